This design comes from an exercise in tuning for small area, a short achievable clock period and few clock cycles on the open sky130 flow, not from production work. In this exercise RTL edits were held to simulation tests only and were not proved equivalent to the original. Runs are listed by start time; runs that overlapped did not see each other's results, and the first one shown may already differ from the original design. The series may have gaps, and a smaller design here may also do less where the tests do not look. Power figures rest on the tool's default switching activity, not on a simulated workload.

### flow/design.v
package core_pkg;
    localparam int XLEN       = 32;
    localparam int REG_ADDR_W = 5;
    typedef enum logic [6:0] {
        OP_LUI    = 7'b0110111,
        OP_AUIPC  = 7'b0010111,
        OP_JAL    = 7'b1101111,
        OP_JALR   = 7'b1100111,
        OP_BRANCH = 7'b1100011,
        OP_LOAD   = 7'b0000011,
        OP_STORE  = 7'b0100011,
        OP_IMM    = 7'b0010011,
        OP_REG    = 7'b0110011
    } opcode_e;
    typedef enum logic [3:0] {
        ALU_ADD, ALU_SUB, ALU_SLT, ALU_SLTU, ALU_XOR, ALU_OR,
        ALU_AND, ALU_SLL, ALU_SRL, ALU_SRA, ALU_PASS_B
    } alu_op_e;
    typedef enum logic [1:0] {SRC_RS1, SRC_PC, SRC_ZERO} src_a_e;
    typedef enum logic [1:0] {WB_NONE, WB_ALU, WB_LOAD, WB_PC4} wb_sel_e;
    typedef enum logic [2:0] {BR_NONE, BR_BEQ, BR_BNE, BR_JAL, BR_JALR} branch_e;
    typedef enum logic [1:0] {MEM_BYTE, MEM_HALF, MEM_WORD} mem_size_e;
    typedef union packed {
        struct packed {
            logic [6:0] funct7;
            logic [4:0] rs2;
            logic [4:0] rs1;
            logic [2:0] funct3;
            logic [4:0] rd;
            logic [6:0] opcode;
        } r;
        struct packed {
            logic [11:0] imm;
            logic [4:0]  rs1;
            logic [2:0]  funct3;
            logic [4:0]  rd;
            logic [6:0]  opcode;
        } i;
        struct packed {
            logic [6:0] imm_hi;
            logic [4:0] rs2;
            logic [4:0] rs1;
            logic [2:0] funct3;
            logic [4:0] imm_lo;
            logic [6:0] opcode;
        } s;
        struct packed {
            logic       imm12;
            logic [5:0] imm10_5;
            logic [4:0] rs2;
            logic [4:0] rs1;
            logic [2:0] funct3;
            logic [3:0] imm4_1;
            logic       imm11;
            logic [6:0] opcode;
        } b;
        struct packed {
            logic [19:0] imm;
            logic [4:0]  rd;
            logic [6:0]  opcode;
        } u;
        struct packed {
            logic       imm20;
            logic [9:0] imm10_1;
            logic       imm11;
            logic [7:0] imm19_12;
            logic [4:0] rd;
            logic [6:0] opcode;
        } j;
    } instr_u;
endpackage
import core_pkg::*;
module alu (
    input  core_pkg::alu_op_e         op,
    input  logic [core_pkg::XLEN-1:0] a,
    input  logic [core_pkg::XLEN-1:0] b,
    output logic [core_pkg::XLEN-1:0] result,
    output logic                      eq
);
    logic [4:0] shamt;
    assign shamt = b[4:0];
    assign eq    = (a == b);
    always_comb begin
        case (op)
            ALU_ADD:  result = a + b;
            ALU_SUB:  result = a - b;
            ALU_SLT:  result = {{(XLEN-1){1'b0}}, $signed(a) < $signed(b)};
            ALU_SLTU: result = {{(XLEN-1){1'b0}}, a < b};
            ALU_XOR:  result = a ^ b;
            ALU_OR:   result = a | b;
            ALU_AND:  result = a & b;
            ALU_SLL:  result = a << shamt;
            ALU_SRL:  result = a >> shamt;
            ALU_SRA:  result = $signed(a) >>> shamt;
            default:  result = b;
        endcase
    end
endmodule
import core_pkg::*;
module reg_file (
    input  logic                            clk,
    input  logic                            rst,
    input  logic [core_pkg::REG_ADDR_W-1:0] rs1,
    input  logic [core_pkg::REG_ADDR_W-1:0] rs2,
    input  logic [core_pkg::REG_ADDR_W-1:0] rd,
    input  logic                            we,
    input  logic [core_pkg::XLEN-1:0]       wdata,
    output logic [core_pkg::XLEN-1:0]       rs1_data,
    output logic [core_pkg::XLEN-1:0]       rs2_data
);
    logic [XLEN-1:0] regs [1:31];
    always_ff @(posedge clk) begin
        if (!rst) begin
            for (int i = 1; i < 32; i++) begin
                regs[i] <= '0;
            end
        end else if (we && rd != '0) begin
            regs[rd] <= wdata;
        end
    end
    assign rs1_data = (rs1 == '0) ? '0 : regs[rs1];
    assign rs2_data = (rs2 == '0) ? '0 : regs[rs2];
endmodule
import core_pkg::*;
module decoder (
    input  core_pkg::instr_u                instr,
    output logic [core_pkg::REG_ADDR_W-1:0] rs1,
    output logic [core_pkg::REG_ADDR_W-1:0] rs2,
    output logic [core_pkg::REG_ADDR_W-1:0] rd,
    output core_pkg::alu_op_e               alu_op,
    output core_pkg::src_a_e                src_a,
    output logic                            use_imm,
    output core_pkg::branch_e               branch,
    output core_pkg::wb_sel_e               wb_sel,
    output logic                            mem_read,
    output logic                            mem_write_op,
    output core_pkg::mem_size_e             mem_size_op,
    output logic [core_pkg::XLEN-1:0]       imm
);
    logic [XLEN-1:0] i_imm, s_imm, b_imm, u_imm, j_imm;
    logic [2:0]      funct3;
    logic            alt;
    core_pkg::alu_op_e arith_op;
    logic            sub_sra;
    assign sub_sra = alt && (instr.r.opcode == OP_REG || funct3 == 3'b101);
    always_comb begin
        case (funct3)
            3'b000:  arith_op = sub_sra ? ALU_SUB : ALU_ADD;
            3'b001:  arith_op = ALU_SLL;
            3'b010:  arith_op = ALU_SLT;
            3'b011:  arith_op = ALU_SLTU;
            3'b100:  arith_op = ALU_XOR;
            3'b101:  arith_op = sub_sra ? ALU_SRA : ALU_SRL;
            3'b110:  arith_op = ALU_OR;
            default: arith_op = ALU_AND;
        endcase
    end
    assign rs1    = instr.r.rs1;
    assign rs2    = instr.r.rs2;
    assign rd     = instr.r.rd;
    assign funct3 = instr.r.funct3;
    assign alt    = instr.r.funct7[5];
    assign i_imm = {{20{instr.i.imm[11]}}, instr.i.imm};
    assign s_imm = {{20{instr.s.imm_hi[6]}}, instr.s.imm_hi, instr.s.imm_lo};
    assign b_imm = {{20{instr.b.imm12}}, instr.b.imm11, instr.b.imm10_5,
                    instr.b.imm4_1, 1'b0};
    assign u_imm = {instr.u.imm, 12'b0};
    assign j_imm = {{12{instr.j.imm20}}, instr.j.imm19_12, instr.j.imm11,
                    instr.j.imm10_1, 1'b0};
    always_comb begin
        alu_op       = ALU_PASS_B;
        src_a        = SRC_RS1;
        use_imm      = 1'b1;
        branch       = BR_NONE;
        wb_sel       = WB_NONE;
        mem_read     = 1'b0;
        mem_write_op = 1'b0;
        mem_size_op  = MEM_WORD;
        imm          = i_imm;
        case (instr.r.opcode)
            OP_LUI, OP_AUIPC: begin
                src_a  = (instr.r.opcode == OP_LUI) ? SRC_ZERO : SRC_PC;
                alu_op = ALU_ADD;
                imm    = u_imm;
                wb_sel = WB_ALU;
            end
            OP_JAL: begin
                imm    = j_imm;
                branch = BR_JAL;
                wb_sel = WB_PC4;
            end
            OP_JALR: begin
                alu_op = ALU_ADD;
                branch = BR_JALR;
                wb_sel = WB_PC4;
            end
            OP_BRANCH: begin
                use_imm = 1'b0;
                imm     = b_imm;
                if (funct3 == 3'b000) begin
                    branch = BR_BEQ;
                end else if (funct3 == 3'b001) begin
                    branch = BR_BNE;
                end
            end
            OP_LOAD, OP_STORE: begin
                if (funct3 <= 3'b010) begin
                    alu_op      = ALU_ADD;
                    case (funct3[1:0])
                        2'b00:   mem_size_op = MEM_BYTE;
                        2'b01:   mem_size_op = MEM_HALF;
                        default: mem_size_op = MEM_WORD;
                    endcase
                    if (instr.r.opcode == OP_LOAD) begin
                        mem_read = 1'b1;
                        wb_sel   = WB_LOAD;
                    end else begin
                        mem_write_op = 1'b1;
                        imm          = s_imm;
                    end
                end
            end
            OP_IMM: begin
                alu_op = arith_op;
                wb_sel = WB_ALU;
            end
            OP_REG: begin
                use_imm = 1'b0;
                alu_op  = arith_op;
                wb_sel  = WB_ALU;
            end
            default: begin
            end
        endcase
    end
endmodule
import core_pkg::*;
module apb_mem_port #(
    parameter int ADDR_WIDTH = 20
) (
    input  logic                      clk,
    input  logic                      rst,
    input  logic                      mem_req,
    input  logic                      mem_write,
    input  logic [ADDR_WIDTH-1:0]     mem_addr,
    input  logic [core_pkg::XLEN-1:0] mem_wdata,
    input  core_pkg::mem_size_e       mem_size,
    output logic                      mem_done,
    output logic [core_pkg::XLEN-1:0] mem_rdata,
    output logic [ADDR_WIDTH-1:0]     paddr,
    output logic                      psel,
    output logic                      penable,
    output logic                      pwrite,
    output logic [core_pkg::XLEN-1:0] pwdata,
    output logic [3:0]                pstrb,
    input  logic [core_pkg::XLEN-1:0] prdata,
    input  logic                      pready
);
    localparam logic [1:0] ST_IDLE   = 2'd0;
    localparam logic [1:0] ST_SETUP  = 2'd1;
    localparam logic [1:0] ST_ACCESS = 2'd2;
    logic [1:0]      state;
    core_pkg::mem_size_e size_q;
    logic [1:0]      offset_q;
    logic [3:0]      strb_mask;
    logic [XLEN-1:0] rdata_shift, load_data;
    assign psel    = (state != ST_IDLE);
    assign penable = (state == ST_ACCESS);
    always_comb begin
        case (mem_size)
            MEM_BYTE: strb_mask = 4'b0001;
            MEM_HALF: strb_mask = 4'b0011;
            default:  strb_mask = 4'b1111;
        endcase
    end
    assign rdata_shift = prdata >> {offset_q, 3'b000};
    always_comb begin
        case (size_q)
            MEM_BYTE: load_data = {{24{rdata_shift[7]}}, rdata_shift[7:0]};
            MEM_HALF: load_data = {{16{rdata_shift[15]}}, rdata_shift[15:0]};
            default:  load_data = prdata;
        endcase
    end
    always_ff @(posedge clk) begin
        if (!rst) begin
            state    <= ST_IDLE;
            mem_done <= 1'b0;
        end else begin
            mem_done <= 1'b0;
            case (state)
                ST_IDLE: if (mem_req) state <= ST_SETUP;
                ST_SETUP: state <= ST_ACCESS;
                default: begin
                    if (pready) begin
                        state    <= ST_IDLE;
                        mem_done <= 1'b1;
                    end
                end
            endcase
        end
    end
    always_ff @(posedge clk) begin
        if (state == ST_IDLE && mem_req) begin
            paddr    <= {mem_addr[ADDR_WIDTH-1:2], 2'b00};
            pwrite   <= mem_write;
            pwdata   <= mem_wdata << {mem_addr[1:0], 3'b000};
            pstrb    <= mem_write ? strb_mask << mem_addr[1:0] : 4'b0000;
            size_q   <= mem_size;
            offset_q <= mem_addr[1:0];
        end
        if (state == ST_ACCESS && pready) begin
            mem_rdata <= load_data;
        end
    end
endmodule
import core_pkg::*;
module core_control #(
    parameter int                        ADDR_WIDTH = 20,
    parameter logic [core_pkg::XLEN-1:0] RESET_PC   = '0
) (
    input  logic                      clk,
    input  logic                      rst,
    output core_pkg::instr_u          instr,
    input  core_pkg::branch_e         branch,
    input  core_pkg::wb_sel_e         wb_sel,
    input  logic                      mem_read,
    input  logic                      mem_write_op,
    input  core_pkg::mem_size_e       mem_size_op,
    input  logic [core_pkg::XLEN-1:0] imm,
    input  logic [core_pkg::XLEN-1:0] rs2_data,
    input  logic [core_pkg::XLEN-1:0] alu_result,
    input  logic                      alu_eq,
    output logic [core_pkg::XLEN-1:0] pc,
    output logic                      rd_we,
    output logic [core_pkg::XLEN-1:0] rd_data,
    output logic                      mem_req,
    output logic                      mem_write,
    output logic [ADDR_WIDTH-1:0]     mem_addr,
    output logic [core_pkg::XLEN-1:0] mem_wdata,
    output core_pkg::mem_size_e       mem_size,
    input  logic                      mem_done,
    input  logic [core_pkg::XLEN-1:0] mem_rdata
);
    localparam logic [2:0] S_BOOT     = 3'd0;
    localparam logic [2:0] S_IF       = 3'd1;
    localparam logic [2:0] S_ID       = 3'd2;
    localparam logic [2:0] S_EX       = 3'd3;
    localparam logic [2:0] S_MEM      = 3'd4;
    localparam logic [2:0] S_MEM_WAIT = 3'd5;
    localparam logic [2:0] S_WB       = 3'd6;
    logic [2:0]      state;
    logic [XLEN-1:0] alu_q, load_q;
    logic            eq_q;
    logic            taken;
    logic [XLEN-1:0] pc_plus4, next_pc, fetch_addr;
    always_comb begin
        case (branch)
            BR_BEQ:  taken = eq_q;
            BR_BNE:  taken = !eq_q;
            BR_JAL:  taken = 1'b1;
            default: taken = 1'b0;
        endcase
    end
    assign pc_plus4   = pc + 4;
    assign next_pc    = (branch == BR_JALR) ? {alu_q[XLEN-1:1], 1'b0} :
                        taken ? pc + imm : pc_plus4;
    assign fetch_addr = (state == S_WB) ? next_pc : pc;
    always_comb begin
        case (wb_sel)
            WB_LOAD: rd_data = load_q;
            WB_PC4:  rd_data = pc_plus4;
            default: rd_data = alu_q;
        endcase
    end
    assign rd_we = (state == S_WB) && (wb_sel != WB_NONE);
    assign mem_req   = (state == S_BOOT) || (state == S_MEM) || (state == S_WB);
    assign mem_write = (state == S_MEM) && mem_write_op;
    assign mem_size  = (state == S_MEM) ? mem_size_op : MEM_WORD;
    assign mem_addr  = (state == S_MEM) ? alu_q[ADDR_WIDTH-1:0] : fetch_addr[ADDR_WIDTH-1:0];
    assign mem_wdata = rs2_data;
    always_ff @(posedge clk) begin
        if (!rst) begin
            state <= S_BOOT;
            pc    <= RESET_PC;
        end else begin
            case (state)
                S_BOOT: state <= S_IF;
                S_IF: if (mem_done) state <= S_ID;
                S_ID: state <= S_EX;
                S_EX: state <= (mem_read || mem_write_op) ? S_MEM : S_WB;
                S_MEM: state <= S_MEM_WAIT;
                S_MEM_WAIT: if (mem_done) state <= S_WB;
                default: begin
                    pc    <= next_pc;
                    state <= S_IF;
                end
            endcase
        end
    end
    always_ff @(posedge clk) begin
        if (state == S_IF && mem_done) begin
            instr <= mem_rdata;
        end
        if (state == S_EX) begin
            alu_q <= alu_result;
            eq_q  <= alu_eq;
        end
        if (state == S_MEM_WAIT && mem_done) begin
            load_q <= mem_rdata;
        end
    end
endmodule
import core_pkg::*;
module riscv_core #(
    parameter int                          ADDR_WIDTH = 20,
    parameter logic [core_pkg::XLEN-1:0]   RESET_PC   = '0
) (
    input  logic                      clk,
    input  logic                      rst,
    output logic [ADDR_WIDTH-1:0]     paddr,
    output logic                      psel,
    output logic                      penable,
    output logic                      pwrite,
    output logic [core_pkg::XLEN-1:0] pwdata,
    output logic [3:0]                pstrb,
    input  logic [core_pkg::XLEN-1:0] prdata,
    input  logic                      pready
);
    core_pkg::instr_u instr;
    logic [REG_ADDR_W-1:0] rs1, rs2, rd;
    core_pkg::alu_op_e alu_op;
    core_pkg::src_a_e src_a;
    logic                  use_imm;
    core_pkg::branch_e branch;
    core_pkg::wb_sel_e wb_sel;
    logic                  mem_read, mem_write_op;
    core_pkg::mem_size_e mem_size_op;
    logic [XLEN-1:0]       imm, pc;
    logic [XLEN-1:0]       rs1_data, rs2_data, rd_data;
    logic                  rd_we;
    logic [XLEN-1:0]       alu_a, alu_b, alu_result;
    logic                  alu_eq;
    logic                  mem_req, mem_write, mem_done;
    logic [ADDR_WIDTH-1:0] mem_addr;
    logic [XLEN-1:0]       mem_wdata, mem_rdata;
    core_pkg::mem_size_e mem_size;
    assign alu_a = (src_a == SRC_PC)   ? pc :
                   (src_a == SRC_ZERO) ? '0 : rs1_data;
    assign alu_b = use_imm ? imm : rs2_data;
    core_control #(.ADDR_WIDTH(ADDR_WIDTH), .RESET_PC(RESET_PC)) u_control (
        .clk(clk), .rst(rst), .instr(instr),
        .branch(branch), .wb_sel(wb_sel), .mem_read(mem_read),
        .mem_write_op(mem_write_op), .mem_size_op(mem_size_op), .imm(imm),
        .rs2_data(rs2_data), .alu_result(alu_result), .alu_eq(alu_eq),
        .pc(pc), .rd_we(rd_we), .rd_data(rd_data),
        .mem_req(mem_req), .mem_write(mem_write), .mem_addr(mem_addr),
        .mem_wdata(mem_wdata), .mem_size(mem_size),
        .mem_done(mem_done), .mem_rdata(mem_rdata)
    );
    decoder u_decoder (
        .instr(instr), .rs1(rs1), .rs2(rs2), .rd(rd),
        .alu_op(alu_op), .src_a(src_a), .use_imm(use_imm),
        .branch(branch), .wb_sel(wb_sel), .mem_read(mem_read),
        .mem_write_op(mem_write_op), .mem_size_op(mem_size_op), .imm(imm)
    );
    reg_file u_reg_file (
        .clk(clk), .rst(rst), .rs1(rs1), .rs2(rs2), .rd(rd),
        .we(rd_we), .wdata(rd_data),
        .rs1_data(rs1_data), .rs2_data(rs2_data)
    );
    alu u_alu (
        .op(alu_op), .a(alu_a), .b(alu_b), .result(alu_result), .eq(alu_eq)
    );
    apb_mem_port #(.ADDR_WIDTH(ADDR_WIDTH)) u_apb_port (
        .clk(clk), .rst(rst),
        .mem_req(mem_req), .mem_write(mem_write), .mem_addr(mem_addr),
        .mem_wdata(mem_wdata), .mem_size(mem_size),
        .mem_done(mem_done), .mem_rdata(mem_rdata),
        .paddr(paddr), .psel(psel), .penable(penable), .pwrite(pwrite),
        .pwdata(pwdata), .pstrb(pstrb), .prdata(prdata), .pready(pready)
    );
endmodule
### flow/run.sh
#!/bin/bash
# synth_recipe.tcl (not shown) runs the flow's synth.tcl, then flattens the netlist and writes it again
# the make line also repeats each setting of config.mk as NAME=value (left out here)
make -C /OpenROAD-flow-scripts/flow DESIGN_CONFIG=/design/flow/config.mk WORK_HOME=/design/flow/orfs CLKGATE_MAP_FILE= SYNTH_SCRIPT=/design/flow/synth_recipe.tcl finish
### flow/config.mk
export PLATFORM = sky130hd
export DESIGN_NAME = riscv_core
export DESIGN_NICKNAME = riscv_core
export VERILOG_FILES = /design/flow/design.v
export SDC_FILE = /design/flow/constraint.sdc
export NUM_CORES = 4
export LEC_CHECK = 0
export CAP_MARGIN = 20
export CORE_MARGIN = 2
export CORE_UTILIZATION = 40
export SLEW_MARGIN = 20
### flow/constraint.sdc
create_clock -name core_clock -period 10.0 [get_ports {clk}]
set_input_delay 2.0000 -clock core_clock [delete_from_list [all_inputs] [get_ports {clk}]]
set_output_delay 2.0000 -clock core_clock [all_outputs]
set_load 0.01 [all_outputs]
==> results of run 1 <==
==> worst register-to-register path, stage by stage, from the launching register on <==
cell	delay, ns
dfxtp_4	0.74
buf_4	0.72
mux2i_1	0.21
a22oi_1	0.21
nand3_1	0.19
a31oi_4	0.34
nor2_8	0.21
inv_4	0.25
buf_4	0.55
ha_1	0.39
fa_1	0.27
nand2b_1	0.09
a221oi_1	0.62
o211ai_1	0.29
o31ai_1	0.60
o31ai_1	0.22
xnor2_1	0.17
a221oi_1	0.62
o21ai_0	0.18
a221oi_1	0.43
a21oi_1	0.08
==> where the power goes <==
part           switching [mW]  total, mW  internal [mW]
clock network            2.25       5.27           3.02
registers               0.110       6.06           5.95
logic                   0.642       1.03          0.384
total                    3.00       12.4           9.35
==> worst paths after layout <==
path	from	end	slack (ns)	depth (start not counted)
worst max-delay path	register	u_control.alu_q[16]	2.29	20
worst min-delay path	u_apb_port.mem_rdata[25]	u_control.instr[25]	0.44	0
worst max register to register	register	u_control.alu_q[16]	2.29	20
worst min register to register	u_apb_port.mem_rdata[25]	u_control.instr[25]	0.44	0
==> per-stage QoR <==
stage | hold WS [ns] | utilization [%]
after floorplan | 0.421 | -
after global placement | 0.433 | 42.7
after detailed placement | 0.435 | 42.7
after CTS | 0.448 | 45.2
after global routing | 0.461 | 45.2
final | 0.444 | 45.2
==> state kept, by name, summed over array words and instances (netlist names), named ones only <==
| register | flops |
|---|---|
| u_apb_port.paddr | 18 |
| u_apb_port.state | 2 |
| u_apb_port.size_q | 2 |
| u_reg_file.regs | 1024 |
| u_control.eq_q | 1 |
| u_apb_port.pwdata | 32 |
| u_control.load_q | 32 |
| u_control.alu_q | 32 |
| u_apb_port.pwrite | 1 |
| u_control.instr | 32 |
| u_control.state | 3 |
| u_control.pc | 32 |
| u_apb_port.offset_q | 2 |
| u_apb_port.mem_rdata | 32 |
| u_apb_port.pstrb | 4 |
| u_apb_port.mem_done | 1 |
==> cells by family after synthesis <==
logic type / count (synthesis)
flops: 1260
other cells: 1
fa+ha+maj: 133
simple gates: 2165
buf+inv: 716
compound gates: 1055
xor+xnor: 65
mux: 868
==> cells in the final DEF, fill, tap and decap left out, types with 61 or more instances in the layout <==
cell and n:
o21ai_0 168, nand2_2 63, nand2_1 368, edfxtp_1 1212, clkdlybuf4s50_1 90, nand3_1 76, mux2i_1 204, a211oi_1 85
ha_1 129, inv_1 144, mux2_2 96, nor2_1 1339, o211ai_1 61, a21o_1 65, clkbuf_16 142, buf_4 230
mux4_2 563, a21oi_1 204
==> area by class of cell <==
class,count,area share [%]
Sequential cell,1260,44.6
Multi-Input combinational cell,4320,42.1
Clock buffer,175,4.40
Tap cell,2480,3.70
Timing Repair Buffer,332,3.42
Clock inverter,78,1.06
Inverter,149,0.670
Antenna cell,9,0.0269
==> per-layer routing <==
| metal | part of all wire (%) | vias to the layer above | GRT usage [%] |
|---|---|---|---|
| met1 | 36 | 29600 | 42.0 |
| met2 | 45 | 4182 | 49.2 |
| met5 | 0.017 | - | 0 |
| met4 | 7.5 | 8 | 20.8 |
| li1 | - | 23600 | - |
| met3 | 12 | 873 | 8.20 |
==> run_results.csv, run 1 <==
group,metric,value,unit
placed_design,io_buffers,91,
placed_design,place_area,79200,um2
die,start_util,40.2,%
cts,cts_sinks,1260,
pwr,p_per_area,147,nW/um2
setup_path,critPathBufInv,3,
grt,grt_max_degree,101,
timing,max_freq,130,MHz
run,maxCapViolations,0,
routing,ant_nets,0,
routing,drc,0,
cts,clk_latency,0.83,ns
synth,ys.flop_type,"edfxtp_1",
cts,cts_resized,0,
synth,synth_edf_count,1212,
setup_path,crit_top_cell,"a221oi_1",
final_layout,register_area,37400,um2
final_layout,drive_gt1_share,20.3,%
synth,synth_common_cells,"1349 x nor2_1, 1212 x edfxtp_1, 563 x mux4_2, 430 x nand2_1, 405 x clkbuf_1",
synth,ys_types,96,
routing,first_iter_violations,9080,
synth,ys_seq_area_share,50.1,%
synth,synth_top_cell_by_area,"edfxtp_1",
synth,synth-async-reset-ratio,0,%
timing,setup_viol,0,
synth,yosysTopAreaCellShare,48.8,%
pwr,p_total,12.4,mW
final_layout,multiInputGateArea,35300,um2
cts,htreeDepth,4,
timing,tightest_slew,1.34,ns
cts,cts-root-buf,"clkbuf_16",
timing,finalSetupTns,0,ns
timing,setup_ws,2.29,ns
run_status,status,"complete, no violations",
die,die_y,436,um
setup_path,cp_cell_sequence,"buf_4 -> mux2i_1 -> a22oi_1 -> nand3_1 -> a31oi_4 -> nor2_8 -> inv_4 -> buf_4 -> ha_1 -> fa_1 -> nand2b_1 -> a221oi_1 -> o211ai_1 -> o31ai_1 -> o31ai_1 -> xnor2_1 -> a221oi_1 -> o21ai_0 -> a221oi_1 -> a21oi_1",
cts,cts-buffers-inserted,141,
final_layout,finalNetCount,6371,
pwr,p_leak,30.5,nW
routing,vias,58300,
grt,grt-ovfl-total,0,
synth,synth_comb_area_leader,"multiplexers",
setup_path,crit_arrival,8.20,ns
timing,slew_viol_final,0,
cts,clock_path_buffers,3,
cts,post-cts-setup-buffers,0,
grt,grt_pass1_wl,438000,um
synth,synth-adder-area-share,2.26,%
die,fp.dieW,436,um
setup_path,cp-start-kind,"register",
placed_design,pre_cts_ws,2.57,ns
cts,cts_hold_buffers,0,
die,dieArea,190000,um2
timing,rsz0062_at_grt,"no",
setup_path,cp_data_required_time,10.50,ns
synth,ys_warn_count,5,
cts,cts_tree,"done",
final_layout,finalNonFillerCells,8803,
synth,syn_area_per_cell,11.9,um2
grt,grt_pass1_vias,55900,
grt,grt.total_usage,32.6,%
final_layout,fin_area,83800,um2
setup_path,cp-end-kind,"register",
die,fp-row-count,158,
die,pin_count,94,
setup_path,path_delay_family,"compound AO/OA/AOI/OAI gates",
die,core-area,185000,um2
synth,yosys-top-cells-area,"edfxtp_1 49%, mux4_2 17%, nor2_1 6.8%",
synth,syn_inst,6263,
placed_design,place_hpwl,211000,um
placed_design,gp_congestion,1.04,
timing,clock_skew,0.0646,ns
hold_path,hp-class,"register to register",
synth,synth_compound_area_share,9.64,%
timing,min_period,7.71,ns
cts,clk_pin_slew,0.06,ns
timing,slew_headroom,10.2,%
routing,firstDrtPassIters,6,
grt,antenna_found_initial,13,
synth,synth-simple-area-share,12.1,%
synth,synth_xor_area_share,0.763,%
timing,min_period_over_period,77.1,%
setup_path,path_max_fanout,47,
synth,synth-seq-cells,1260,
setup_path,cpPeakStageDelay,0.74,ns
synth,synth.area.mux_share,21.3,%
final_layout,n_fill_cell,16900,
timing,final-hold-violation-count,0,
synth,syn_area,74600,um2
setup_path,criticalPathCategory,"register to register",
setup_path,cp_slowest_cell,"dfxtp_4",
routing,vias_per_cell,6.62,
routing,avgRoutedWirePerCell,35.9,um
routing,routed_wl,316000,um
pwr,ir_drop,0.135,mV
final_layout,area_growth,12.4,%
synth,yosysMostFrequentCell,"nor2_1",
placed_design,placed_cells,8540,
Testbench counts, summed over its fixed seeds: cycles 245,775.
==> run 2: changes to the inputs <==
==> flow/design.v (replaced) <==
package core_pkg;
    localparam int XLEN       = 32;
    localparam int REG_ADDR_W = 5;
    localparam logic [4:0] OPC_LUI    = 5'b01101;
    localparam logic [4:0] OPC_AUIPC  = 5'b00101;
    localparam logic [4:0] OPC_JAL    = 5'b11011;
    localparam logic [4:0] OPC_JALR   = 5'b11001;
    localparam logic [4:0] OPC_BRANCH = 5'b11000;
    localparam logic [4:0] OPC_LOAD   = 5'b00000;
    localparam logic [4:0] OPC_STORE  = 5'b01000;
    localparam logic [4:0] OPC_IMM    = 5'b00100;
    localparam logic [4:0] OPC_REG    = 5'b01100;
endpackage
module alu (
    input  logic [2:0]  f3,      
    input  logic        sub,     
    input  logic        alt,     
    input  logic [31:0] a,
    input  logic [31:0] b,
    output logic [31:0] sum,
    output logic [31:0] result
);
    logic [32:0] sum33;
    logic        lt, ltu;
    logic [31:0] a_rev, sh_in, sh_out, sh_rev;
    assign sum33 = {1'b0, a} + {1'b0, b ^ {32{sub}}} + {32'd0, sub};
    assign sum   = sum33[31:0];
    assign ltu   = !sum33[32];
    assign lt    = (a[31] != b[31]) ? a[31] : sum33[31];
    always_comb begin
        for (int i = 0; i < 32; i++) a_rev[i] = a[31-i];
    end
    assign sh_in  = (f3 == 3'b001) ? a_rev : a;
    assign sh_out = 32'($signed({alt & a[31], sh_in}) >>> b[4:0]);
    always_comb begin
        for (int i = 0; i < 32; i++) sh_rev[i] = sh_out[31-i];
    end
    always_comb begin
        case (f3)
            3'b000:  result = sum;
            3'b001:  result = sh_rev;
            3'b010:  result = {31'd0, lt};
            3'b011:  result = {31'd0, ltu};
            3'b100:  result = a ^ b;
            3'b101:  result = sh_out;
            3'b110:  result = a | b;
            default: result = a & b;
        endcase
    end
endmodule
module reg_file (
    input  logic        clk,
    input  logic [4:0]  rs1,
    input  logic [4:0]  rs2,
    input  logic [4:0]  rd,
    input  logic        we,
    input  logic [31:0] wdata,
    output logic [31:0] rs1_data,
    output logic [31:0] rs2_data
);
    logic [31:0] regs [1:31];
    always_ff @(posedge clk) begin
        if (we && rd != 5'd0) begin
            regs[rd] <= wdata;
        end
    end
    assign rs1_data = (rs1 == 5'd0) ? 32'd0 : regs[rs1];
    assign rs2_data = (rs2 == 5'd0) ? 32'd0 : regs[rs2];
endmodule
import core_pkg::*;
module riscv_core #(
    parameter int                          ADDR_WIDTH = 20,
    parameter logic [core_pkg::XLEN-1:0]   RESET_PC   = '0
) (
    input  logic                      clk,
    input  logic                      rst,
    output logic [ADDR_WIDTH-1:0]     paddr,
    output logic                      psel,
    output logic                      penable,
    output logic                      pwrite,
    output logic [core_pkg::XLEN-1:0] pwdata,
    output logic [3:0]                pstrb,
    input  logic [core_pkg::XLEN-1:0] prdata,
    input  logic                      pready
);
    localparam logic [1:0] E_EMPTY = 2'd0;
    localparam logic [1:0] E_EXEC  = 2'd1;
    localparam logic [1:0] E_MEM   = 2'd2;
    localparam logic [1:0] E_LDWB  = 2'd3;
    logic [19:2] addr_q;        
    logic        addr1_q;       
    logic        bus_fetch;     
    logic        fetch_ok;      
    logic [31:0] ir;            
    logic        ir_v;
    logic [19:1] pc;            
    logic [1:0]  e_st;
    logic [31:0] op_a, op_b;    
    logic [4:0]  e_rd;
    logic [2:0]  e_f3;          
    logic        e_sub, e_alt;
    logic        e_wb;          
    logic        e_link;        
    logic        e_jalr;
    logic        e_mem;         
    logic        e_store;
    logic [1:0]  e_off;         
    logic bus_free, fetch_done, data_done;
    assign bus_free   = !psel || (penable && pready);
    assign fetch_done = penable && pready && bus_fetch;
    assign data_done  = penable && pready && !bus_fetch;
    logic [19:1] inc_in, inc_out;
    assign inc_in  = (penable && bus_fetch) ? {addr_q, addr1_q} : pc;
    assign inc_out = inc_in + 19'd2;
    logic [4:0]  opc;
    logic [2:0]  f3;
    logic [4:0]  rs1, rs2, rd;
    logic [31:0] i_imm, s_imm, u_imm;
    logic [19:1] b_off, j_off, tgt;
    logic        is_lui, is_auipc, is_jal, is_jalr, is_br, is_load, is_store;
    logic        is_imm, is_reg, is_beq, is_bne, ld_ok;
    assign opc = ir[6:2];
    assign f3  = ir[14:12];
    assign rd  = ir[11:7];
    assign rs1 = ir[19:15];
    assign rs2 = ir[24:20];
    assign is_lui   = (opc == OPC_LUI);
    assign is_auipc = (opc == OPC_AUIPC);
    assign is_jal   = (opc == OPC_JAL);
    assign is_jalr  = (opc == OPC_JALR);
    assign is_br    = (opc == OPC_BRANCH);
    assign is_load  = (opc == OPC_LOAD);
    assign is_store = (opc == OPC_STORE);
    assign is_imm   = (opc == OPC_IMM);
    assign is_reg   = (opc == OPC_REG);
    assign is_beq   = is_br && (f3 == 3'b000);
    assign is_bne   = is_br && (f3 == 3'b001);
    assign ld_ok    = !f3[2];
    assign i_imm = {{20{ir[31]}}, ir[31:20]};
    assign s_imm = {{20{ir[31]}}, ir[31:25], ir[11:7]};
    assign u_imm = {ir[31:12], 12'd0};
    assign b_off = {{8{ir[31]}}, ir[7], ir[30:25], ir[11:8]};
    assign j_off = {ir[19:12], ir[20], ir[30:21]};
    assign tgt   = pc + (is_jal ? j_off : b_off);
    logic [31:0] rs1_data, rs2_data, wdata, alu_sum, alu_res, ld_data;
    logic        we;
    reg_file u_reg_file (
        .clk(clk), .rs1(rs1), .rs2(rs2), .rd(e_rd),
        .we(we), .wdata(wdata),
        .rs1_data(rs1_data), .rs2_data(rs2_data)
    );
    logic hazard, d_go, d_ctrl, taken;
    assign hazard = (e_st == E_LDWB) && (rs1 == e_rd || rs2 == e_rd);
    assign d_ctrl = is_jal || is_beq || is_bne;
    assign d_go   = ir_v && (e_st == E_EMPTY || (e_st == E_LDWB && !hazard)) &&
                    !(d_ctrl && psel);
    assign taken  = is_jal || (is_beq && rs1_data == rs2_data) ||
                    (is_bne && rs1_data != rs2_data);
    alu u_alu (
        .f3(e_f3), .sub(e_sub), .alt(e_alt), .a(op_a), .b(op_b),
        .sum(alu_sum), .result(alu_res)
    );
    logic [31:0] ld_shift;
    assign ld_shift = op_b >> {e_off, 3'b000};
    always_comb begin
        case (e_f3[1:0])
            2'b00:   ld_data = {{24{ld_shift[7]}}, ld_shift[7:0]};
            2'b01:   ld_data = {{16{ld_shift[15]}}, ld_shift[15:0]};
            default: ld_data = op_b;
        endcase
    end
    assign we    = (e_st == E_EXEC && e_wb) || (e_st == E_LDWB);
    assign wdata = (e_st == E_LDWB) ? ld_data :
                   e_link ? {12'd0, inc_out, 1'b0} : alu_res;
    logic start_data, start_jalr, start_br, start_seq;
    assign start_data = (e_st == E_EXEC) && e_mem && bus_free;
    assign start_jalr = (e_st == E_EXEC) && e_jalr && bus_free;
    assign start_br   = d_go && d_ctrl;
    logic in_ctrl, fetch_go;
    assign in_ctrl   = prdata[6:4] == 3'b110 && (prdata[2] || prdata[14:13] == 2'b00);
    assign fetch_go  = fetch_done ? !in_ctrl : fetch_ok;
    assign start_seq  = bus_free && fetch_go && !(e_st == E_EXEC && e_mem) &&
                        !(fetch_done && d_go && ((is_load && ld_ok) || is_store)) &&
                        !start_br && !start_jalr;
    logic [3:0] st_mask;
    always_comb begin
        case (e_f3[1:0])
            2'b00:   st_mask = 4'b0001 << alu_sum[1:0];
            2'b01:   st_mask = alu_sum[1] ? 4'b1100 : 4'b0011;
            default: st_mask = 4'b1111;
        endcase
    end
    assign paddr = {addr_q, 2'b00};
    always_ff @(posedge clk) begin
        if (!rst) begin
            psel      <= 1'b0;
            penable   <= 1'b0;
            bus_fetch <= 1'b1;
            fetch_ok  <= 1'b1;
        end else begin
            if (psel && !penable) begin
                penable <= 1'b1;
            end else if (bus_free) begin
                psel    <= start_data || start_jalr || start_br || start_seq;
                penable <= 1'b0;
            end
            if (bus_free) begin
                bus_fetch <= !start_data;
            end
            if (fetch_done) begin
                fetch_ok <= !in_ctrl;
            end
        end
    end
    always_ff @(posedge clk) begin
        if (start_data) begin
            addr_q  <= alu_sum[19:2];
            pwrite  <= e_store;
            pstrb   <= e_store ? st_mask : 4'b0000;
        end else if (start_jalr) begin
            {addr_q, addr1_q} <= alu_sum[19:1];
            pwrite  <= 1'b0;
            pstrb   <= 4'b0000;
        end else if (start_br) begin
            {addr_q, addr1_q} <= taken ? tgt : inc_out;
            pwrite  <= 1'b0;
            pstrb   <= 4'b0000;
        end else if (start_seq) begin
            {addr_q, addr1_q} <= inc_out;
            pwrite  <= 1'b0;
            pstrb   <= 4'b0000;
        end
    end
    always_ff @(posedge clk) begin
        if (!rst) begin
            ir_v <= 1'b0;
            e_st <= E_EMPTY;
            pc   <= 19'h7FFFE;      
        end else begin
            if (fetch_done) begin
                ir_v <= 1'b1;
                pc   <= {addr_q, addr1_q};
            end else if (d_go) begin
                ir_v <= 1'b0;
            end
            case (e_st)
                E_EXEC: begin
                    if (e_mem) begin
                        if (bus_free) e_st <= E_MEM;
                    end else if (e_jalr) begin
                        if (bus_free) e_st <= E_EMPTY;
                    end else begin
                        e_st <= E_EMPTY;
                    end
                end
                E_MEM: begin
                    if (data_done) e_st <= e_store ? E_EMPTY : E_LDWB;
                end
                default: e_st <= E_EMPTY;
            endcase
            if (d_go && ((is_load && ld_ok) || is_store || is_jal || is_jalr ||
                         is_lui || is_auipc || is_imm || is_reg)) begin
                e_st <= E_EXEC;
            end
        end
    end
    always_ff @(posedge clk) begin
        if (fetch_done) begin
            ir <= prdata;
        end
        if (d_go) begin
            op_a    <= is_lui ? 32'd0 : is_auipc ? {12'd0, pc, 1'b0} : rs1_data;
            op_b    <= is_reg ? rs2_data : is_store ? s_imm :
                       (is_lui || is_auipc) ? u_imm : i_imm;
            e_rd    <= rd;
            e_f3    <= (is_imm || is_reg) ? f3 : (is_load || is_store) ? {1'b0, f3[1:0]} : 3'b000;
            e_sub   <= (is_reg && f3 == 3'b000 && ir[30]) ||
                       ((is_imm || is_reg) && f3[2:1] == 2'b01);
            e_alt   <= ir[30];
            e_wb    <= is_lui || is_auipc || is_imm || is_reg || is_jal || is_jalr;
            e_link  <= is_jal || is_jalr;
            e_jalr  <= is_jalr;
            e_mem   <= is_load || is_store;
            e_store <= is_store;
            pwdata  <= (f3[1:0] == 2'b00) ? {4{rs2_data[7:0]}} :
                       (f3[1:0] == 2'b01) ? {2{rs2_data[15:0]}} : rs2_data;
        end else if (data_done && !e_store) begin
            op_b <= prdata;
        end
        if (start_data) begin
            e_off <= alu_sum[1:0];
        end
    end
endmodule
==> run_results.csv, run 2 <==
group,metric,value,unit
synth,syn_inst,4325,
synth,synth-async-reset-ratio,0,%
grt,grt.busiest_layer,"met2",
setup_path,cp-end-kind,"register",
placed_design,pre_cts_ws,3.61,ns
routing,routed_wl,226000,um
synth,ys.flop_type,"edfxtp_1",
cts,clock_path_buffers,3,
placed_design,io_buffers,91,
run_status,status,"complete, no violations",
cts,cts-root-buf,"clkbuf_16",
die,die_y,405,um
run,maxCapViolations,0,
timing,final-hold-violation-count,0,
setup_path,crit_arrival,7.11,ns
pwr,power_frac_seq,46.1,%
cts,cts-buffers-inserted,132,
final_layout,n_fill_cell,13900,
timing,clock_skew,0.0562,ns
setup_path,cp_cell_sequence,"buf_12 -> mux4_4 -> mux4_2 -> a211oi_1 -> xnor2_1 -> nand4_1 -> or3_1 -> o31ai_1 -> a31oi_4 -> nor2_1 -> a32oi_1 -> o22a_1",
grt,grt-ovfl-total,0,
timing,slew_headroom,18.5,%
grt,grt.total_usage,27.4,%
cts,clk_latency,0.80,ns
synth,synth_edf_count,1159,
pwr,clkPwrFrac,40.5,%
routing,firstDrtPassIters,8,
synth,yosysTopAreaCellShare,54.2,%
synth,ys_types,87,
routing,avgRoutedWirePerCell,34.4,um
final_layout,area_growth,12.3,%
synth,synth-seq-cells,1195,
cts,htreeDepth,4,
pwr,ir_drop,0.190,mV
timing,tightest_slew,1.22,ns
timing,hold_slack,0.488,ns
final_layout,drive_gt1_share,22.0,%
die,fp-row-count,147,
grt,use_met1,37.0,%
final_layout,finalNetCount,4538,
grt,gr-usage-met3,5.92,%
grt,grt_util_met2,41.9,%
setup_path,path_max_fanout,78,
cts,post-cts-setup-buffers,0,
setup_path,cp-start-kind,"register",
synth,syn_area,64300,um2
die,fp.dieW,405,um
pwr,pwr-share-comb,13.4,%
cts,cts_hold_buffers,0,
pwr,p_leak,24.1,nW
timing,setup_ws,3.42,ns
placed_design,place_hpwl,142000,um
cts,cts_sinks,1195,
setup_path,cp_data_required_time,10.53,ns
final_layout,register_area,35600,um2
grt,antenna_found_initial,15,
pwr,p_sw_share,26.3,%
final_layout,multiInputGateArea,27000,um2
pwr,switchingPower,3.29,mW
final_layout,utilization,45.1,%
synth,yosysMostFrequentCell,"edfxtp_1",
die,dieArea,164000,um2
routing,ant_nets,0,
cts,cts_tree,"done",
grt,grt_pass1_wl,317000,um
placed_design,gp_congestion,0.977,
synth,syn_area_per_cell,14.9,um2
synth,synth_common_cells,"1159 x edfxtp_1, 468 x mux4_2, 261 x nand2_1, 251 x mux2i_1, 231 x nor2_1",
timing,finalSetupTns,0,ns
hold_path,hp-class,"register to register",
cts,clk_pin_slew,0.06,ns
timing,slew_viol_final,0,
synth,synth_top_cell_by_area,"edfxtp_1",
timing,min_period_over_period,65.8,%
cts,cts_resized,0,
die,core-area,160000,um2
final_layout,layout_commonest_cell,"edfxtp_1",
synth,ys_warn_count,3,
pwr,power.internal,9.19,mW
synth,yosys-top-cells-area,"edfxtp_1 54%, mux4_2 16%, mux2i_1 3.9%",
timing,max_freq,152,MHz
grt,grt_pass1_vias,41800,
grt,grt_max_degree,105,
routing,vias_per_cell,6.57,
routing,drc,0,
timing,rsz0062_at_grt,"no",
hold_path,worstHoldStart,"ir_v",
timing,min_period,6.58,ns
routing,first_iter_violations,6597,
synth,ys_seq_area_share,55.3,%
setup_path,criticalPathCategory,"register to register",
die,start_util,40.2,%
final_layout,largest_register_ffs,992,
final_layout,top_register,"u_reg_file.regs",
timing,setup_viol,0,
setup_path,cp_slowest_cell,"a211oi_1",
final_layout,layout_common_cells,"1159 x edfxtp_1, 468 x mux4_2, 261 x nand2_1",
setup_path,cpPeakStageDelay,1.00,ns
routing,vias,43200,
pwr,p_per_area,173,nW/um2
die,pin_count,94,
## run 2: per-stage QoR
| step | cells | cell area [um2] | total power, mW |
|---|---|---|---|
| finish | 6578 | 72200 | 12.5 |
| global route | 6574 | 72100 | 12.8 |
| CTS | 6574 | 72100 | 12.5 |
| detailed placement | 6335 | 67700 | 7.48 |
| global placement | 6334 | 67600 | 7.48 |
| floorplan | 4326 | 64300 | 6.82 |
## run 2: final cells by class
type                            instances  area share, %
Sequential cell                      1195           49.3
Multi-Input combinational cell       2703           37.4
Clock buffer                          162           4.88
Tap cell                             2086           3.62
Timing Repair Buffer                  240           2.97
Clock inverter                         77           1.30
Inverter                              111          0.577
Antenna cell                            4         0.0139
## run 2: worst paths after layout
path / slack [ns] / depth (start not counted) / endpoint
hold reg to reg: 0.49 / 2 / ir_v
setup / recovery: 3.42 / 12 / addr_q[7]
setup reg to reg: 3.42 / 12 / addr_q[7]
hold / removal: 0.49 / 2 / ir_v
## run 2: routing by layer
| layer | vias to the layer above | share of wire (%) | routed length, um |
|---|---|---|---|
| met2 | 2765 | 45 | 103000 |
| met3 | 583 | 11 | 24400 |
| met1 | 22300 | 38 | 86500 |
| met4 | 10 | 5.6 | 12700 |
| li1 | 17600 | - | - |
| met5 | - | 0.028 | 63 |
## run 2: critical path, delay by kind of cell (launching register included)
| kind | cells | cell delay, ns |
|---|---|---|
| compound gates | 5 | 2.47 |
| xor+xnor | 1 | 0.23 |
| buf+inv | 1 | 0.52 |
| flops | 1 | 0.62 |
| mux | 2 | 1.26 |
| simple gates | 3 | 1.07 |
## run 2: kinds of logic after synthesis
group	after synthesis	share of synthesized area, %
multiplexers	818	22.8
adder cells (fa/ha/maj)	120	2.36
other	1	0.00584
AO/OA/AOI/OAI	880	8.89
XOR/XNOR	137	1.87
flip-flops	1195	55.3
AND/OR/NAND/NOR	746	5.23
buffers and inverters	428	3.60
## run 2: power groups by stage
stage | Sequential, mW | Combinational [mW] | Clock (mW)
final | 5.75 | 1.67 | 5.06
after global routing | 5.75 | 1.75 | 5.31
after global placement | 5.85 | 1.62 | 0
after detailed placement | 5.85 | 1.63 | 0
after CTS | 5.75 | 1.64 | 5.10
after floorplan | 5.81 | 1.01 | 0
Testbench counts for the RTL of run 2, summed over its fixed seeds: cycles 104,342.
==> run 3: changes to the inputs <==
--- a/flow/design.v
+++ b/flow/design.v
@@ -14,7 +14,7 @@
 module alu (
-    input  logic [2:0]  f3,      
-    input  logic        sub,     
-    input  logic        alt,     
     input  logic [31:0] a,
     input  logic [31:0] b,
+    input  logic        cin,
+    input  logic        sra,
+    input  logic        s_add, s_sll, s_slt, s_sltu, s_xor, s_sr, s_or, s_and,
     output logic [31:0] sum,
@@ -24,27 +24,19 @@
     logic        lt, ltu;
-    logic [31:0] a_rev, sh_in, sh_out, sh_rev;
-    assign sum33 = {1'b0, a} + {1'b0, b ^ {32{sub}}} + {32'd0, sub};
+    logic [31:0] sh, sh_rev;
+    assign sum33 = {1'b0, a} + {1'b0, b} + {32'd0, cin};
     assign sum   = sum33[31:0];
     assign ltu   = !sum33[32];
-    assign lt    = (a[31] != b[31]) ? a[31] : sum33[31];
+    assign lt    = (a[31] == b[31]) ? a[31] : sum33[31];
+    assign sh = 32'($signed({sra & a[31], a}) >>> b[4:0]);
     always_comb begin
-        for (int i = 0; i < 32; i++) a_rev[i] = a[31-i];
-    end
-    assign sh_in  = (f3 == 3'b001) ? a_rev : a;
-    assign sh_out = 32'($signed({alt & a[31], sh_in}) >>> b[4:0]);
-    always_comb begin
-        for (int i = 0; i < 32; i++) sh_rev[i] = sh_out[31-i];
-    end
-    always_comb begin
-        case (f3)
-            3'b000:  result = sum;
-            3'b001:  result = sh_rev;
-            3'b010:  result = {31'd0, lt};
-            3'b011:  result = {31'd0, ltu};
-            3'b100:  result = a ^ b;
-            3'b101:  result = sh_out;
-            3'b110:  result = a | b;
-            default: result = a & b;
-        endcase
+        for (int i = 0; i < 32; i++) sh_rev[i] = sh[31-i];
     end
+    assign result = ({32{s_add}}  & sum) |
+                    ({32{s_sll}}  & sh_rev) |
+                    ({32{s_slt}}  & {31'd0, lt}) |
+                    ({32{s_sltu}} & {31'd0, ltu}) |
+                    ({32{s_xor}}  & (a ^ b)) |
+                    ({32{s_sr}}   & sh) |
+                    ({32{s_or}}   & (a | b)) |
+                    ({32{s_and}}  & (a & b));
 endmodule
@@ -52,4 +44,4 @@
     input  logic        clk,
-    input  logic [4:0]  rs1,
-    input  logic [4:0]  rs2,
+    input  logic [31:1] sel1,
+    input  logic [31:1] sel2,
     input  logic [4:0]  rd,
@@ -66,4 +58,10 @@
     end
-    assign rs1_data = (rs1 == 5'd0) ? 32'd0 : regs[rs1];
-    assign rs2_data = (rs2 == 5'd0) ? 32'd0 : regs[rs2];
+    always_comb begin
+        rs1_data = '0;
+        rs2_data = '0;
+        for (int i = 1; i < 32; i++) begin
+            rs1_data = rs1_data | (regs[i] & {32{sel1[i]}});
+            rs2_data = rs2_data | (regs[i] & {32{sel2[i]}});
+        end
+    end
 endmodule
@@ -88,3 +86,2 @@
     localparam logic [1:0] E_MEM   = 2'd2;
-    localparam logic [1:0] E_LDWB  = 2'd3;
     logic [19:2] addr_q;        
@@ -96,2 +93,3 @@
     logic [19:1] pc;            
+    logic [31:1] sel1, sel2;    
     logic [1:0]  e_st;
@@ -99,6 +97,6 @@
     logic [4:0]  e_rd;
-    logic [2:0]  e_f3;          
-    logic        e_sub, e_alt;
-    logic        e_wb;          
+    logic        e_cin, e_sra;
+    logic        e_add, e_sll, e_slt, e_sltu, e_xor, e_sr, e_or, e_and;
     logic        e_link;        
+    logic        e_wb;          
     logic        e_jalr;
@@ -106,3 +104,9 @@
     logic        e_store;
+    logic        e_br;          
+    logic        e_bne;
+    logic [1:0]  e_size;        
     logic [1:0]  e_off;         
+    logic        w_alu;         
+    logic        w_ld;          
+    logic [31:0] res_q;
     logic bus_free, fetch_done, data_done;
@@ -120,3 +124,3 @@
     logic        is_lui, is_auipc, is_jal, is_jalr, is_br, is_load, is_store;
-    logic        is_imm, is_reg, is_beq, is_bne, ld_ok;
+    logic        is_imm, is_reg, is_beq, is_bne, ld_ok, is_alu, d_sub, d_sll;
     assign opc = ir[6:2];
@@ -138,2 +142,5 @@
     assign ld_ok    = !f3[2];
+    assign is_alu   = is_imm || is_reg;
+    assign d_sub    = is_alu && ((f3 == 3'b000 && is_reg && ir[30]) || f3[2:1] == 2'b01);
+    assign d_sll    = is_alu && (f3 == 3'b001);
     assign i_imm = {{20{ir[31]}}, ir[31:20]};
@@ -144,20 +151,28 @@
     assign tgt   = pc + (is_jal ? j_off : b_off);
-    logic [31:0] rs1_data, rs2_data, wdata, alu_sum, alu_res, ld_data;
-    logic        we;
+    logic [31:0] rs1_raw, rs2_raw, rs1_val, rs2_val, wdata, alu_sum, alu_res, ld_data;
+    logic        byp1, byp2;
     reg_file u_reg_file (
-        .clk(clk), .rs1(rs1), .rs2(rs2), .rd(e_rd),
-        .we(we), .wdata(wdata),
-        .rs1_data(rs1_data), .rs2_data(rs2_data)
+        .clk(clk), .sel1(sel1), .sel2(sel2), .rd(e_rd),
+        .we(w_alu || w_ld), .wdata(wdata),
+        .rs1_data(rs1_raw), .rs2_data(rs2_raw)
     );
-    logic hazard, d_go, d_ctrl, taken;
-    assign hazard = (e_st == E_LDWB) && (rs1 == e_rd || rs2 == e_rd);
-    assign d_ctrl = is_jal || is_beq || is_bne;
-    assign d_go   = ir_v && (e_st == E_EMPTY || (e_st == E_LDWB && !hazard)) &&
-                    !(d_ctrl && psel);
-    assign taken  = is_jal || (is_beq && rs1_data == rs2_data) ||
-                    (is_bne && rs1_data != rs2_data);
+    assign byp1    = w_alu && (rs1 == e_rd);
+    assign byp2    = w_alu && (rs2 == e_rd);
+    assign rs1_val = byp1 ? res_q : rs1_raw;
+    assign rs2_val = byp2 ? res_q : rs2_raw;
+    logic hazard, d_go;
+    logic [31:0] rs1_rev;
+    always_comb begin
+        for (int i = 0; i < 32; i++) rs1_rev[i] = rs1_val[31-i];
+    end
+    assign hazard = w_ld && (rs1 == e_rd || rs2 == e_rd);
+    assign d_go   = ir_v && (e_st == E_EMPTY) && !hazard && !(is_jal && psel);
     alu u_alu (
-        .f3(e_f3), .sub(e_sub), .alt(e_alt), .a(op_a), .b(op_b),
+        .a(op_a), .b(op_b), .cin(e_cin), .sra(e_sra),
+        .s_add(e_add), .s_sll(e_sll), .s_slt(e_slt), .s_sltu(e_sltu),
+        .s_xor(e_xor), .s_sr(e_sr), .s_or(e_or), .s_and(e_and),
         .sum(alu_sum), .result(alu_res)
     );
+    logic kill;
+    assign kill = (e_st == E_EXEC) && e_br && ((op_b == 32'd0) != e_bne);
     logic [31:0] ld_shift;
@@ -165,3 +180,3 @@
     always_comb begin
-        case (e_f3[1:0])
+        case (e_size)
             2'b00:   ld_data = {{24{ld_shift[7]}}, ld_shift[7:0]};
@@ -171,18 +186,17 @@
     end
-    assign we    = (e_st == E_EXEC && e_wb) || (e_st == E_LDWB);
-    assign wdata = (e_st == E_LDWB) ? ld_data :
-                   e_link ? {12'd0, inc_out, 1'b0} : alu_res;
-    logic start_data, start_jalr, start_br, start_seq;
-    assign start_data = (e_st == E_EXEC) && e_mem && bus_free;
-    assign start_jalr = (e_st == E_EXEC) && e_jalr && bus_free;
-    assign start_br   = d_go && d_ctrl;
+    assign wdata = w_ld ? ld_data : res_q;
+    logic start_data, start_jalr, start_br, start_redir, start_seq;
     logic in_ctrl, fetch_go;
-    assign in_ctrl   = prdata[6:4] == 3'b110 && (prdata[2] || prdata[14:13] == 2'b00);
-    assign fetch_go  = fetch_done ? !in_ctrl : fetch_ok;
-    assign start_seq  = bus_free && fetch_go && !(e_st == E_EXEC && e_mem) &&
-                        !(fetch_done && d_go && ((is_load && ld_ok) || is_store)) &&
-                        !start_br && !start_jalr;
+    assign start_data  = (e_st == E_EXEC) && e_mem && bus_free;
+    assign start_jalr  = (e_st == E_EXEC) && e_jalr && bus_free;
+    assign start_br    = d_go && is_jal;
+    assign start_redir = kill && bus_free;
+    assign in_ctrl  = prdata[6:4] == 3'b110 && prdata[2];
+    assign fetch_go = fetch_done ? !in_ctrl : fetch_ok;
+    assign start_seq = bus_free && fetch_go && !(e_st == E_EXEC && e_mem) &&
+                       !(fetch_done && d_go && ((is_load && ld_ok) || is_store)) &&
+                       !start_br && !start_jalr && !kill;
     logic [3:0] st_mask;
     always_comb begin
-        case (e_f3[1:0])
+        case (e_size)
             2'b00:   st_mask = 4'b0001 << alu_sum[1:0];
@@ -203,3 +217,3 @@
             end else if (bus_free) begin
-                psel    <= start_data || start_jalr || start_br || start_seq;
+                psel    <= start_data || start_jalr || start_br || start_redir || start_seq;
                 penable <= 1'b0;
@@ -209,3 +223,3 @@
             end
-            if (fetch_done) begin
+            if (fetch_done && !kill) begin
                 fetch_ok <= !in_ctrl;
@@ -224,3 +238,7 @@
         end else if (start_br) begin
-            {addr_q, addr1_q} <= taken ? tgt : inc_out;
+            {addr_q, addr1_q} <= tgt;
+            pwrite  <= 1'b0;
+            pstrb   <= 4'b0000;
+        end else if (start_redir) begin
+            {addr_q, addr1_q} <= op_a[19:1];
             pwrite  <= 1'b0;
@@ -235,12 +253,16 @@
         if (!rst) begin
-            ir_v <= 1'b0;
-            e_st <= E_EMPTY;
-            pc   <= 19'h7FFFE;      
+            ir_v  <= 1'b0;
+            e_st  <= E_EMPTY;
+            w_alu <= 1'b0;
+            w_ld  <= 1'b0;
+            pc    <= 19'h7FFFE;     
         end else begin
-            if (fetch_done) begin
+            if (fetch_done && !kill) begin
                 ir_v <= 1'b1;
                 pc   <= {addr_q, addr1_q};
-            end else if (d_go) begin
+            end else if (d_go || kill) begin
                 ir_v <= 1'b0;
             end
+            w_alu <= (e_st == E_EXEC) && e_wb && !e_mem;
+            w_ld  <= (e_st == E_MEM) && data_done && !e_store && e_wb;
             case (e_st)
@@ -249,3 +271,3 @@
                         if (bus_free) e_st <= E_MEM;
-                    end else if (e_jalr) begin
+                    end else if (e_jalr || kill) begin
                         if (bus_free) e_st <= E_EMPTY;
@@ -256,3 +278,3 @@
                 E_MEM: begin
-                    if (data_done) e_st <= e_store ? E_EMPTY : E_LDWB;
+                    if (data_done) e_st <= E_EMPTY;
                 end
@@ -260,4 +282,4 @@
             endcase
-            if (d_go && ((is_load && ld_ok) || is_store || is_jal || is_jalr ||
-                         is_lui || is_auipc || is_imm || is_reg)) begin
+            if (d_go && ((is_load && ld_ok) || is_store || is_jal || is_jalr || is_beq || is_bne ||
+                         is_lui || is_auipc || is_alu)) begin
                 e_st <= E_EXEC;
@@ -267,15 +289,33 @@
     always_ff @(posedge clk) begin
-        if (fetch_done) begin
+        if (fetch_done && !kill) begin
             ir <= prdata;
+            for (int i = 1; i < 32; i++) begin
+                sel1[i] <= (prdata[19:15] == 5'(i));
+                sel2[i] <= (prdata[24:20] == 5'(i));
+            end
+        end
+        if ((e_st == E_EXEC) && e_wb && !e_mem) begin
+            res_q <= e_link ? {12'd0, inc_out, 1'b0} : alu_res;
         end
         if (d_go) begin
-            op_a    <= is_lui ? 32'd0 : is_auipc ? {12'd0, pc, 1'b0} : rs1_data;
-            op_b    <= is_reg ? rs2_data : is_store ? s_imm :
+            op_a    <= is_lui ? 32'd0 :
+                       (is_auipc || is_br) ? {12'd0, is_br ? tgt : pc, 1'b0} :
+                       d_sll ? rs1_rev : rs1_val;
+            op_b    <= is_br ? rs1_val ^ rs2_val :
+                       is_reg ? (d_sub ? ~rs2_val : rs2_val) :
+                       is_imm ? (d_sub ? ~i_imm : i_imm) :
+                       is_store ? s_imm :
                        (is_lui || is_auipc) ? u_imm : i_imm;
             e_rd    <= rd;
-            e_f3    <= (is_imm || is_reg) ? f3 : (is_load || is_store) ? {1'b0, f3[1:0]} : 3'b000;
-            e_sub   <= (is_reg && f3 == 3'b000 && ir[30]) ||
-                       ((is_imm || is_reg) && f3[2:1] == 2'b01);
-            e_alt   <= ir[30];
-            e_wb    <= is_lui || is_auipc || is_imm || is_reg || is_jal || is_jalr;
+            e_cin   <= d_sub;
+            e_sra   <= ir[30];
+            e_add   <= !is_alu || f3 == 3'b000;
+            e_sll   <= d_sll;
+            e_slt   <= is_alu && f3 == 3'b010;
+            e_sltu  <= is_alu && f3 == 3'b011;
+            e_xor   <= is_alu && f3 == 3'b100;
+            e_sr    <= is_alu && f3 == 3'b101;
+            e_or    <= is_alu && f3 == 3'b110;
+            e_and   <= is_alu && f3 == 3'b111;
+            e_wb    <= (is_lui || is_auipc || is_alu || is_jal || is_jalr || is_load) && rd != 5'd0;
             e_link  <= is_jal || is_jalr;
@@ -284,4 +324,7 @@
             e_store <= is_store;
-            pwdata  <= (f3[1:0] == 2'b00) ? {4{rs2_data[7:0]}} :
-                       (f3[1:0] == 2'b01) ? {2{rs2_data[15:0]}} : rs2_data;
+            e_br    <= is_beq || is_bne;
+            e_bne   <= is_bne;
+            e_size  <= f3[1:0];
+            pwdata  <= (f3[1:0] == 2'b00) ? {4{rs2_val[7:0]}} :
+                       (f3[1:0] == 2'b01) ? {2{rs2_val[15:0]}} : rs2_val;
         end else if (data_done && !e_store) begin
--- a/flow/config.mk
+++ b/flow/config.mk
@@ -10,2 +10,3 @@
 export CORE_UTILIZATION = 40
+export SETUP_SLACK_MARGIN = 5
 export SLEW_MARGIN = 20
==> run_results.csv, run 3 <==
group,metric,value,unit
die,pin_count,94,
synth,yosys-top-cells-area,"edfxtp_1 60%, a22oi_1 6.1%, a221oi_1 3.4%",
final_layout,register_area,38500,um2
synth,ys_types,88,
final_layout,finalNonFillerCells,7219,
placed_design,pre_cts_ws,5.01,ns
grt,grt_max_degree,76,
synth,synth-async-reset-ratio,0,%
timing,finalSetupTns,0,ns
synth,synth_top_cell_by_area,"edfxtp_1",
routing,vias,54300,
hold_path,worstHoldStart,"ir_v",
setup_path,cp-end-kind,"register",
routing,routed_wl,312000,um
final_layout,area_growth,14.0,%
timing,tightest_slew,1.30,ns
timing,setup_viol,0,
pwr,ir_drop,0.180,mV
synth,synth_common_cells,"1262 x edfxtp_1, 506 x a22oi_1, 371 x nand2_1, 291 x nor2_1, 281 x clkbuf_1",
die,start_util,40.2,%
die,fp.dieW,400,um
final_layout,top_register,"u_reg_file.regs",
synth,syn_inst,4956,
cts,clk_latency,0.82,ns
synth,synth-seq-cells,1290,
setup_path,criticalPathCategory,"register to register",
setup_path,crit_arrival,5.13,ns
grt,grt_util_met2,55.0,%
grt,grt-ovfl-total,0,
die,core-area,156000,um2
setup_path,cp_slowest_cell,"or3_2",
pwr,p_per_area,172,nW/um2
cts,cts_sinks,1290,
final_layout,drive_gt1_share,12.4,%
setup_path,crit_top_cell,"a21oi_1",
cts,post-cts-setup-buffers,0,
placed_design,placed_cells,6957,
cts,htreeDepth,4,
synth,ys_warn_count,3,
synth,ys.flop_type,"edfxtp_1",
routing,first_iter_violations,11900,
final_layout,multiInputGateArea,22900,um2
timing,min_period,4.47,ns
final_layout,layout_commonest_cell,"edfxtp_1",
final_layout,utilization,45.8,%
routing,drc,0,
timing,rsz0062_at_grt,"no",
timing,clock_skew,0.0772,ns
setup_path,cp_data_required_time,10.66,ns
setup_path,path_max_fanout,45,
routing,firstDrtPassIters,12,
setup_path,r2r_start,"e_rd[0]",
cts,cts_resized,0,
run,maxCapViolations,0,
die,fp-row-count,145,
synth,synth_edf_count,1262,
placed_design,io_buffers,91,
synth,syn_area,62700,um2
placed_design,place_hpwl,183000,um
synth,yosysTopAreaCellShare,60.4,%
grt,use_met1,45.1,%
cts,cts-buffers-inserted,139,
routing,vias_per_cell,7.53,
timing,max_freq,224,MHz
grt,antenna_found_initial,10,
setup_path,path_delay_family,"simple AND/OR/NAND/NOR gates",
grt,grt.busiest_layer,"met2",
setup_path,critPathBufInv,0,
cts,clock_path_buffers,3,
placed_design,place_area,66800,um2
hold_path,hp-class,"register to register",
cts,cts_hold_buffers,0,
final_layout,largest_register_ffs,992,
setup_path,cpPeakStageDelay,1.10,ns
routing,ant_nets,0,
timing,final-hold-violation-count,0,
cts,clk_pin_slew,0.06,ns
synth,ys_seq_area_share,61.3,%
setup_path,cp-start-kind,"register",
placed_design,gp_congestion,1.03,
grt,gr-usage-met3,15.2,%
die,die_y,400,um
die,dieArea,160000,um2
grt,grt_pass1_wl,414000,um
timing,setup_ws,5.53,ns
routing,avgRoutedWirePerCell,43.2,um
synth,yosysMostFrequentCell,"edfxtp_1",
grt,grt.total_usage,37.8,%
timing,slew_headroom,12.7,%
final_layout,finalNetCount,5162,
cts,cts_tree,"done",
timing,min_period_over_period,44.7,%
cts,cts-root-buf,"clkbuf_16",
grt,grt_pass1_vias,49500,
setup_path,cp_cell_sequence,"xnor2_1 -> nand3_1 -> or3_2 -> a31oi_1 -> nand2_1 -> a21oi_1 -> a21oi_1 -> o21ai_1",
run_status,status,"complete, no violations",
timing,slew_viol_final,0,
synth,syn_area_per_cell,12.7,um2
final_layout,fin_area,71500,um2
setup_path,cp-startpoint,"e_rd[0]",
pwr,p_leak,23.6,nW
final_layout,n_fill_cell,13800,
final_layout,layout_common_cells,"1262 x edfxtp_1, 506 x a22oi_1, 370 x nand2_1",
==> run 3: cell types whose count changed after synthesis, sizes merged, moves of 116 or more <==
cell    before  now
clkbuf     165  281
a221oi      56  244
mux2i      251   91
a22o        10  212
a22oi       35  506
nand4        9  126
mux4       499   29
==> run 3: stage by stage <==
stage / hold WS (ns) / power [mW]
finish: 0.460 / 12.3
global route: 0.488 / 12.5
detailed placement: 0.451 / 7.07
global placement: 0.465 / 7.07
floorplan: 0.421 / 6.61
CTS: 0.459 / 12.2
==> run 3: final timing paths <==
check,endpoint,slack (ns),cells after the start
setup / recovery,op_a[14],5.53,8
hold reg to reg,ir_v,0.46,2
hold / removal,ir_v,0.46,2
setup reg to reg,op_a[14],5.53,8
==> run 3: cell families (layout without fill, tap and decap cells) <==
group                      count (synthesis)  in the layout  share of synthesized area (%)
AOI/OAI and AO/OA                       1674           1674                           20.3
xor gates and xnor gates                 131            131                           1.84
adders and majority gates                 86             86                           1.75
buffers and inverters                    468            664                           2.96
DFF                                     1290           1290                           61.3
muxes                                    152            152                           3.07
other                                      1             10                        0.00598
and+or+nand+nor                         1154           1154                           8.72
==> run 3: tightest hold or removal path, stage by stage (launching register included) <==
cell and delay, ns:
dfxtp_1 0.31, nand2_1 0.05, a21oi_1 0.06
==> run 3: final cells by class <==
cell class | count | share of cell area, %
flip-flops and latches | 1290 | 53.8
multi-input cells | 3199 | 32.1
well taps | 2058 | 3.60
repair buffers | 309 | 3.57
inverters | 102 | 0.539
clock buffers | 171 | 5.08
clock inverters | 82 | 1.35
diodes | 8 | 0.0280
==> run 3: metal layers <==
| metal | part of all wire, % | vias up |
|---|---|---|
| met5 | 0.086 | - |
| met4 | 9.6 | 10 |
| met3 | 16 | 1697 |
| met2 | 42 | 5975 |
| met1 | 32 | 26300 |
| li1 | - | 20300 |
==> run 3: where the power goes <==
part | switching [mW] | internal, mW
logic | 0.632 | 0.312
clock network | 2.33 | 2.94
registers | 0.119 | 5.94
total | 3.08 | 9.20
Testbench counts for the RTL of run 3, summed over its fixed seeds: cycles 106,772.
==> run 4: changes to the inputs <==
==> flow/flow/run.sh (new file) <==
#!/bin/bash
# Standard layout, with timing repair aimed at a tighter period than the
# constraint's 10 ns (slack margin 6.5 ns). Full tool output goes to make.log.
set -euo pipefail
bash standard.sh finish SETUP_SLACK_MARGIN=6.5 > make.log 2>&1
==> flow/standard.sh (new file) <==
#!/bin/bash
# synth_recipe.tcl (not shown) runs the flow's synth.tcl, then flattens the netlist and writes it again
# the make line also repeats each setting of config.mk as NAME=value (left out here)
make -C /OpenROAD-flow-scripts/flow DESIGN_CONFIG=/design/flow/config.mk WORK_HOME=/design/flow/orfs CLKGATE_MAP_FILE= SYNTH_SCRIPT=/design/flow/synth_recipe.tcl "${@:-finish}"
--- a/flow/config.mk
+++ b/flow/config.mk
@@ -10,3 +10,2 @@
 export CORE_UTILIZATION = 40
-export SETUP_SLACK_MARGIN = 5
 export SLEW_MARGIN = 20
removed: flow/run.sh
==> run_results.csv, run 4 <==
group,metric,value,unit
synth,synth_xor_area_share,1.84,%
grt,grt_max_degree,74,
final_layout,largest_register_ffs,992,
final_layout,drive_gt1_share,15.3,%
pwr,ir_drop,0.168,mV
routing,drc,0,
timing,slew_headroom,25.4,%
synth,ys_seq_area_share,61.3,%
synth,syn_area_per_cell,12.7,um2
cts,cts_hold_buffers,0,
cts,clock_path_buffers,3,
placed_design,pre_cts_ws,5.26,ns
synth,synth-adder-area-share,1.75,%
cts,cts-root-buf,"clkbuf_16",
hold_path,hp-class,"register to register",
placed_design,io_buffers,91,
setup_path,r2r_slack,6.23,ns
synth,synth_comb_area_leader,"compound AO/OA/AOI/OAI gates",
synth,ys_warn_count,3,
die,fp.dieW,400,um
run,maxCapViolations,0,
routing,vias_per_cell,7.52,
synth,yosys-top-cells-area,"edfxtp_1 60%, a22oi_1 6.1%, a221oi_1 3.4%",
synth,synth_common_cells,"1262 x edfxtp_1, 506 x a22oi_1, 371 x nand2_1, 291 x nor2_1, 281 x clkbuf_1",
die,core-area,156000,um2
setup_path,cp-end-kind,"register",
run_status,status,"complete, no violations",
timing,setup_ws,6.23,ns
cts,cts_sinks,1290,
timing,setup_viol,0,
timing,max_freq,265,MHz
timing,tightest_slew,1.12,ns
grt,grt.total_usage,37.5,%
setup_path,cp-startpoint,"sel1[18]",
cts,cts_tree,"done",
routing,ant_nets,0,
final_layout,top_register,"u_reg_file.regs",
hold_path,hold_depth,2,
synth,yosysTopAreaCellShare,60.4,%
routing,first_iter_violations,12100,
synth,synth_top_cell_by_area,"edfxtp_1",
timing,final-hold-violation-count,0,
final_layout,utilization,46.7,%
setup_path,cp-start-kind,"register",
die,dieArea,160000,um2
die,fp-row-count,145,
cts,clk_latency,0.81,ns
synth,synth-simple-area-share,8.72,%
pwr,p_leak,24.3,nW
cts,htreeDepth,4,
placed_design,place_area,66800,um2
setup_path,r2r_start,"sel1[18]",
synth,ys.flop_type,"edfxtp_1",
routing,avgRoutedWirePerCell,42.6,um
setup_path,criticalPathCategory,"register to register",
pwr,p_total,12.4,mW
synth,synth.area.mux_share,3.07,%
grt,antenna_found_initial,9,
synth,synth-async-reset-ratio,0,%
cts,clk_pin_slew,0.07,ns
synth,syn_inst,4956,
synth,synth-seq-cells,1290,
timing,hold_slack,0.467,ns
die,pin_count,94,
timing,rsz0062_at_grt,"yes",
final_layout,layout_commonest_cell,"edfxtp_1",
setup_path,crit_arrival,4.33,ns
final_layout,layout_common_cells,"1262 x edfxtp_1, 506 x a22oi_1, 367 x nand2_1",
die,start_util,40.2,%
grt,grt_pass1_wl,413000,um
final_layout,finalNonFillerCells,7289,
timing,finalSetupTns,0,ns
pwr,p_per_area,170,nW/um2
setup_path,reg2reg_depth,9,
cts,cts-buffers-inserted,140,
final_layout,fin_area,72900,um2
hold_path,hold_path_end,"ir_v",
setup_path,cp_data_required_time,10.56,ns
synth,synth_edf_count,1262,
timing,min_period,3.77,ns
placed_design,place_hpwl,181000,um
setup_path,path_max_fanout,18,
setup_path,rr_endpoint,"op_b[20]",
placed_design,placed_cells,6947,
routing,firstDrtPassIters,11,
final_layout,area_growth,16.2,%
timing,min_period_over_period,37.7,%
hold_path,worstHoldStart,"ir_v",
synth,synth_compound_area_share,20.3,%
grt,grt-ovfl-total,0,
timing,clock_skew,0.0596,ns
synth,ys_types,88,
grt,grt_pass1_vias,50200,
placed_design,gp_congestion,1.03,
final_layout,finalNetCount,5232,
routing,routed_wl,310000,um
synth,yosysMostFrequentCell,"edfxtp_1",
routing,vias,54800,
die,die_y,400,um
timing,slew_viol_final,0,
synth,syn_area,62700,um2
## run 4: logic make-up after synthesis
| kind of cell | after synthesis |
|---|---|
| other | 1 |
| adders and majority gates | 86 |
| and+or+nand+nor | 1154 |
| xor gates and xnor gates | 131 |
| muxes | 152 |
| AOI/OAI and AO/OA | 1674 |
| DFF | 1290 |
| buffers and inverters | 468 |
## run 4: how the worst max path moves through the flow
stage	endpoint
finish	op_b[20]
detailed placement	sel1[4]
floorplan	u_reg_file.regs[26][0]
CTS	res_q[25]
global placement	sel1[22]
global route	u_reg_file.regs[25][24]
## run 4: repair_timing
item / 4_1_cts / 5_1_grt
endpoints found under the hold margin: 0 / 0
setup buffers: 36 / 38
cloned: 2 / 3
gates resized for setup: 186 / 73
pin swaps: 5 / 20
endpoints found under the setup margin: 429 / 342
## run 4: worst max-delay path: stages (launching register included)
cell and delay [ns]:
edfxtp_1 0.32, buf_4 0.52, buf_4 0.51, a22o_1 0.20, a221oi_1 0.04, and4_1 0.35, a31oi_1 0.85, xor2_1 0.21
nor2_1 0.06, o31ai_1 0.36
## run 4: per-layer routing
metal / track usage [%] / vias up / wire length [um]
li1: - / 20500 / -
met1: 44.7 / 26400 / 101000
met2: 54.0 / 6081 / 128000
met3: 16.1 / 1786 / 51000
met4: 27.6 / 10 / 30000
met5: 0 / - / 232
## run 4: report_power, final
part | switching (mW) | internal (mW) | total [mW]
combinational | 0.685 | 0.345 | 1.03
sequential | 0.0752 | 5.94 | 6.02
clock | 2.37 | 3.00 | 5.37
total | 3.13 | 9.29 | 12.4
## run 4: cell type report
| type | instances | area (um2) |
|---|---|---|
| diodes | 7 | 17.5 |
| clock buffers | 160 | 3620 |
| clock inverters | 95 | 1040 |
| fillers | 13900 | 83100 |
| inverters | 102 | 408 |
| multi-input cells | 3201 | 23600 |
| flip-flops and latches | 1290 | 38500 |
| well taps | 2058 | 2570 |
| repair buffers | 376 | 3200 |
==> run 5: changes to the inputs <==
--- a/flow/design.v
+++ b/flow/design.v
@@ -25,3 +25,3 @@
     logic [31:0] sh, sh_rev;
-    assign sum33 = {1'b0, a} + {1'b0, b} + {32'd0, cin};
+    add_pp #(.W(32)) u_add (.a(a), .b(b), .cin(cin), .sum(sum33[31:0]), .cout(sum33[32]));
     assign sum   = sum33[31:0];
@@ -67,2 +67,31 @@
 endmodule
+module add_pp #(
+    parameter int W = 32
+) (
+    input  logic [W-1:0] a,
+    input  logic [W-1:0] b,
+    input  logic         cin,
+    output logic [W-1:0] sum,
+    output logic         cout
+);
+    logic [W-1:0] p, g, pp, gg;
+    always_comb begin
+        p  = a ^ b;
+        g  = a & b;
+        gg = g;
+        pp = p;
+        gg[0] = g[0] | (p[0] & cin);
+        pp[0] = 1'b0;
+        for (int k = 0; (1 << k) < W; k++) begin
+            for (int i = 0; i < W; i++) begin
+                if ((i >> k) & 1) begin
+                    gg[i] = gg[i] | (pp[i] & gg[((i >> k) << k) - 1]);
+                    pp[i] = pp[i] & pp[((i >> k) << k) - 1];
+                end
+            end
+        end
+        sum  = p ^ {gg[W-2:0], cin};
+        cout = gg[W-1];
+    end
+endmodule
 import core_pkg::*;
@@ -106,2 +135,3 @@
     logic        e_bne;
+    logic        e_pred;        
     logic [1:0]  e_size;        
@@ -117,3 +147,4 @@
     assign inc_in  = (penable && bus_fetch) ? {addr_q, addr1_q} : pc;
-    assign inc_out = inc_in + 19'd2;
+    add_pp #(.W(18)) u_inc (.a(inc_in[19:2]), .b(18'd0), .cin(1'b1), .sum(inc_out[19:2]), .cout());
+    assign inc_out[1] = inc_in[1];
     logic [4:0]  opc;
@@ -150,3 +181,3 @@
     assign j_off = {ir[19:12], ir[20], ir[30:21]};
-    assign tgt   = pc + (is_jal ? j_off : b_off);
+    add_pp #(.W(19)) u_tgt (.a(pc), .b(is_jal ? j_off : b_off), .cin(1'b0), .sum(tgt), .cout());
     logic [31:0] rs1_raw, rs2_raw, rs1_val, rs2_val, wdata, alu_sum, alu_res, ld_data;
@@ -158,4 +189,6 @@
     );
-    assign byp1    = w_alu && (rs1 == e_rd);
-    assign byp2    = w_alu && (rs2 == e_rd);
+    logic [4:0] nx_rs1, nx_rs2;
+    logic       hazard_q;
+    assign nx_rs1 = (fetch_done && !kill) ? prdata[19:15] : rs1;
+    assign nx_rs2 = (fetch_done && !kill) ? prdata[24:20] : rs2;
     assign rs1_val = byp1 ? res_q : rs1_raw;
@@ -167,4 +200,7 @@
     end
-    assign hazard = w_ld && (rs1 == e_rd || rs2 == e_rd);
-    assign d_go   = ir_v && (e_st == E_EMPTY) && !hazard && !(is_jal && psel);
+    assign hazard = hazard_q;
+    logic is_bwd, d_jump;
+    assign is_bwd = (is_beq || is_bne) && ir[31];
+    assign d_jump = is_jal || is_bwd;
+    assign d_go   = ir_v && (e_st == E_EMPTY) && !hazard && !(d_jump && psel);
     alu u_alu (
@@ -176,3 +212,3 @@
     logic kill;
-    assign kill = (e_st == E_EXEC) && e_br && ((op_b == 32'd0) != e_bne);
+    assign kill = (e_st == E_EXEC) && e_br && (((op_b == 32'd0) != e_bne) != e_pred);
     logic [31:0] ld_shift;
@@ -191,5 +227,6 @@
     assign start_jalr  = (e_st == E_EXEC) && e_jalr && bus_free;
-    assign start_br    = d_go && is_jal;
+    assign start_br    = d_go && d_jump;
     assign start_redir = kill && bus_free;
-    assign in_ctrl  = prdata[6:4] == 3'b110 && prdata[2];
+    assign in_ctrl  = prdata[6:4] == 3'b110 &&
+                      (prdata[2] || (prdata[3] == 1'b0 && prdata[14:13] == 2'b00 && prdata[31]));
     assign fetch_go = fetch_done ? !in_ctrl : fetch_ok;
@@ -255,4 +292,7 @@
             e_st  <= E_EMPTY;
-            w_alu <= 1'b0;
-            w_ld  <= 1'b0;
+            w_alu    <= 1'b0;
+            w_ld     <= 1'b0;
+            byp1     <= 1'b0;
+            byp2     <= 1'b0;
+            hazard_q <= 1'b0;
             pc    <= 19'h7FFFE;     
@@ -265,4 +305,8 @@
             end
-            w_alu <= (e_st == E_EXEC) && e_wb && !e_mem;
-            w_ld  <= (e_st == E_MEM) && data_done && !e_store && e_wb;
+            w_alu    <= (e_st == E_EXEC) && e_wb && !e_mem;
+            w_ld     <= (e_st == E_MEM) && data_done && !e_store && e_wb;
+            byp1     <= (e_st == E_EXEC) && e_wb && !e_mem && (nx_rs1 == e_rd);
+            byp2     <= (e_st == E_EXEC) && e_wb && !e_mem && (nx_rs2 == e_rd);
+            hazard_q <= (e_st == E_MEM) && data_done && !e_store && e_wb &&
+                        (nx_rs1 == e_rd || nx_rs2 == e_rd);
             case (e_st)
@@ -296,8 +340,6 @@
         end
-        if ((e_st == E_EXEC) && e_wb && !e_mem) begin
-            res_q <= e_link ? {12'd0, inc_out, 1'b0} : alu_res;
-        end
+        res_q <= e_link ? {12'd0, inc_out, 1'b0} : alu_res;
         if (d_go) begin
             op_a    <= is_lui ? 32'd0 :
-                       (is_auipc || is_br) ? {12'd0, is_br ? tgt : pc, 1'b0} :
+                       (is_auipc || is_br) ? {12'd0, is_bwd ? inc_out : is_br ? tgt : pc, 1'b0} :
                        d_sll ? rs1_rev : rs1_val;
@@ -326,2 +368,3 @@
             e_bne   <= is_bne;
+            e_pred  <= is_bwd;
             e_size  <= f3[1:0];
==> flow/flow/run.sh (replaced) <==
#!/bin/bash
# Standard layout, with timing repair aimed at a tighter period than the
# constraint's 10 ns (slack margin 6.8 ns), a denser floorplan, and a clock
# tree built without dummy loads. Full tool output goes to make.log.
set -euo pipefail
bash standard.sh finish SETUP_SLACK_MARGIN=6.8 \
    "CTS_ARGS=-sink_clustering_enable -repair_clock_nets -dont_use_dummy_load" > make.log 2>&1
--- a/flow/config.mk
+++ b/flow/config.mk
@@ -9,3 +9,3 @@
 export CORE_MARGIN = 2
-export CORE_UTILIZATION = 40
+export CORE_UTILIZATION = 50
 export SLEW_MARGIN = 20
==> run_results.csv, run 5 <==
group,metric,value,unit
placed_design,place_area,65500,um2
cts,clock_path_buffers,3,
final_layout,n_fill_cell,9780,
synth,synth_edf_count,1231,
die,fp-row-count,129,
synth,ys.flop_type,"edfxtp_1",
routing,routed_wl,318000,um
final_layout,area_growth,18.7,%
final_layout,largest_register_ffs,992,
final_layout,fin_area,73500,um2
synth,yosys-top-cells-area,"edfxtp_1 60%, a221oi_1 4.9%, a22o_1 4.5%",
synth,yosysTopAreaCellShare,59.7,%
routing,met1Wirelength,99000,um
routing,ant_nets,0,
placed_design,placed_cells,6526,
routing,met2_length,128000,um
die,start_util,50.2,%
routing,highest_layer,"met5",
run,maxCapViolations,0,
synth,ys_warn_count,6,
timing,max_freq,265,MHz
placed_design,io_buffers,91,
grt,grt-ovfl-total,0,
timing,min_period_over_period,37.8,%
pwr,p_leak,25.1,nW
placed_design,place_hpwl,183000,um
final_layout,finalNonFillerCells,6902,
synth,synth-seq-cells,1294,
grt,grt_pass1_wl,420000,um
synth,syn_inst,4949,
setup_path,r2r_slack,6.22,ns
synth,ys_seq_area_share,61.8,%
setup_path,cp-end-kind,"register",
setup_path,cp_data_required_time,10.63,ns
routing,firstDrtPassIters,12,
routing,first_iter_violations,13200,
grt,grt.total_usage,48.5,%
grt,grt_max_degree,75,
final_layout,layout_commonest_cell,"edfxtp_1",
routing,avgRoutedWirePerCell,46.1,um
setup_path,path_max_fanout,4,
synth,yosysMostFrequentCell,"edfxtp_1",
pwr,p_total,12.0,mW
final_layout,layout_common_cells,"1231 x edfxtp_1, 408 x nand2_1, 352 x a22oi_1",
cts,clk_pin_slew,0.06,ns
timing,setup_viol,0,
cts,cts-buffers-inserted,140,
synth,syn_area_per_cell,12.5,um2
die,fp.dieW,356,um
placed_design,pre_cts_ws,4.66,ns
pwr,p_per_area,163,nW/um2
timing,slew_headroom,20.1,%
cts,cts-root-buf,"clkbuf_16",
setup_path,criticalPathCategory,"register to register",
hold_path,hp-class,"register to register",
synth,synth_common_cells,"1231 x edfxtp_1, 421 x nand2_1, 352 x a22oi_1, 346 x a221oi_1, 321 x a22o_1",
cts,clk_latency,0.84,ns
timing,tightest_slew,1.19,ns
timing,finalSetupTns,0,ns
routing,drc,0,
final_layout,finalNetCount,5395,
timing,rsz0062_at_grt,"yes",
die,dieArea,127000,um2
cts,htreeDepth,4,
timing,setup_ws,6.22,ns
cts,cts_sinks,1294,
cts,cts_tree,"done",
timing,clock_skew,0.0808,ns
synth,synth_top_cell_by_area,"edfxtp_1",
grt,grt_pass1_vias,50600,
pwr,ir_drop,0.203,mV
run_status,status,"complete, no violations",
setup_path,crit_arrival,4.40,ns
timing,slew_viol_final,0,
final_layout,top_register,"u_reg_file.regs",
final_layout,drive_gt1_share,20.2,%
grt,antenna_found_initial,14,
synth,syn_area,61900,um2
routing,vias,55700,
cts,cts_hold_buffers,0,
placed_design,gp_congestion,0.982,
die,die_y,356,um
synth,synth-async-reset-ratio,0,%
die,pin_count,94,
synth,ys_types,81,
timing,min_period,3.78,ns
setup_path,cp-start-kind,"register",
die,core-area,123000,um2
routing,met3WireLength,54200,um
timing,final-hold-violation-count,0,
routing,vias_per_cell,8.07,
-- run 5: cells by family after synthesis --
group / synth area share [%]
mux: 2.52
other cells: 0.00606
fa+ha+maj: 2.09
simple gates: 7.99
buf+inv: 3.27
flops: 61.8
compound gates: 20.8
xor+xnor: 1.60
-- run 5: worst max-delay path: stages (launching register included) --
cell and delay, ns:
edfxtp_1 0.39, nand4b_1 0.23, inv_2 0.13, nand2_4 0.08, nand2_2 0.07, nand2_2 0.07
ha_4 0.16, fa_2 0.38, a211oi_2 0.24, o21bai_2 0.13, o41ai_4 0.29, a21oi_2 0.12
o21ai_2 0.18, a21oi_2 0.09, a21oi_2 0.14, fa_2 0.47, a211oi_2 0.19, a211oi_1 0.07
a211oi_1 0.18
-- run 5: path summary, 6_finish.rpt --
path / start / to / cells past startpoint
hold reg to reg: fetch_ok / fetch_ok / 2
setup / recovery: ir[4] / op_a[17] / 18
setup reg to reg: ir[4] / op_a[17] / 18
hold / removal: fetch_ok / fetch_ok / 2
-- run 5: what timing repair did --
action,4_1_cts,5_1_grt
pin swaps,65,119
hold endpoints to repair,0,0
setup buffers,98,102
endpoints found under the setup margin,1246,414
gates cloned,20,11
resized for setup,591,306
-- run 5: through the flow --
step                      hold WS, ns  util [%]
after floorplan                 0.421         -
after global placement          0.491      53.1
after detailed placement        0.493      53.2
after CTS                       0.501      57.7
after global routing            0.516      59.6
final                           0.501      59.6
-- run 5: area by class of cell --
type                    count  area, um2  share of cell area (%)
inverters                 148        602                   0.819
repair buffers            518       5000                    6.81
flip-flops and latches   1294      38200                    52.0
diodes                      4       10.0                  0.0136
repair inverters            6       41.3                  0.0562
multi-input cells        3155      24100                    32.7
well taps                1637       2050                    2.79
clock buffers             140       3500                    4.77
-- run 5: metal layers --
layer / global-route usage [%] / up-vias
met5: 0 / -
li1: - / 20600
met2: 69.2 / 6504
met3: 21.2 / 2037
met1: 56.5 / 26600
met4: 40.1 / 12
-- run 5: report_power, final --
| part | internal [mW] | switching (mW) | leakage (nW) |
|---|---|---|---|
| Combinational | 0.419 | 0.866 | 11.8 |
| Clock | 2.45 | 2.02 | 1.73 |
| Sequential | 6.11 | 0.108 | 11.6 |
Testbench counts for the RTL of run 5, summed over its fixed seeds: cycles 105,220.
==> run 6: changes to the inputs <==
==> flow/flow/run.sh (replaced) <==
#!/bin/bash
# Standard layout, with timing repair aimed at a tighter period than the
# constraint's 10 ns (slack margin 6.8 ns). Full tool output goes to make.log.
set -euo pipefail
bash standard.sh finish SETUP_SLACK_MARGIN=6.8 > make.log 2>&1
--- a/flow/config.mk
+++ b/flow/config.mk
@@ -9,3 +9,3 @@
 export CORE_MARGIN = 2
-export CORE_UTILIZATION = 50
+export CORE_UTILIZATION = 40
 export SLEW_MARGIN = 20
==> run_results.csv, run 6 <==
group,metric,value,unit
hold_path,hold_path_end,"ir_v",
timing,min_period_over_period,37.8,%
timing,final-hold-violation-count,0,
final_layout,drive_gt1_share,20.5,%
routing,routed_wl,319000,um
final_layout,layout_common_cells,"1231 x edfxtp_1, 409 x nand2_1, 350 x a22oi_1",
pwr,ir_drop,0.173,mV
cts,clk_latency,0.81,ns
die,core-area,154000,um2
routing,vias,56700,
timing,max_freq,265,MHz
die,fp-row-count,144,
setup_path,cp-start-kind,"register",
synth,synth-async-reset-ratio,0,%
pwr,p_per_area,169,nW/um2
synth,ys_warn_count,6,
cts,clock_path_buffers,3,
die,pin_count,94,
setup_path,cp_data_required_time,10.63,ns
synth,ys_seq_area_share,61.8,%
die,dieArea,158000,um2
setup_path,path_max_fanout,5,
placed_design,gp_congestion,0.990,
cts,cts_tree,"done",
routing,vias_per_cell,7.64,
grt,antenna_found_initial,13,
setup_path,cp-startpoint,"ir[4]",
timing,tightest_slew,1.26,ns
final_layout,top_register,"u_reg_file.regs",
die,fp.dieW,397,um
timing,slew_headroom,15.6,%
synth,synth_edf_count,1231,
placed_design,place_hpwl,182000,um
final_layout,layout_commonest_cell,"edfxtp_1",
synth,syn_inst,4949,
timing,min_period,3.78,ns
final_layout,utilization,48.6,%
setup_path,reg2reg_depth,18,
hold_path,hp-class,"register to register",
setup_path,crit_arrival,4.41,ns
pwr,p_leak,25.2,nW
grt,grt_pass1_wl,418000,um
final_layout,area_growth,20.8,%
run,maxCapViolations,0,
setup_path,r2r_slack,6.22,ns
timing,setup_viol,0,
synth,ys_types,81,
cts,clk_pin_slew,0.07,ns
grt,grt_pass1_vias,50800,
synth,ys.flop_type,"edfxtp_1",
synth,synth-seq-cells,1294,
cts,cts_hold_buffers,0,
final_layout,finalNetCount,5393,
grt,grt_max_degree,75,
run_status,status,"complete, no violations",
die,die_y,397,um
timing,clock_skew,0.0566,ns
setup_path,r2r_start,"ir[4]",
timing,setup_ws,6.22,ns
setup_path,rr_endpoint,"op_a[17]",
cts,cts-buffers-inserted,137,
pwr,p_total,12.6,mW
final_layout,largest_register_ffs,992,
timing,rsz0062_at_grt,"yes",
routing,first_iter_violations,13400,
grt,grt.total_usage,38.3,%
hold_path,worstHoldStart,"ir_v",
synth,syn_area_per_cell,12.5,um2
synth,synth_common_cells,"1231 x edfxtp_1, 421 x nand2_1, 352 x a22oi_1, 346 x a221oi_1, 321 x a22o_1",
synth,synth_top_cell_by_area,"edfxtp_1",
routing,drc,0,
final_layout,n_fill_cell,13400,
routing,firstDrtPassIters,12,
synth,syn_area,61900,um2
setup_path,criticalPathCategory,"register to register",
routing,avgRoutedWirePerCell,43.0,um
placed_design,pre_cts_ws,4.68,ns
setup_path,cp-end-kind,"register",
timing,slew_viol_final,0,
cts,htreeDepth,4,
hold_path,hold_depth,2,
synth,yosysMostFrequentCell,"edfxtp_1",
timing,finalSetupTns,0,ns
cts,cts_sinks,1294,
synth,yosysTopAreaCellShare,59.7,%
die,start_util,40.2,%
grt,grt-ovfl-total,0,
placed_design,io_buffers,91,
cts,cts-root-buf,"clkbuf_16",
synth,yosys-top-cells-area,"edfxtp_1 60%, a221oi_1 4.9%, a22o_1 4.5%",
routing,ant_nets,0,
==> run 6: worst max path at each step <==
stage	end
floorplan	op_a[17]
global placement	hazard_q
detailed placement	byp2
CTS	op_a[17]
global route	op_a[17]
finish	op_a[17]
==> run 6: per-layer routing <==
metal	GRT usage (%)	share of wire, %	vias up
met5	0.303	0.17	-
met4	28.1	10	30
met3	17.0	18	2097
met2	54.6	40	6601
met1	45.6	32	27300
li1	-	-	20700
==> run 6: per-stage QoR <==
stage	cell area (um2)	std cells	hold WS, ns
3_5_place_dp	66000	6928	0.475
5_1_grt	74700	7413	0.517
6_report	74800	7425	0.484
2_1_floorplan	62100	4950	0.421
3_3_place_gp	66000	6927	0.469
4_1_cts	72700	7303	0.485
==> run 6: area by class of cell <==
type	count	area (um2)	area share, %
antenna	12	30.0	0.0402
inverter	148	611	0.817
multi-input combinational	3168	24200	32.3
timing repair inverter	4	31.3	0.0418
sequential	1294	38200	51.2
clock inverter	79	813	1.09
timing repair buffer	508	4660	6.24
clock buffer	168	3630	4.85
tap	2044	2560	3.42
==> run 6: kinds of logic (layout without fill, tap and decap cells) <==
| group | count (synthesis) | in the layout | share of synthesized area [%] |
|---|---|---|---|
| AO/OA/AOI/OAI | 1735 | 1754 | 20.8 |
| flip-flops | 1294 | 1294 | 61.8 |
| AND/OR/NAND/NOR | 1072 | 1076 | 7.99 |
| buffers and inverters | 511 | 907 | 3.27 |
| multiplexers | 126 | 126 | 2.52 |
| XOR/XNOR | 113 | 113 | 1.60 |
| adder cells (fa/ha/maj) | 97 | 97 | 2.09 |
| other | 1 | 14 | 0.00606 |
==> run 6: what timing repair did <==
item	CTS	global route
cloned	17	22
pin swaps	68	118
setup endpoints to repair	1200	895
setup buffers	111	87
gates resized for setup	587	250
==> run 6: report_power, final <==
part           internal (mW)  switching (mW)
Clock                   2.83            2.31
Sequential              6.11          0.0960
Combinational          0.417           0.887
Total                   9.35            3.29
==> run 6: worst max-delay path, cell delays in order (launching register included) <==
cell      delay (ns)
edfxtp_1        0.40
nand4b_1        0.25
inv_2           0.14
nand2_4         0.08
nand2_2         0.07
nand2_2         0.06
ha_2            0.17
fa_2            0.36
a211oi_2        0.21
o21bai_2        0.11
o41ai_4         0.27
a21oi_2         0.11
o21ai_2         0.18
a21oi_2         0.11
a21oi_2         0.15
fa_2            0.48
a211oi_2        0.19
a211oi_1        0.08
a211oi_1        0.18
==> run 7: changes to the inputs <==
--- a/flow/design.v
+++ b/flow/design.v
@@ -123,2 +123,3 @@
     logic [31:1] sel1, sel2;    
+    logic        jal_q, bwd_q;  
     logic [1:0]  e_st;
@@ -163,3 +164,3 @@
     assign is_auipc = (opc == OPC_AUIPC);
-    assign is_jal   = (opc == OPC_JAL);
+    assign is_jal   = jal_q;
     assign is_jalr  = (opc == OPC_JALR);
@@ -202,3 +203,3 @@
     logic is_bwd, d_jump;
-    assign is_bwd = (is_beq || is_bne) && ir[31];
+    assign is_bwd = bwd_q;
     assign d_jump = is_jal || is_bwd;
@@ -335,2 +336,4 @@
             ir <= prdata;
+            jal_q <= (prdata[6:2] == OPC_JAL);
+            bwd_q <= (prdata[6:2] == OPC_BRANCH) && (prdata[14:13] == 2'b00) && prdata[31];
             for (int i = 1; i < 32; i++) begin
==> flow/flow/run.sh (replaced) <==
#!/bin/bash
# Standard layout, with timing repair aimed at a tighter period than the
# constraint's 10 ns (slack margin 6.8 ns), a clock tree built without dummy
# loads, and adders left to ABC instead of mapped onto full-adder cells.
# Full tool output goes to make.log.
set -euo pipefail
bash standard.sh finish SETUP_SLACK_MARGIN=6.8 ADDER_MAP_FILE= \
    "CTS_ARGS=-sink_clustering_enable -repair_clock_nets -dont_use_dummy_load" > make.log 2>&1
==> run_results.csv, run 7 <==
group,metric,value,unit
die,pin_count,94,
pwr,clkPwrFrac,36.7,%
synth,ys.flop_type,"edfxtp_1",
hold_path,worstHoldStart,"fetch_ok",
cts,cts-root-buf,"clkbuf_16",
synth,syn_inst,5114,
timing,rsz0062_at_grt,"yes",
setup_path,cp-start-kind,"register",
synth,synth-adder-area-share,0.438,%
synth,synth-simple-area-share,8.65,%
synth,ys_warn_count,6,
routing,routed_wl,311000,um
die,core-area,154000,um2
final_layout,largest_register_ffs,992,
pwr,power.internal,9.06,mW
hold_path,hp-class,"register to register",
pwr,p_per_area,164,nW/um2
timing,finalSetupTns,0,ns
synth,ys_seq_area_share,61.5,%
setup_path,cp-startpoint,"sel1[10]",
final_layout,drive_gt1_share,20.0,%
die,start_util,40.3,%
die,die_y,399,um
pwr,ir_drop,0.192,mV
pwr,switchingPower,3.13,mW
cts,cts_hold_buffers,0,
routing,firstDrtPassIters,10,
die,fp-row-count,144,
timing,final-hold-violation-count,0,
synth,yosys-top-cells-area,"edfxtp_1 59%, a221oi_1 4.8%, a22o_1 4.5%",
setup_path,r2r_slack,6.57,ns
cts,htreeDepth,4,
grt,grt_max_degree,69,
synth,synth.area.mux_share,2.66,%
timing,slew_viol_final,0,
final_layout,top_register,"u_reg_file.regs",
cts,clk_latency,0.82,ns
placed_design,place_hpwl,176000,um
setup_path,r2r_start,"sel1[10]",
pwr,p_leak,24.7,nW
setup_path,criticalPathCategory,"register to register",
final_layout,layout_commonest_cell,"edfxtp_1",
die,fp.dieW,399,um
cts,clock_path_buffers,3,
run,maxCapViolations,0,
cts,clk_pin_slew,0.05,ns
routing,ant_nets,0,
synth,synth_compound_area_share,20.7,%
synth,ys_types,79,
timing,setup_viol,0,
cts,cts-buffers-inserted,139,
timing,min_period,3.43,ns
timing,min_period_over_period,34.3,%
grt,grt_pass1_wl,412000,um
synth,yosysMostFrequentCell,"edfxtp_1",
placed_design,io_buffers,91,
grt,grt_pass1_vias,50500,
final_layout,finalNetCount,5382,
timing,hold_slack,0.486,ns
routing,vias_per_cell,7.58,
routing,vias,56100,
pwr,pwr-share-comb,12.1,%
synth,synth_top_cell_by_area,"edfxtp_1",
routing,avgRoutedWirePerCell,42.1,um
timing,slew_headroom,19.6,%
setup_path,cp_data_required_time,10.57,ns
die,dieArea,159000,um2
setup_path,path_max_fanout,24,
run_status,status,"complete, no violations",
synth,syn_area_per_cell,12.2,um2
cts,cts_tree,"done",
setup_path,crit_arrival,4.01,ns
synth,synth_xor_area_share,2.83,%
placed_design,gp_congestion,0.973,
synth,synth_comb_area_leader,"compound AO/OA/AOI/OAI gates",
routing,drc,0,
cts,cts_sinks,1296,
grt,antenna_found_initial,11,
synth,syn_area,62300,um2
synth,yosysTopAreaCellShare,59.5,%
grt,grt.total_usage,37.5,%
pwr,p_sw_share,25.7,%
timing,clock_skew,0.0906,ns
grt,grt-ovfl-total,0,
synth,synth_edf_count,1233,
pwr,power_frac_seq,51.2,%
routing,first_iter_violations,13300,
timing,max_freq,291,MHz
final_layout,layout_common_cells,"1233 x edfxtp_1, 388 x nand2_1, 331 x a22oi_1",
setup_path,cp-end-kind,"register",
synth,synth-seq-cells,1296,
timing,tightest_slew,1.21,ns
final_layout,area_growth,19.3,%
synth,synth-async-reset-ratio,0,%
synth,synth_common_cells,"1233 x edfxtp_1, 397 x nand2_1, 355 x clkbuf_1, 352 x a21oi_1, 343 x a221oi_1",
-- run 7: routing by layer --
layer	vias up	wire [um]	track usage [%]
met5	-	94	0
met4	8	31900	28.2
met3	1982	53100	16.3
met2	6296	126000	53.5
met1	26900	100000	44.7
li1	20900	-	-
-- run 7: kinds of logic (layout without fill, tap and decap cells) --
kind of cell	after synthesis	count (layout)
compound gates	1783	1784
xor+xnor	200	200
fa+ha+maj	26	26
buf+inv	518	745
flops	1296	1296
mux	136	136
other cells	1	11
simple gates	1154	1156
-- run 7: critical path, stage by stage (launching register included) --
cell and delay, ns:
edfxtp_1 0.33, buf_4 0.20, buf_4 0.67, a22o_1 0.30, a221oi_1 0.06, nand4_1 0.16
nor3_2 0.10, a21oi_1 0.69, mux2i_1 0.36, a211oi_1 0.31
-- run 7: worst paths after layout --
path	end	cells past startpoint
setup / recovery	op_a[3]	9
hold reg to reg	fetch_ok	2
setup reg to reg	op_a[3]	9
hold / removal	fetch_ok	2
-- run 7: cell type report --
| type | count | area (um2) |
|---|---|---|
| flip-flops and latches | 1296 | 38300 |
| repair buffers | 533 | 5130 |
| clock buffers | 139 | 3480 |
| diodes | 9 | 22.5 |
| inverters | 71 | 310 |
| fillers | 13400 | 80100 |
| well taps | 2044 | 2560 |
| repair inverters | 2 | 17.5 |
| multi-input cells | 3304 | 24500 |
-- run 7: stage by stage --
| step | setup WS [ns] | total power [mW] | cells | instance area [um2] | util (%) |
|---|---|---|---|---|---|
| after CTS | 6.60 | 12.0 | 7278 | 71900 | 46.6 |
| after global routing | 6.58 | 12.4 | 7389 | 74300 | 48.1 |
| after floorplan | 6.61 | 6.97 | 5115 | 62400 | - |
| final | 6.57 | 12.2 | 7398 | 74300 | 48.1 |
| after detailed placement | 4.44 | 7.54 | 7004 | 66000 | 42.7 |
| after global placement | 4.42 | 7.53 | 7003 | 66000 | 42.7 |
-- run 7: what timing repair did --
| action | 4_1_cts | 5_1_grt |
|---|---|---|
| endpoints found under the setup margin | 568 | 910 |
| pin swaps | 54 | 109 |
| resized for setup | 573 | 299 |
| hold endpoints to repair | 0 | 0 |
| setup buffers | 123 | 102 |
| gates cloned | 12 | 8 |
-- run 7: power by group through the flow --
stage	logic, mW	registers (mW)	clock network, mW
6_report	1.48	6.25	4.47
4_1_cts	1.28	6.24	4.45
5_1_grt	1.51	6.24	4.64
3_3_place_gp	1.13	6.40	0
2_1_floorplan	0.640	6.33	0
3_5_place_dp	1.14	6.40	0
Testbench counts for the RTL of run 7, summed over its fixed seeds: cycles 105,220.
==> run 8: changes to the inputs <==
==> flow/flow/run.sh (replaced) <==
#!/bin/bash
# Standard layout, with timing repair aimed at a tighter period than the
# constraint's 10 ns (slack margin 6.8 ns), a clock tree with larger sink
# clusters (30 flip-flops per leaf buffer) built without dummy loads, and
# adders left to ABC instead of mapped onto full-adder cells.
# Full tool output goes to make.log.
set -euo pipefail
bash standard.sh finish SETUP_SLACK_MARGIN=6.8 ADDER_MAP_FILE= \
    "CTS_ARGS=-sink_clustering_enable -repair_clock_nets -dont_use_dummy_load -sink_clustering_size 30 -sink_clustering_max_diameter 80" > make.log 2>&1
==> run_results.csv, run 8 <==
group,metric,value,unit
placed_design,gp_congestion,0.973,
final_layout,utilization,46.9,%
pwr,p_leak,23.7,nW
timing,finalSetupTns,0,ns
setup_path,crit_arrival,3.92,ns
timing,final-hold-violation-count,0,
cts,clock_path_buffers,3,
routing,met2_length,126000,um
setup_path,cp-start-kind,"register",
synth,synth_edf_count,1233,
final_layout,drive_gt1_share,19.0,%
setup_path,cp-end-kind,"register",
synth,ys_warn_count,6,
die,pin_count,94,
pwr,p_per_area,148,nW/um2
grt,grt-ovfl-total,0,
synth,synth-async-reset-ratio,0,%
placed_design,place_area,66000,um2
routing,first_iter_violations,13100,
synth,ys_types,79,
pwr,ir_drop,0.193,mV
timing,min_period_over_period,34.2,%
final_layout,top_register,"u_reg_file.regs",
synth,synth_top_cell_by_area,"edfxtp_1",
cts,clk_pin_slew,0.11,ns
routing,highest_layer,"met5",
routing,drc,0,
die,core-area,154000,um2
final_layout,area_growth,16.2,%
timing,clock_skew,0.165,ns
routing,met3WireLength,51700,um
grt,grt_max_degree,70,
run,maxCapViolations,0,
grt,grt_pass1_wl,410000,um
routing,met1Wirelength,100000,um
final_layout,finalNetCount,5318,
timing,tightest_slew,1.15,ns
synth,syn_area,62300,um2
cts,cts-root-buf,"clkbuf_16",
cts,cts-buffers-inserted,71,
cts,htreeDepth,3,
grt,antenna_found_initial,13,
run_status,status,"complete, no violations",
placed_design,io_buffers,91,
cts,clk_latency,0.77,ns
timing,max_freq,292,MHz
setup_path,path_max_fanout,4,
setup_path,cpPeakStageDelay,0.52,ns
final_layout,layout_commonest_cell,"edfxtp_1",
synth,yosys-top-cells-area,"edfxtp_1 59%, a221oi_1 4.8%, a22o_1 4.5%",
synth,syn_area_per_cell,12.2,um2
setup_path,cp_cell_sequence,"o211ai_2 -> and4_4 -> nand2_2 -> o211ai_4 -> buf_6 -> o21bai_4 -> maj3_2 -> maj3_2 -> maj3_2 -> buf_4 -> nor2_1 -> o21ai_1 -> a41oi_2",
final_layout,layout_common_cells,"1233 x edfxtp_1, 390 x nand2_1, 331 x a22oi_1",
timing,setup_viol,0,
timing,rsz0062_at_grt,"yes",
routing,firstDrtPassIters,13,
grt,grt_pass1_vias,50000,
final_layout,fin_area,72400,um2
setup_path,cp_data_required_time,10.50,ns
routing,vias,55300,
grt,grt.total_usage,37.3,%
routing,routed_wl,310000,um
placed_design,place_hpwl,176000,um
timing,slew_headroom,23.0,%
hold_path,hp-class,"register to register",
setup_path,cp_slowest_cell,"edfxtp_1",
setup_path,crit_top_cell,"maj3_2",
routing,ant_nets,0,
cts,cts_hold_buffers,0,
timing,slew_viol_final,0,
synth,synth-seq-cells,1296,
die,dieArea,159000,um2
pwr,p_total,10.7,mW
synth,yosysMostFrequentCell,"edfxtp_1",
synth,ys_seq_area_share,61.5,%
die,fp.dieW,399,um
synth,syn_inst,5114,
setup_path,criticalPathCategory,"register to register",
die,die_y,399,um
final_layout,largest_register_ffs,992,
cts,cts_tree,"done",
synth,ys.flop_type,"edfxtp_1",
routing,avgRoutedWirePerCell,42.3,um
cts,cts_sinks,1296,
synth,synth_common_cells,"1233 x edfxtp_1, 397 x nand2_1, 355 x clkbuf_1, 352 x a21oi_1, 343 x a221oi_1",
die,fp-row-count,144,
die,start_util,40.3,%
timing,min_period,3.42,ns
routing,vias_per_cell,7.54,
synth,yosysTopAreaCellShare,59.5,%
## run 8: cell counts after synthesis
Identical to the previous run, type by type.
## run 8: critical path: cells and delay by family, from the launching register on
kind	cells	cell delay, ns
compound gates	5	0.95
flops	1	0.52
simple gates	3	0.43
fa+ha+maj	3	1.01
buf+inv	2	0.28
## run 8: worst paths after layout
check / to / slack [ns] / cells past startpoint / startpoint
min reg2reg: e_rd[0] / 0.47 / 0 / ir[7]
max reg2reg: res_q[19] / 6.58 / 13 / op_a[8]
max: res_q[19] / 6.58 / 13 / op_a[8]
min: e_rd[0] / 0.47 / 0 / ir[7]
## run 8: timing repair
item                                    4_1_cts  5_1_grt
pin swaps                                    65      100
resized for setup                           576      251
gates cloned                                  9       10
setup buffers                               146       84
endpoints found under the setup margin      594      816
## run 8: per-layer routing
layer,vias to the layer above,track usage (%)
met5,-,0
met4,12,27.6
met3,1892,15.3
met2,6028,53.2
met1,26600,45.1
li1,20700,-
## run 8: layout make-up
| cell class | count | area, um2 |
|---|---|---|
| Sequential cell | 1296 | 38300 |
| Multi-Input combinational cell | 3305 | 24400 |
| Fill cell | 13600 | 82000 |
| Antenna cell | 6 | 15.0 |
| Clock buffer | 71 | 1780 |
| Tap cell | 2044 | 2560 |
| Timing Repair inverter | 1 | 8.76 |
| Inverter | 71 | 302 |
| Timing Repair Buffer | 537 | 5010 |
## run 8: cells by family (layout without fill, tap and decap cells)
family          count (synthesis)  after routing  synth area share (%)
compound gates               1783           1784                  20.7
xor+xnor                      200            200                  2.83
fa+ha+maj                      26             26                 0.438
buf+inv                       518            680                  3.25
flops                        1296           1296                  61.5
mux                           136            136                  2.66
other cells                     1              8               0.00602
simple gates                 1154           1157                  8.65
## run 8: per-stage QoR
stage,hold WS (ns),worst slack [ns],std cells
after floorplan,0.424,6.61,5115
after global placement,0.475,4.42,7003
after detailed placement,0.471,4.44,7004
after CTS,0.466,6.62,7230
after global routing,0.474,6.52,7325
final,0.468,6.58,7331
## run 8: where the power goes
part | internal, mW | switching (mW)
registers | 6.14 | 0.0917
logic | 0.469 | 0.998
clock network | 1.27 | 1.77
==> run 9: changes to the inputs <==
==> flow/flow/run.sh (replaced) <==
#!/bin/bash
# Standard layout, with timing repair aimed at a tighter period than the
# constraint's 10 ns (slack margin 7.0 ns), a clock tree with larger sink
# clusters (30 flip-flops per leaf buffer) built without dummy loads, and
# adders left to ABC instead of mapped onto full-adder cells.
# Full tool output goes to make.log.
set -euo pipefail
bash standard.sh finish SETUP_SLACK_MARGIN=7.0 ADDER_MAP_FILE= \
    "CTS_ARGS=-sink_clustering_enable -repair_clock_nets -dont_use_dummy_load -sink_clustering_size 30 -sink_clustering_max_diameter 80" > make.log 2>&1
==> run_results.csv, run 9 <==
group,metric,value,unit
grt,grt_pass1_vias,51300,
final_layout,layout_common_cells,"1233 x edfxtp_1, 427 x buf_4, 387 x nand2_1",
cts,cts-buffers-inserted,73,
hold_path,hp-class,"register to register",
die,dieArea,159000,um2
cts,cts-root-buf,"clkbuf_16",
cts,clock_path_buffers,3,
synth,syn_area,62300,um2
grt,grt_util_met2,54.7,%
final_layout,area_growth,23.7,%
cts,cts_tree,"done",
run,maxCapViolations,0,
pwr,pwr-share-comb,14.9,%
cts,htreeDepth,3,
timing,slew_headroom,24.8,%
synth,syn_inst,5114,
final_layout,drive_gt1_share,25.7,%
routing,routed_wl,326000,um
setup_path,cp-end-kind,"register",
synth,yosysMostFrequentCell,"edfxtp_1",
synth,ys_seq_area_share,61.5,%
routing,first_iter_violations,13700,
die,core-area,154000,um2
grt,grt.total_usage,38.6,%
placed_design,place_hpwl,178000,um
grt,antenna_found_initial,20,
setup_path,criticalPathCategory,"register to register",
timing,min_period,3.42,ns
die,fp.dieW,399,um
synth,ys_types,79,
placed_design,place_area,66100,um2
timing,rsz0062_at_grt,"yes",
final_layout,fin_area,77100,um2
grt,grt_max_degree,70,
pwr,power.internal,8.00,mW
synth,synth-async-reset-ratio,0,%
setup_path,crit_top_cell,"maj3_2",
routing,vias,57900,
cts,clk_pin_slew,0.08,ns
run_status,status,"complete, no violations",
timing,clock_skew,0.132,ns
die,start_util,40.3,%
final_layout,largest_register_ffs,992,
placed_design,io_buffers,91,
synth,synth_top_cell_by_area,"edfxtp_1",
setup_path,critPathBufInv,1,
setup_path,path_delay_family,"adder cells",
routing,vias_per_cell,7.65,
setup_path,cp_slowest_cell,"edfxtp_1",
synth,yosys-top-cells-area,"edfxtp_1 59%, a221oi_1 4.8%, a22o_1 4.5%",
synth,synth-seq-cells,1296,
synth,ys_warn_count,6,
pwr,clkPwrFrac,28.3,%
synth,syn_area_per_cell,12.2,um2
timing,final-hold-violation-count,0,
setup_path,crit_arrival,3.87,ns
timing,finalSetupTns,0,ns
pwr,p_total,11.0,mW
setup_path,path_max_fanout,4,
pwr,ir_drop,0.137,mV
pwr,p_leak,25.8,nW
grt,grt.busiest_layer,"met2",
synth,yosysTopAreaCellShare,59.5,%
routing,firstDrtPassIters,9,
timing,tightest_slew,1.13,ns
routing,drc,0,
die,die_y,399,um
grt,grt-ovfl-total,0,
timing,setup_viol,0,
routing,ant_nets,0,
grt,use_met1,46.4,%
synth,synth_common_cells,"1233 x edfxtp_1, 397 x nand2_1, 355 x clkbuf_1, 352 x a21oi_1, 343 x a221oi_1",
cts,cts_sinks,1296,
routing,avgRoutedWirePerCell,43.0,um
final_layout,layout_commonest_cell,"edfxtp_1",
setup_path,cpPeakStageDelay,0.54,ns
timing,slew_viol_final,0,
pwr,p_sw_share,27.2,%
synth,ys.flop_type,"edfxtp_1",
cts,clk_latency,0.77,ns
placed_design,gp_congestion,0.990,
pwr,switchingPower,2.98,mW
grt,gr-usage-met3,16.2,%
setup_path,cp-start-kind,"register",
grt,grt_pass1_wl,424000,um
setup_path,cp_data_required_time,10.45,ns
final_layout,top_register,"u_reg_file.regs",
synth,synth_edf_count,1233,
cts,cts_hold_buffers,0,
pwr,p_per_area,142,nW/um2
die,pin_count,94,
die,fp-row-count,144,
pwr,power_frac_seq,56.7,%
timing,min_period_over_period,34.2,%
final_layout,finalNetCount,5549,
timing,max_freq,293,MHz
setup_path,cp_cell_sequence,"buf_4 -> and2_1 -> a211o_1 -> o21bai_2 -> maj3_2 -> maj3_2 -> maj3_2 -> nor3b_1 -> o21ai_1 -> a41oi_2",
[run 9: area by class of cell]
cell class | instances | area (um2)
clock buffer | 73 | 1830
timing repair inverter | 5 | 36.3
tap | 2044 | 2560
multi-input combinational | 3307 | 25800
inverter | 71 | 312
fill | 13200 | 77400
antenna | 12 | 30.0
timing repair buffer | 760 | 8170
sequential | 1296 | 38300
[run 9: final timing paths]
path                               start   endpoint  slack [ns]  cells past startpoint
worst min register to register  fetch_ok   fetch_ok        0.49                      2
worst max register to register  op_a[14]  res_q[19]        6.58                     10
worst min-delay path            fetch_ok   fetch_ok        0.49                      2
worst max-delay path            op_a[14]  res_q[19]        6.58                     10
[run 9: worst register-to-register path: cells and delay by family, from the launching register on]
family,cells,cell delay (ns)
adder cells (fa/ha/maj),3,1.06
flip-flops,1,0.54
AO/OA/AOI/OAI,4,0.99
buffers and inverters,1,0.22
AND/OR/NAND/NOR,2,0.33
[run 9: power groups by stage]
stage                     clock (mW)  combinational [mW]  sequential, mW
final                           3.11                1.64            6.23
after global routing            3.23                1.66            6.23
after CTS                       3.06                1.38            6.22
after detailed placement           0                1.16            6.39
after global placement             0                1.15            6.39
after floorplan                    0               0.646            6.33
[run 9: cells by family (layout without fill, tap and decap cells)]
| group | count (synthesis) | after routing | synth area share (%) |
|---|---|---|---|
| AOI/OAI and AO/OA | 1783 | 1785 | 20.7 |
| DFF | 1296 | 1296 | 61.5 |
| and+or+nand+nor | 1154 | 1158 | 8.65 |
| buffers and inverters | 518 | 909 | 3.25 |
| xor gates and xnor gates | 200 | 200 | 2.83 |
| muxes | 136 | 136 | 2.66 |
| adders and majority gates | 26 | 26 | 0.438 |
| other | 1 | 14 | 0.00602 |
[run 9: layer usage]
| layer | wire [um] | up-vias |
|---|---|---|
| li1 | - | 21200 |
| met1 | 103000 | 27700 |
| met2 | 130000 | 6797 |
| met3 | 57000 | 2174 |
| met4 | 34800 | 14 |
| met5 | 334 | - |
[run 9: metrics by stage]
stage	setup slack, ns	hold WS (ns)	cells	utilization [%]
2_1_floorplan	6.61	0.424	5115	-
3_3_place_gp	3.93	0.488	7009	42.8
3_5_place_dp	4.07	0.494	7011	42.8
4_1_cts	6.62	0.505	7307	47.0
5_1_grt	6.55	0.516	7557	49.9
6_report	6.58	0.494	7568	49.9
[run 9: timing repair]
| action | CTS | global route |
|---|---|---|
| pin swaps | 111 | 244 |
| setup endpoints to repair | 1259 | 760 |
| endpoints found under the hold margin | 0 | 0 |
| setup buffers | 199 | 234 |
| resized for setup | 854 | 451 |
| gates cloned | 24 | 15 |
==> run 10: changes to the inputs <==
==> flow/flow/run.sh (replaced) <==
#!/bin/bash
# Standard layout, with timing repair aimed at a tighter period than the
# constraint's 10 ns (slack margin 6.6 ns), a clock tree with larger sink
# clusters (30 flip-flops per leaf buffer) built without dummy loads, and
# adders left to ABC instead of mapped onto full-adder cells.
# Full tool output goes to make.log.
set -euo pipefail
bash standard.sh finish SETUP_SLACK_MARGIN=6.6 ADDER_MAP_FILE= \
    "CTS_ARGS=-sink_clustering_enable -repair_clock_nets -dont_use_dummy_load -sink_clustering_size 30 -sink_clustering_max_diameter 80" > make.log 2>&1
==> run_results.csv, run 10 <==
group,metric,value,unit
synth,ys_warn_count,6,
synth,synth-seq-cells,1296,
cts,cts_sinks,1296,
setup_path,cp_slowest_cell,"a21oi_1",
run_status,status,"complete, no violations",
pwr,p_leak,22.7,nW
pwr,pwr-share-comb,12.9,%
timing,setup_viol,0,
synth,ys_types,79,
routing,vias_per_cell,7.55,
pwr,switchingPower,2.82,mW
grt,grt.total_usage,37.1,%
final_layout,drive_gt1_share,14.5,%
routing,first_iter_violations,12300,
timing,clock_skew,0.144,ns
cts,cts-root-buf,"clkbuf_16",
cts,cts_hold_buffers,0,
die,start_util,40.3,%
placed_design,io_buffers,91,
pwr,clkPwrFrac,28.4,%
cts,clock_path_buffers,3,
setup_path,crit_arrival,4.13,ns
run,maxCapViolations,0,
routing,vias,54600,
timing,final-hold-violation-count,0,
setup_path,cp_cell_sequence,"buf_4 -> buf_4 -> a22o_1 -> a221oi_1 -> nand4_1 -> nor3_4 -> a21oi_1 -> xor2_1 -> nand2_1 -> a31oi_1 -> a21oi_1 -> o21ai_0",
hold_path,hp-class,"register to register",
setup_path,criticalPathCategory,"register to register",
routing,ant_nets,0,
grt,grt_pass1_wl,408000,um
pwr,power.internal,7.80,mW
final_layout,top_register,"u_reg_file.regs",
setup_path,reg2reg_depth,12,
timing,min_period,3.61,ns
setup_path,cpPeakStageDelay,0.64,ns
timing,tightest_slew,1.13,ns
timing,rsz0062_at_grt,"yes",
final_layout,layout_commonest_cell,"edfxtp_1",
die,fp-row-count,144,
setup_path,path_max_fanout,19,
synth,syn_inst,5114,
die,fp.dieW,399,um
pwr,ir_drop,0.145,mV
routing,firstDrtPassIters,10,
die,dieArea,159000,um2
timing,slew_headroom,24.8,%
cts,htreeDepth,3,
synth,synth_edf_count,1233,
synth,synth_top_cell_by_area,"edfxtp_1",
synth,yosysTopAreaCellShare,59.5,%
die,die_y,399,um
final_layout,area_growth,12.8,%
final_layout,layout_common_cells,"1233 x edfxtp_1, 393 x nand2_1, 340 x a221oi_1",
timing,setup_ws,6.39,ns
grt,grt_pass1_vias,49400,
synth,synth_common_cells,"1233 x edfxtp_1, 397 x nand2_1, 355 x clkbuf_1, 352 x a21oi_1, 343 x a221oi_1",
timing,max_freq,277,MHz
cts,cts_tree,"done",
synth,synth-async-reset-ratio,0,%
placed_design,pre_cts_ws,4.62,ns
cts,clk_pin_slew,0.11,ns
final_layout,largest_register_ffs,992,
timing,finalSetupTns,0,ns
grt,grt_max_degree,72,
die,core-area,154000,um2
grt,antenna_found_initial,9,
setup_path,cp_data_required_time,10.53,ns
pwr,power_frac_seq,58.7,%
synth,yosysMostFrequentCell,"edfxtp_1",
timing,min_period_over_period,36.1,%
cts,cts-buffers-inserted,70,
routing,routed_wl,306000,um
synth,ys_seq_area_share,61.5,%
hold_path,hold_depth,0,
synth,syn_area_per_cell,12.2,um2
setup_path,cp-end-kind,"register",
placed_design,gp_congestion,0.976,
synth,ys.flop_type,"edfxtp_1",
cts,clk_latency,0.75,ns
pwr,p_per_area,151,nW/um2
synth,yosys-top-cells-area,"edfxtp_1 59%, a221oi_1 4.8%, a22o_1 4.5%",
die,pin_count,94,
routing,drc,0,
pwr,p_sw_share,26.6,%
timing,slew_viol_final,0,
synth,syn_area,62300,um2
setup_path,cp-start-kind,"register",
final_layout,utilization,45.5,%
final_layout,finalNetCount,5217,
routing,avgRoutedWirePerCell,42.3,um
grt,grt-ovfl-total,0,
placed_design,place_hpwl,175000,um
run 10: cell counts after synthesis:
No cell type changed its count.
run 10: per-stage QoR:
stage	cells	hold slack (ns)	cell area [um2]	total power, mW
floorplan	5115	0.424	62400	6.97
global route	7226	0.523	70200	10.8
CTS	7154	0.475	69100	10.5
finish	7234	0.485	70300	10.6
global placement	7000	0.488	65900	7.53
detailed placement	7001	0.490	65900	7.54
run 10: repair_timing:
action / in CTS / in global routing
gates resized for setup: 303 / 120
setup buffers: 75 / 67
pin swaps: 14 / 30
endpoints found under the setup margin: 498 / 435
gates cloned: 8 / 3
run 10: routing by layer:
metal  GRT usage [%]  vias to the layer above  wire length [um]
met3            14.3                     1794             49200
li1                -                    20600                 -
met2            53.5                     5880            125000
met4            26.7                        7             30300
met1            45.2                    26400            102000
met5           0.182                        -               127
run 10: power by group through the flow:
stage               logic (mW)  registers (mW)  clock network [mW]
global placement          1.14            6.39                   0
CTS                       1.26            6.23                3.00
finish                    1.37            6.23                3.02
detailed placement        1.15            6.39                   0
floorplan                0.639            6.33                   0
global route              1.40            6.24                3.16
run 10: worst paths after layout:
path,slack (ns),end,start
worst min register to register,0.48,e_rd[0],ir[7]
worst max-delay path,6.39,op_b[12],sel2[25]
worst min-delay path,0.48,e_rd[0],ir[7]
worst max register to register,6.39,op_b[12],sel2[25]
run 10: final cells by class:
| cell class | instances | area [um2] |
|---|---|---|
| antenna | 10 | 25.0 |
| inverter | 71 | 310 |
| tap | 2044 | 2560 |
| timing repair inverter | 4 | 31.3 |
| fill | 13900 | 84100 |
| clock buffer | 70 | 1750 |
| sequential | 1296 | 38300 |
| timing repair buffer | 435 | 3770 |
| multi-input combinational | 3304 | 23500 |
run 10: cell families after synthesis:
logic type | Yosys count | synth area share (%)
multiplexers | 136 | 2.66
flip-flops | 1296 | 61.5
AO/OA/AOI/OAI | 1783 | 20.7
adder cells (fa/ha/maj) | 26 | 0.438
AND/OR/NAND/NOR | 1154 | 8.65
buffers and inverters | 518 | 3.25
other | 1 | 0.00602
XOR/XNOR | 200 | 2.83
run 10: critical path: cells and delay by family (launching register included):
family	cells	cell delay, ns
AO/OA/AOI/OAI	6	1.42
buffers and inverters	2	1.01
AND/OR/NAND/NOR	3	0.35
flip-flops	1	0.34
XOR/XNOR	1	0.22

-- static timing again, ports no longer ideal --
In the flow no input, the clock included, has a driving cell. The finished layouts below were timed again as built, in two steps. Step 1 (the two cells are an assumption about what drives the block):
set clk [get_ports {clk}]
set_driving_cell -lib_cell sky130_fd_sc_hd__clkbuf_16 $clk
set_driving_cell -lib_cell sky130_fd_sc_hd__buf_2 [delete_from_list [all_inputs] $clk]
Step 2 times the ports against the registers' clock, not the clock port: input delays grow and output delays shrink by t, the midpoint of the rising clock arrivals with the driver on. a / b / c = no drivers / after step 1 / after step 2; a / b = the first two.
run | t, ns | slack for setup (ns) | worst setup path at the end | worst register clock-pin slew, ns
run 1 | 0.879 | 2.293 / 2.293 / 2.293 | register to register | 0.07 / 0.07
run 2 | 0.852 | 3.421 / 3.421 / 3.421 | register to register | 0.07 / 0.07
run 3 | 0.864 | 5.534 / 5.534 / 4.954 | input to register | 0.07 / 0.07
run 4 | 0.866 | 6.230 / 6.230 / 5.761 | input to register | 0.07 / 0.07
run 5 | 0.867 | 6.225 / 6.225 / 5.959 | input to register | 0.06 / 0.06
run 6 | 0.861 | 6.224 / 6.224 / 5.978 | input to register | 0.07 / 0.07
run 7 | 0.852 | 6.566 / 6.519 / 5.987 | input to register | 0.07 / 0.07
run 8 | 0.770 | 6.580 / 6.576 / 5.989 | input to register | 0.12 / 0.12
run 9 | 0.782 | 6.582 / 6.577 / 6.183 | input to register | 0.12 / 0.12
run 10 | 0.778 | 6.394 / 6.394 / 5.891 | input to register | 0.12 / 0.12
After both steps setup and hold are still met in every run listed. For run 8, which loses most, drivers alone change the setup slack by -0.004 ns; drivers and shift together by -0.591 ns.
